This is an optimization exercise on Yosys and OpenROAD, whose aim is a short achievable clock period and few clock cycles per item, not a production implementation.
Function was checked by simulation only, so behaviour that the tests miss may differ from the original.
Runs are listed by start time; runs that overlapped did not see each other's results, and the first one shown may already differ from the original design.
The series may have gaps, and a smaller design here may also do less where the tests do not look.
Power and IR drop assume default switching activity.

**design.v**
```verilog
`default_nettype none
package cpu_pkg;
    localparam int data_width     = 16;
    localparam int addr_width     = 9;     
    localparam int reg_addr_width = 4;
    localparam int num_regs       = 16;
    localparam logic [3:0] reg_move = 4'b0010;
    localparam logic [2:0] op_load = 3'b000;
    localparam logic [2:0] op_jump = 3'b001;
    localparam logic [2:0] op_store = 3'b010;
    localparam logic [2:0] op_load_imm = 3'b011;
    localparam logic [2:0] op_branch = 3'b100;
    localparam logic [2:0] op_add_imm = 3'b101;
    localparam logic [2:0] op_sub_imm = 3'b110;
    localparam logic [2:0] op_reg = 3'b111;
    localparam logic [3:0] alu_add = 4'd0;
    localparam logic [3:0] alu_sub = 4'd1;
    localparam logic [3:0] alu_and = 4'd3;
    localparam logic [3:0] alu_or = 4'd4;
    localparam logic [3:0] alu_xor = 4'd5;
    localparam logic [3:0] alu_not = 4'd6;
    localparam logic [3:0] alu_neg = 4'd7;
    localparam logic [3:0] alu_cmp = 4'd8;
    localparam logic [1:0] cond_eq = 2'd0;
    localparam logic [1:0] cond_ne = 2'd1;
    localparam logic [1:0] cond_lt = 2'd2;
    localparam logic [1:0] cond_gt = 2'd3;
    localparam logic [1:0] bus_idle = 2'd0;
    localparam logic [1:0] bus_fetch = 2'd1;
    localparam logic [1:0] bus_data = 2'd2;
endpackage
`default_nettype wire
`default_nettype none
import cpu_pkg::*;
module fetch_unit
(
    input  logic                  clk,
    input  logic                  rst,
    input  logic                  fetch_done,
    input  logic [data_width-1:0] instr,
    input  logic                  s0_take,
    input  logic                  resolve,
    input  logic                  taken,
    input  logic [addr_width-1:0] target,
    output logic                  fetch_req,
    output logic [addr_width-1:0] fetch_addr,
    output logic                  s0_valid,
    output logic [data_width-1:0] s0_instr,
    output logic [addr_width-1:0] s0_pc
);
    logic [addr_width-1:0] pc;
    logic                  ctrl_pend;     
    logic                  s0_is_ctrl;
    logic                  hold;
    logic [2:0]            s0_op;
    assign s0_op      = (s0_instr[15:13]);
    assign s0_is_ctrl = (s0_op == op_jump) || (s0_op == op_branch);
    assign hold       = ctrl_pend || (s0_valid && s0_is_ctrl);
    assign fetch_req  = !hold && (!s0_valid || s0_take);
    assign fetch_addr = pc;
    always_ff @(posedge clk or posedge rst)
    begin
        if (rst)
        begin
            pc        <= '0;
            ctrl_pend <= 1'b0;
            s0_valid  <= 1'b0;
        end
        else
        begin
            if (fetch_done)
                pc <= pc + 1'b1;
            else if (resolve && taken)
                pc <= target;
            if (resolve)
                ctrl_pend <= 1'b0;
            else if (s0_take && s0_is_ctrl)
                ctrl_pend <= 1'b1;
            if (fetch_done)
                s0_valid <= 1'b1;
            else if (s0_take)
                s0_valid <= 1'b0;
        end
    end
    always_ff @(posedge clk)
    begin
        if (fetch_done)
        begin
            s0_instr <= instr;
            s0_pc    <= pc;     
        end
    end
endmodule
`default_nettype wire
`default_nettype none
import cpu_pkg::*;
module decode_stage
(
    input  logic                      clk,
    input  logic                      rst,
    input  logic                      s0_valid,
    input  logic [data_width-1:0]     s0_instr,
    input  logic [addr_width-1:0]     s0_pc,
    input  logic [data_width-1:0]     rd_data_a,
    input  logic [data_width-1:0]     rd_data_b,
    input  logic                      s1_take,
    input  logic                      s2_valid,
    input  logic [reg_addr_width-1:0] s2_rd,
    input  logic                      s2_wr_en,
    output logic                      s0_take,
    output logic [reg_addr_width-1:0] rd_addr_a,
    output logic [reg_addr_width-1:0] rd_addr_b,
    output logic                      s1_valid,
    output logic [data_width-1:0]     s1_op_a,
    output logic [data_width-1:0]     s1_op_b,
    output logic [3:0]                s1_alu_op,
    output logic [reg_addr_width-1:0] s1_rd,
    output logic                      s1_wr_en,
    output logic                      s1_mem_rd,
    output logic                      s1_mem_wr,
    output logic [addr_width-1:0]     s1_addr,
    output logic                      s1_jump,
    output logic                      s1_branch,
    output logic [1:0]                s1_cond
);
    logic [2:0]            opcode;
    logic [data_width-1:0] op_a_dec;
    logic [data_width-1:0] op_b_dec;
    logic [3:0]            alu_op_dec;
    logic [addr_width-1:0] addr_dec;
    logic                  wr_en_dec;
    logic                  mem_rd_dec;
    logic                  mem_wr_dec;
    logic                  jump_dec;
    logic                  branch_dec;
    logic                  use_a;
    logic                  use_b;
    logic                  hit_a;
    logic                  hit_b;
    logic                  hazard;
    assign opcode    = (s0_instr[15:13]);
    assign rd_addr_a = s0_instr[reg_addr_width-1:0];      
    assign rd_addr_b = s0_instr[reg_addr_width+3:4];
    always_comb
    begin
        op_a_dec   = '0;
        op_b_dec   = '0;
        alu_op_dec = alu_add;
        addr_dec   = s0_instr[12:4];
        wr_en_dec  = 1'b0;
        mem_rd_dec = 1'b0;
        mem_wr_dec = 1'b0;
        jump_dec   = 1'b0;
        branch_dec = 1'b0;
        use_a      = 1'b0;
        use_b      = 1'b0;
        case (opcode)
            op_load:
            begin
                mem_rd_dec = 1'b1;
                wr_en_dec  = 1'b1;
            end
            op_store:
            begin
                op_a_dec   = rd_data_a;     
                mem_wr_dec = 1'b1;
                use_a      = 1'b1;
            end
            op_jump:
            begin
                addr_dec = s0_pc + s0_instr[addr_width-1:0];
                jump_dec = 1'b1;
            end
            op_branch:
            begin
                addr_dec   = s0_pc + s0_instr[addr_width-1:0];
                branch_dec = 1'b1;
            end
            op_load_imm:
            begin
                op_a_dec  = s0_instr[12] ? {s0_instr[11:4], rd_data_a[7:0]}
                                         : {rd_data_a[15:8], s0_instr[11:4]};
                wr_en_dec = 1'b1;
                use_a     = 1'b1;
            end
            op_add_imm,
            op_sub_imm:
            begin
                op_a_dec   = rd_data_a;
                op_b_dec   = data_width'(s0_instr[12:4]);
                alu_op_dec = (opcode == op_sub_imm) ? alu_sub : alu_add;
                wr_en_dec  = 1'b1;
                use_a      = 1'b1;
            end
            op_reg:
            begin
                op_a_dec = rd_data_a;
                op_b_dec = rd_data_b;
                if (!s0_instr[12])
                begin
                    case (s0_instr[11:8])
                        alu_add, alu_sub, alu_and, alu_or, alu_xor, alu_cmp:
                        begin
                            alu_op_dec = (s0_instr[11:8]);
                            wr_en_dec  = (s0_instr[11:8] != alu_cmp);
                            use_a      = 1'b1;
                            use_b      = 1'b1;
                        end
                        alu_not, alu_neg:
                        begin
                            alu_op_dec = (s0_instr[11:8]);
                            wr_en_dec  = 1'b1;
                            use_a      = 1'b1;
                        end
                        default:
                            wr_en_dec = 1'b0;     
                    endcase
                end
                else if (s0_instr[11:8] == reg_move)
                begin
                    op_a_dec  = rd_data_b;
                    op_b_dec  = '0;
                    wr_en_dec = 1'b1;
                    use_b     = 1'b1;
                end
            end
        endcase
    end
    assign hit_a  = (s1_valid && s1_wr_en && s1_rd == rd_addr_a) ||
                    (s2_valid && s2_wr_en && s2_rd == rd_addr_a);
    assign hit_b  = (s1_valid && s1_wr_en && s1_rd == rd_addr_b) ||
                    (s2_valid && s2_wr_en && s2_rd == rd_addr_b);
    assign hazard = (use_a && hit_a) || (use_b && hit_b);
    assign s0_take = s0_valid && !hazard && (!s1_valid || s1_take);
    always_ff @(posedge clk or posedge rst)
    begin
        if (rst)
            s1_valid <= 1'b0;
        else if (s0_take)
            s1_valid <= 1'b1;
        else if (s1_take)
            s1_valid <= 1'b0;
    end
    always_ff @(posedge clk)
    begin
        if (s0_take)
        begin
            s1_op_a   <= op_a_dec;
            s1_op_b   <= op_b_dec;
            s1_alu_op <= alu_op_dec;
            s1_rd     <= s0_instr[reg_addr_width-1:0];
            s1_wr_en  <= wr_en_dec;
            s1_mem_rd <= mem_rd_dec;
            s1_mem_wr <= mem_wr_dec;
            s1_addr   <= addr_dec;     
            s1_jump   <= jump_dec;
            s1_branch <= branch_dec;
            s1_cond   <= (s0_instr[12:11]);
        end
    end
endmodule
`default_nettype wire
`default_nettype none
import cpu_pkg::*;
module reg_file
(
    input  logic                      clk,
    input  logic                      rst,
    input  logic [reg_addr_width-1:0] rd_addr_a,
    input  logic [reg_addr_width-1:0] rd_addr_b,
    input  logic                      wr_en,
    input  logic [reg_addr_width-1:0] wr_addr,
    input  logic [data_width-1:0]     wr_data,
    output logic [data_width-1:0]     rd_data_a,
    output logic [data_width-1:0]     rd_data_b
);
    logic [data_width-1:0] regs [num_regs];
    always_ff @(posedge clk or posedge rst)
    begin
        if (rst)
        begin
            for (int i = 0; i < num_regs; i++)
                regs[i] <= '0;
        end
        else if (wr_en)
            regs[wr_addr] <= wr_data;
    end
    assign rd_data_a = regs[rd_addr_a];
    assign rd_data_b = regs[rd_addr_b];
endmodule
`default_nettype wire
`default_nettype none
import cpu_pkg::*;
module alu
(
    input  logic                  clk,
    input  logic                  rst,
    input  logic [data_width-1:0] op_a,
    input  logic [data_width-1:0] op_b,
    input  logic [3:0]            alu_op,
    input  logic                  cmp_en,
    output logic [data_width-1:0] result,
    output logic                  equal,
    output logic                  less,
    output logic                  greater
);
    always_comb
    begin
        case (alu_op)
            alu_add: result = op_a + op_b;
            alu_sub: result = op_a - op_b;
            alu_and: result = op_a & op_b;
            alu_or:  result = op_a | op_b;
            alu_xor: result = op_a ^ op_b;
            alu_not: result = ~op_a;
            alu_neg: result = -op_a;
            alu_cmp: result = op_a - op_b;     
            default: result = '0;
        endcase
    end
    always_ff @(posedge clk or posedge rst)
    begin
        if (rst)
        begin
            equal   <= 1'b0;
            less    <= 1'b0;
            greater <= 1'b0;
        end
        else if (cmp_en)
        begin
            equal   <= (op_a == op_b);
            less    <= (op_a < op_b);      
            greater <= (op_a > op_b);
        end
    end
endmodule
`default_nettype wire
`default_nettype none
import cpu_pkg::*;
module mem_stage
(
    input  logic                      clk,
    input  logic                      rst,
    input  logic                      s1_valid,
    input  logic [3:0]                s1_alu_op,
    input  logic [reg_addr_width-1:0] s1_rd,
    input  logic                      s1_wr_en,
    input  logic                      s1_mem_rd,
    input  logic                      s1_mem_wr,
    input  logic [addr_width-1:0]     s1_addr,
    input  logic                      s1_jump,
    input  logic                      s1_branch,
    input  logic [1:0]                s1_cond,
    input  logic [data_width-1:0]     result,
    input  logic                      equal,
    input  logic                      less,
    input  logic                      greater,
    input  logic                      fetch_req,
    input  logic [addr_width-1:0]     fetch_addr,
    input  logic [data_width-1:0]     mem_data_out,
    input  logic                      mem_cplt,
    output logic                      s1_take,
    output logic                      cmp_en,
    output logic                      fetch_done,
    output logic [data_width-1:0]     instr,
    output logic                      resolve,
    output logic                      taken,
    output logic [addr_width-1:0]     target,
    output logic                      s2_valid,
    output logic [reg_addr_width-1:0] s2_rd,
    output logic                      s2_wr_en,
    output logic                      wr_en,
    output logic [reg_addr_width-1:0] wr_addr,
    output logic [data_width-1:0]     wr_data,
    output logic [addr_width-1:0]     mem_addr,
    output logic [data_width-1:0]     mem_data_in,
    output logic                      mem_r_en,
    output logic                      mem_w_en
);
    logic [1:0]            state;
    logic                  s2_mem_rd;
    logic                  s2_mem_wr;
    logic [addr_width-1:0] s2_addr;
    logic [data_width-1:0] s2_data;
    logic                  s2_mem;
    logic                  retire;
    logic                  cond_met;
    assign s2_mem  = s2_mem_rd || s2_mem_wr;
    assign retire  = s2_valid && (!s2_mem || (state == bus_data && mem_cplt));
    assign s1_take = s1_valid && (!s2_valid || retire);
    assign cmp_en  = s1_take && (s1_alu_op == alu_cmp);
    always_comb
    begin
        case (s1_cond)
            cond_eq: cond_met = equal;
            cond_ne: cond_met = !equal;
            cond_lt: cond_met = less;
            cond_gt: cond_met = greater;
        endcase
    end
    always_ff @(posedge clk or posedge rst)
    begin
        if (rst)
        begin
            s2_valid <= 1'b0;
            resolve  <= 1'b0;
            taken    <= 1'b0;
        end
        else
        begin
            resolve <= s1_take && (s1_jump || s1_branch);
            taken   <= s1_take && (s1_jump || (s1_branch && cond_met));
            if (s1_take)
                s2_valid <= 1'b1;
            else if (retire)
                s2_valid <= 1'b0;
        end
    end
    always_ff @(posedge clk)
    begin
        if (s1_take)
        begin
            s2_rd     <= s1_rd;
            s2_wr_en  <= s1_wr_en;
            s2_mem_rd <= s1_mem_rd;
            s2_mem_wr <= s1_mem_wr;
            s2_addr   <= s1_addr;
            s2_data   <= result;
        end
    end
    always_ff @(posedge clk or posedge rst)
    begin
        if (rst)
            state <= bus_idle;
        else
        begin
            case (state)
                bus_idle:
                begin
                    if (s2_valid && s2_mem)
                        state <= bus_data;
                    else if (fetch_req)
                        state <= bus_fetch;
                end
                default:
                begin
                    if (mem_cplt)
                        state <= bus_idle;
                end
            endcase
        end
    end
    assign mem_addr    = (state == bus_data) ? s2_addr : fetch_addr;
    assign mem_data_in = s2_data;
    assign mem_r_en    = (state == bus_fetch) || (state == bus_data && s2_mem_rd);
    assign mem_w_en    = (state == bus_data) && s2_mem_wr;
    assign fetch_done = (state == bus_fetch) && mem_cplt;
    assign instr      = mem_data_out;
    assign target     = s2_addr;
    assign wr_en   = retire && s2_wr_en;
    assign wr_addr = s2_rd;
    assign wr_data = s2_mem_rd ? mem_data_out : s2_data;
endmodule
`default_nettype wire
`default_nettype none
import cpu_pkg::*;
module cpu_top
(
    input  logic                  clk,
    input  logic                  rst,
    input  logic [data_width-1:0] mem_data_out,
    input  logic                  mem_cplt,
    output logic [addr_width-1:0] mem_addr,
    output logic [data_width-1:0] mem_data_in,
    output logic                  mem_r_en,
    output logic                  mem_w_en
);
    logic                      fetch_req;
    logic [addr_width-1:0]     fetch_addr;
    logic                      fetch_done;
    logic [data_width-1:0]     instr;
    logic                      resolve;
    logic                      taken;
    logic [addr_width-1:0]     target;
    logic                      s0_valid;
    logic [data_width-1:0]     s0_instr;
    logic [addr_width-1:0]     s0_pc;
    logic                      s0_take;
    logic [reg_addr_width-1:0] rd_addr_a;
    logic [reg_addr_width-1:0] rd_addr_b;
    logic [data_width-1:0]     rd_data_a;
    logic [data_width-1:0]     rd_data_b;
    logic                      wr_en;
    logic [reg_addr_width-1:0] wr_addr;
    logic [data_width-1:0]     wr_data;
    logic                      s1_valid;
    logic [data_width-1:0]     s1_op_a;
    logic [data_width-1:0]     s1_op_b;
    logic [3:0]                s1_alu_op;
    logic [reg_addr_width-1:0] s1_rd;
    logic                      s1_wr_en;
    logic                      s1_mem_rd;
    logic                      s1_mem_wr;
    logic [addr_width-1:0]     s1_addr;
    logic                      s1_jump;
    logic                      s1_branch;
    logic [1:0]                s1_cond;
    logic                      s1_take;
    logic                      s2_valid;
    logic [reg_addr_width-1:0] s2_rd;
    logic                      s2_wr_en;
    logic [data_width-1:0]     result;
    logic                      equal;
    logic                      less;
    logic                      greater;
    logic                      cmp_en;
    fetch_unit u_fetch_unit (.*);
    decode_stage u_decode_stage (.*);
    reg_file u_reg_file (.*);
    alu u_alu
    (
        .op_a   (s1_op_a),
        .op_b   (s1_op_b),
        .alu_op (s1_alu_op),
        .*
    );
    mem_stage u_mem_stage (.*);
endmodule
`default_nettype wire
```
**run.sh**
```bash
#!/bin/bash
# synth_recipe.tcl (not shown) runs the flow's synth.tcl, then flattens the netlist and writes it again
# the make line also repeats each setting of config.mk as NAME=value (left out here)
make -C /OpenROAD-flow-scripts/flow DESIGN_CONFIG=/design/flow/config.mk WORK_HOME=/design/flow/orfs CLKGATE_MAP_FILE= SYNTH_SCRIPT=/design/flow/synth_recipe.tcl finish
```
**config.mk**
```make
export PLATFORM = sky130hd
export DESIGN_NAME = cpu_top
export DESIGN_NICKNAME = cpu_top
export VERILOG_FILES = /design/flow/design.v
export SDC_FILE = /design/flow/constraint.sdc
export NUM_CORES = 4
export LEC_CHECK = 0
export CAP_MARGIN = 20
export CORE_MARGIN = 2
export CORE_UTILIZATION = 40
export PLACE_DENSITY = 0.6
export SLEW_MARGIN = 20
```
**constraint.sdc**
```tcl
create_clock -name core_clock -period 5.0 [get_ports {clk}]
set_input_delay 1.0000 -clock core_clock [delete_from_list [all_inputs] [get_ports {clk}]]
set_output_delay 1.0000 -clock core_clock [all_outputs]
set_load 0.01 [all_outputs]
```
==> summary.txt, run 1 <==
status=finished clean; Core ar.=roughly 53,000 um^2; Worst Path Max Fanout=15; FF+latch area=10,300 um^2; Row Count=84; power per cell area=630 nW/um^2; Max Freq=0.290 GHz; Via density=around 6.4; Worst Path Arrival=between 2 and 2.5 ns; Die Span Y=236 um; clock buffer depth=3; Max-Cap Viols=0; Synth Net Count=2,322; initial DRC count=about 2,500; ys async rst share=a little under three quarters; hold path cells=0; DP Area=around 23,000 um^2; mapped cell area=21,500 um^2; Netlist cell types=93; Die X=236 um; WL per Instance=26.9 um; Post-synth EDFFs=113; Total GRT Usage=between 20 and 30%; Synth warnings=6; FF-to-FF Start=u_fetch_unit.s0_instr[1]$_DFFE_PP_; # setup viols final=0; GRT overflow=0; # nets final=between 2,000 and 2,500; RSZ-0062 raised after global routing=false; Hold Path End=u_mem_stage.s2_addr[0]$_DFFE_PP_; vias=18,900; hold_buf cts=0; register bit total from synthesis=~390; R2R Setup Slk=1.63 ns; Clock Skews=approximately 0.033 ns; # DRC=0; Syn Area/Cell=9.59 um^2; Worst-Margin Slew=between 1 and 1.5 ns; max_slew headroom=16.3%; ranking of synthesized cells by area=dfrtp_1 (32%), edfxtp_1 (16%), a21oi_1 (5.8%), nor2_1 (4.4%), ha_1 (3.4%); final RePlAce weighted congestion=1.00; Synth area leader=dfrtp_1; H-tree depth=2; commonest non-fill, non-tap cell in the layout=dfrtp_1; Most used DFF post-synth=dfrtp_1; router iterations before antenna repair=6; Port Buf Inserts=45; Worst-Skew Late Latency=around 0.60 ns; period utilization=68.9%; share of layout cells above drive strength 1=10.4%; CTS tree=done; post-synthesis instance total=2,241; diode count=0; Hold Startpoint=u_decode_stage.s1_addr[0]$_DFFE_PP_; initial antenna violation count=0; R2R Path End=u_decode_stage.s1_op_a[12]$_DFFE_PP_; post_cts resized=0; clock sinks=389; hold_ws=0.418 ns; worst hold-check path type=flop to flop; largest net degree at the start of global routing=about 130; area of the multi-input gates=10,300 um^2; Fillers=roughly 5,000; drt total wl=slightly below 80,000 um; TritonCTS Buffers=42; Synth top area share=roughly 32%; Setup Buffers After CTS=0; Crit path required time=~4 ns; first-pass GRT wire length=118,000 um; Syn-to-layout area delta=12.5%; R2R depth=8; Startpoint Class=flop; vias in the first global route=18,000; total die area=55,600 um^2; most frequent cells in the layout=dfrtp_1 (276), nor2_1 (251), a21oi_1 (247); leakage=between 0.009 and 0.01 uW; Routed Antenna Nets=0; fin crit period=3.45 ns; CTS clk-pin slew, worst paths=0.06 ns; Initial Utilization=40.7%; Setup Crit Path Kind=flop to output pin; Max Slew Vio Count=0; Worst VDD drop=294 uV; Sum Neg Setup Slack=0 ns; io pins=46; post-route cell area=24,200 um^2; Final Hold Fails=0; DPL Wire Length=around 52,000 um; Seq/Total Area, Yosys=~48%; CP Capture Type=output pin; Root Buffer=clkbuf_16
==> worst max-delay path: stages (launching register included) <==
cell and delay [ns]:
dfrtp_1 0.40, nor2b_2 0.57, mux2_2 0.41, clkdlybuf4s50_1 0.49
==> cell type report <==
type | instances | area share (%)
well taps | 688 | 3.56
inverters | 63 | 0.994
multi-input cells | 1609 | 42.6
flip-flops and latches | 389 | 42.6
repair buffers | 126 | 4.55
clock buffers | 65 | 5.21
clock inverters | 13 | 0.461
==> worst max-delay path by stage <==
stage / startpoint / end / slack [ns] / cells past startpoint
finish: u_mem_stage.state[1]$_DFFE_PP0P_ / mem_addr[7] / 1.55 / 3
global route: u_mem_stage.state[1]$_DFFE_PP0P_ / mem_addr[7] / 1.46 / 3
CTS: u_mem_stage.state[1]$_DFFE_PP0P_ / mem_addr[7] / 1.21 / 3
detailed placement: mem_cplt / u_decode_stage.s1_op_a[2]$_DFFE_PP_ / 1.56 / 6
global placement: mem_cplt / u_decode_stage.s1_op_a[3]$_DFFE_PP_ / 1.60 / 6
floorplan: rst / u_alu.equal$_DFFE_PP0P_ / 0.35 / 1
==> cells in the mapped netlist (all sizes together), types with 6 or more instances <==
library cell and n:
a31oi 8, and3 13, nor2b 14, nor3 40, a21oi 248, nand2b 14, o211ai 17, nor4 14
a221oi 79, nand4 15, buf 72, ha 58, clkbuf 108, a211oi 14, o21ai 162, a21o 9
xnor2 28, inv 63, a22o 63, nor4b 12, mux2 14, nand2 187, edfxtp 113, mux2i 21
o31ai 6, o22ai 17, a22oi 95, nor2 256, xor2 14, and4bb 6, dfrtp 276, a221o 6
nand3 67, o221a 7, o221ai 7
==> registers in the layout (all words and copies together), names as in the netlist, 2 cells and up <==
register,count
u_decode_stage.s1_op_a,16
u_decode_stage.s1_addr,9
u_mem_stage.state,2
u_fetch_unit.s0_pc,9
u_decode_stage.s1_cond,2
u_decode_stage.s1_rd,4
u_reg_file.regs,256
u_mem_stage.s2_rd,4
u_fetch_unit.s0_instr,16
u_decode_stage.s1_alu_op,4
u_decode_stage.s1_op_b,16
u_fetch_unit.pc,9
u_mem_stage.s2_data,16
u_mem_stage.s2_addr,9
==> routing by layer <==
layer | wire [um] | up-vias | part of all wire [%] | global-route usage [%]
met4 | 3600 | 0 | 4.5 | 12.2
met3 | 7460 | 265 | 9.4 | 6.46
met2 | 35700 | 1099 | 45 | 43.6
li1 | - | 8282 | - | -
met1 | 32500 | 9221 | 41 | 37.5
met5 | 0 | - | 0 | 0
==> logic make-up after synthesis <==
group                    Yosys count  synth area share [%]
buffers and inverters            243                  4.99
flip-flops                       389                  47.9
adder cells (fa/ha/maj)           62                  3.75
AO/OA/AOI/OAI                    792                  24.3
multiplexers                      35                  1.71
AND/OR/NAND/NOR                  678                  15.6
XOR/XNOR                          42                  1.71
==> power breakdown <==
group / internal [uW] / total [uW] / switching, uW
registers: 4910 / 6440 / 1540
clock network: 1790 / 3130 / 1340
logic: 2150 / 5660 / 3510
==> per-stage QoR <==
| step | worst slack (ns) | total power [uW] | cells | util (%) |
|---|---|---|---|---|
| global placement | 1.60 | 11800 | 2874 | 43.1 |
| CTS | 1.21 | 15100 | 2952 | 45.7 |
| detailed placement | 1.56 | 11900 | 2874 | 43.1 |
| floorplan | 0.349 | 9650 | 2241 | - |
| global route | 1.46 | 16100 | 2953 | 45.7 |
| finish | 1.55 | 15200 | 2953 | 45.7 |
Testbench counts, summed over its fixed seeds: cycles 137,821, instrs 21,628.
==> run 2: changes to the inputs <==
==> design.v (replaced) <==
`default_nettype none
package cpu_pkg;
    localparam int data_width     = 16;
    localparam int addr_width     = 9;
    localparam int reg_addr_width = 4;
    localparam int num_regs       = 16;
endpackage
`default_nettype wire
`default_nettype none
module cpu_top
(
    input  logic        clk,
    input  logic        rst,
    input  logic [15:0] mem_data_out,
    input  logic        mem_cplt,
    output logic [8:0]  mem_addr,
    output logic [15:0] mem_data_in,
    output logic        mem_r_en,
    output logic        mem_w_en
);
    localparam int CL = 5;                
    localparam int NL = 1 << CL;
    localparam int TW = 9 - CL;
    localparam logic [8:0] WIN = 9'd20;   
    logic        b_ren, b_wen, b_fetch, b_stale;
    logic [8:0]  b_addr;
    logic [15:0] b_wdata;
    assign mem_r_en    = b_ren;
    assign mem_w_en    = b_wen;
    assign mem_addr    = b_addr;
    assign mem_data_in = b_wdata;
    wire busy     = b_ren | b_wen;
    wire bus_free = !busy | mem_cplt;
    wire f_done   = mem_cplt & b_fetch;
    function automatic logic is_stop(input logic [15:0] w);
        is_stop = (w[15:13] == 3'b001 || w[15:13] == 3'b100) && !w[8];
    endfunction
    logic [NL-1:0] c_v;
    logic [NL-1:0] c_stop;
    logic [TW-1:0] c_tag [NL];
    logic [15:0]   c_dat [NL];
    logic [8:0]  pc_f;
    logic [8:0]  fa;
    logic        blk;
    logic        d_v;
    logic [15:0] d_ir;
    logic [8:0]  d_pc;
    logic        x_v, x_we, x_ld, x_st, x_cmp, x_iss, x_fa, x_fb, x_hi;
    logic [2:0]  x_op;
    logic [3:0]  x_rd;
    logic [8:0]  x_addr;
    logic [15:0] x_a, x_b;
    logic [15:0] r_last;
    logic        fl_eq, fl_lt, fl_gt;
    logic [15:0] rf [16];
    localparam logic [2:0] OP_ADD = 3'd0, OP_SUB = 3'd1, OP_AND = 3'd2,
                           OP_OR  = 3'd3, OP_XOR = 3'd4, OP_MRG = 3'd5;
    wire [CL-1:0] pf_i       = pc_f[CL-1:0];
    wire          pf_hit     = c_v[pf_i] && c_tag[pf_i] == pc_f[8:CL];
    wire          pf_addr_eq = b_addr == pc_f;
    wire          pf_infl    = b_fetch && pf_addr_eq;
    wire          pf_byp     = f_done && pf_addr_eq;
    wire          pf_avail   = pf_hit || pf_byp;
    wire [15:0]   pf_word    = pf_hit ? c_dat[pf_i] : mem_data_out;
    wire x_mem_req = x_v && (x_st || (x_ld && !x_iss));
    wire x_done    = (!x_ld && !x_st) || (x_ld && x_iss && mem_cplt) || (x_st && bus_free);
    wire x_adv     = !x_v || x_done;
    wire [2:0] d_op  = d_ir[15:13];
    wire [3:0] d_rd  = d_ir[3:0];
    wire [3:0] d_rs  = d_ir[7:4];
    wire       d_jmp = d_op == 3'b001;
    wire       d_br  = d_op == 3'b100;
    wire       d_ctl = d_jmp || d_br;
    wire       d_stop = d_ctl && !d_ir[8];
    logic cond;
    always_comb
    begin
        case (d_ir[12:11])
            2'd0:    cond = fl_eq;
            2'd1:    cond = !fl_eq;
            2'd2:    cond = fl_lt;
            default: cond = fl_gt;
        endcase
    end
    wire       d_wait_fl = d_br && x_v && x_cmp;
    wire       d_res     = d_v && d_ctl && !d_wait_fl;
    wire       redirect  = d_res && (d_jmp || cond);
    wire [8:0] d_tgt     = d_pc + d_ir[8:0];
    wire       d_consume = d_v && (d_ctl ? !d_wait_fl : x_adv);
    wire       ir_free   = !d_v || d_consume;
    wire       f_load    = ir_free && !redirect && pf_avail;
    wire       d_to_x    = d_v && !d_ctl;
    wire [15:0] rA = rf[d_rd];
    wire [15:0] rB = rf[d_rs];
    logic        n_we, n_ld, n_st, n_cmp, n_hi, n_fa_en, n_fb_en;
    logic [2:0]  n_op;
    logic [3:0]  n_bsrc;
    logic [15:0] n_a, n_b;
    always_comb
    begin
        n_we = 1'b0; n_ld = 1'b0; n_st = 1'b0; n_cmp = 1'b0; n_hi = d_ir[12];
        n_op = OP_ADD;
        n_a = rA; n_fa_en = 1'b1;
        n_b = rB; n_fb_en = 1'b1; n_bsrc = d_rs;
        case (d_op)
            3'b000: begin
                n_ld = 1'b1; n_we = 1'b1; n_fa_en = 1'b0; n_fb_en = 1'b0;
            end
            3'b010: begin
                n_st = 1'b1; n_fb_en = 1'b0;
            end
            3'b011: begin
                n_we = 1'b1; n_op = OP_MRG; n_fb_en = 1'b0;
                n_b = d_ir[12] ? {d_ir[11:4], 8'h00} : {8'h00, d_ir[11:4]};
            end
            3'b101, 3'b110: begin
                n_we = 1'b1; n_op = d_op[0] ? OP_ADD : OP_SUB; n_fb_en = 1'b0;
                n_b = {7'd0, d_ir[12:4]};
            end
            3'b111: begin
                if (!d_ir[12])
                begin
                    case (d_ir[11:8])
                        4'd0: begin n_we = 1'b1; n_op = OP_ADD; end
                        4'd1: begin n_we = 1'b1; n_op = OP_SUB; end
                        4'd3: begin n_we = 1'b1; n_op = OP_AND; end
                        4'd4: begin n_we = 1'b1; n_op = OP_OR;  end
                        4'd5: begin n_we = 1'b1; n_op = OP_XOR; end
                        4'd6: begin
                            n_we = 1'b1; n_op = OP_XOR; n_b = 16'hffff; n_fb_en = 1'b0;
                        end
                        4'd7: begin
                            n_we = 1'b1; n_op = OP_SUB; n_a = 16'h0000; n_fa_en = 1'b0;
                            n_b = rA; n_bsrc = d_rd;
                        end
                        4'd8: begin n_cmp = 1'b1; n_op = OP_SUB; end
                        default: ;
                    endcase
                end
                else if (d_ir[11:8] == 4'd2)
                begin
                    n_we = 1'b1; n_op = OP_OR; n_a = 16'h0000; n_fa_en = 1'b0;
                end
            end
            default: ;
        endcase
    end
    wire n_fa = n_fa_en && x_v && x_we && x_rd == d_rd;
    wire n_fb = n_fb_en && x_v && x_we && x_rd == n_bsrc;
    wire [15:0] A = x_fa ? r_last : x_a;
    wire [15:0] B = x_fb ? r_last : x_b;
    wire        sub = x_op == OP_SUB;
    wire [16:0] sum = {1'b0, A} + {1'b0, sub ? ~B : B} + {16'd0, sub};
    logic [15:0] res;
    always_comb
    begin
        case (x_op)
            OP_ADD, OP_SUB: res = sum[15:0];
            OP_AND:         res = A & B;
            OP_OR:          res = A | B;
            OP_XOR:         res = A ^ B;
            default:        res = (A & (x_hi ? 16'h00ff : 16'hff00)) | B;
        endcase
    end
    wire [15:0] wb    = x_ld ? mem_data_out : res;
    wire        x_wr  = x_v && x_done && x_we;
    wire [CL-1:0] fa_i    = fa[CL-1:0];
    wire          fa_hit  = c_v[fa_i] && c_tag[fa_i] == fa[8:CL];
    wire          fa_infl = b_fetch && b_addr == fa;
    wire          fa_cov  = fa_hit || fa_infl;
    wire [8:0]    fa_dist = fa - pc_f;
    wire          fa_behind = fa_dist[8];
    wire          fa_inwin  = !fa_behind && fa_dist < WIN;
    wire demand     = !pf_hit && !pf_infl && !(d_v && d_stop);
    wire pre        = !blk && fa_inwin && !fa_cov;
    wire want_fetch = !redirect && (demand || pre);
    wire [8:0] fetch_addr = demand ? pc_f : fa;
    wire issue_x    = bus_free && x_mem_req;
    wire issue_f    = bus_free && !x_mem_req && want_fetch;
    wire walk       = !blk && fa_inwin && fa_cov;
    wire [8:0] tgt_to_fa = fa - d_tgt;
    wire       keep_fa   = d_ir[8] && !fa_behind && tgt_to_fa < 9'd32;
    always_ff @(posedge clk or posedge rst)
    begin
        if (rst)
        begin
            b_ren   <= 1'b1;
            b_wen   <= 1'b0;
            b_fetch <= 1'b1;
            b_stale <= 1'b0;
            b_addr  <= 9'd0;
        end
        else if (bus_free)
        begin
            b_stale <= 1'b0;
            if (x_mem_req)
            begin
                b_ren   <= x_ld;
                b_wen   <= x_st;
                b_fetch <= 1'b0;
                b_addr  <= x_addr;
            end
            else if (want_fetch)
            begin
                b_ren   <= 1'b1;
                b_wen   <= 1'b0;
                b_fetch <= 1'b1;
                b_addr  <= fetch_addr;
            end
            else
            begin
                b_ren   <= 1'b0;
                b_wen   <= 1'b0;
                b_fetch <= 1'b0;
            end
        end
        else if (redirect)
            b_stale <= 1'b1;
    end
    always_ff @(posedge clk)
    begin
        if (bus_free && x_mem_req)
            b_wdata <= A;
    end
    logic [8:0] blk_addr;
    always_ff @(posedge clk or posedge rst)
    begin
        if (rst)
        begin
            fa  <= 9'd1;
            blk <= 1'b0;
        end
        else
        begin
            if (redirect && !keep_fa)
                fa <= d_tgt;
            else if (issue_f)
                fa <= fetch_addr + 9'd1;
            else if (fa_behind)
                fa <= pc_f;
            else if (walk)
                fa <= fa + 9'd1;
            if (redirect && !keep_fa)
                blk <= 1'b0;
            else if (f_done && !b_stale && is_stop(mem_data_out))
                blk <= 1'b1;
            else if (walk && fa_hit && c_stop[fa_i])
                blk <= 1'b1;
            else if (d_res && d_stop)
                blk <= 1'b0;
        end
    end
    always_ff @(posedge clk or posedge rst)
    begin
        if (rst)
            c_v <= '0;
        else if (f_done)
            c_v[b_addr[CL-1:0]] <= 1'b1;
    end
    always_ff @(posedge clk)
    begin
        if (f_done)
        begin
            c_tag[b_addr[CL-1:0]]  <= b_addr[8:CL];
            c_dat[b_addr[CL-1:0]]  <= mem_data_out;
            c_stop[b_addr[CL-1:0]] <= is_stop(mem_data_out);
        end
    end
    always_ff @(posedge clk or posedge rst)
    begin
        if (rst)
        begin
            pc_f <= 9'd0;
            d_v  <= 1'b0;
        end
        else if (redirect)
        begin
            pc_f <= d_tgt;
            d_v  <= 1'b0;
        end
        else if (ir_free)
        begin
            d_v <= pf_avail;
            if (pf_avail)
                pc_f <= pc_f + 9'd1;
        end
    end
    always_ff @(posedge clk)
    begin
        if (f_load)
        begin
            d_ir <= pf_word;
            d_pc <= pc_f;
        end
    end
    always_ff @(posedge clk or posedge rst)
    begin
        if (rst)
        begin
            x_v   <= 1'b0;
            x_iss <= 1'b0;
        end
        else if (x_adv)
        begin
            x_v   <= d_v && d_to_x && d_consume;
            x_iss <= 1'b0;
        end
        else if (x_ld && bus_free)
            x_iss <= 1'b1;
    end
    always_ff @(posedge clk)
    begin
        if (x_adv)
        begin
            x_we   <= n_we;
            x_ld   <= n_ld;
            x_st   <= n_st;
            x_cmp  <= n_cmp;
            x_hi   <= n_hi;
            x_op   <= n_op;
            x_rd   <= d_rd;
            x_addr <= d_ir[12:4];
            x_a    <= n_a;
            x_b    <= n_b;
            x_fa   <= n_fa;
            x_fb   <= n_fb;
        end
    end
    always_ff @(posedge clk or posedge rst)
    begin
        if (rst)
        begin
            fl_eq <= 1'b0;
            fl_lt <= 1'b0;
            fl_gt <= 1'b0;
        end
        else if (x_v && x_cmp)
        begin
            fl_eq <= A == B;
            fl_lt <= !sum[16];
            fl_gt <= sum[16] && A != B;
        end
    end
    always_ff @(posedge clk or posedge rst)
    begin
        if (rst)
        begin
            for (int i = 0; i < 16; i++)
                rf[i] <= 16'h0000;
        end
        else if (x_wr)
            rf[x_rd] <= wb;
    end
    always_ff @(posedge clk)
    begin
        if (x_wr)
            r_last <= wb;
    end
endmodule
`default_nettype wire
==> run 2 against run 1 <==
  * Core utilization grew 0.25 points
  * Die area is 140% higher
  * First-iteration DRC count grew 86%
  * Design area up 140%
  * Via count increased by 82%
  * Wire length is 98% higher
  * Area after synthesis up 140%
  * Critical path depth rose by 12
  * Sequential share of layout area is 11 points higher
  * Largest cell class unchanged
==> summary.txt, run 2 <==
first-pass GRT wire length=about 230,000 um; Crit path required time=5.66 ns; hold path cells=1; crit-path cells=mux4_2, and2_1, a211oi_1, nor4_1, xnor2_1, nand4_1, o21bai_2, mux2_2, ha_1, nand2_1, xor2_1, mux2i_1, mux2i_1, mux2i_1, mux2_1; CTS tree=done; Seq pwr share=about 36%; DPL Wire Length=97,700 um; Synth warnings=2; top-count cell post-synth=edfxtp_1; ranking of synthesized cells by area=edfxtp_1 (45%), dfrtp_1 (16%), mux4_2 (10%), a22oi_1 (3.1%), o21ai_0 (2.3%); Row Count=131; GRT overflow=0; hold_buf cts=0; overall power=~36,000 uW; Clock Skews=0.0926 ns; R2R Setup Slk=0.55 ns; Most used DFF post-synth=edfxtp_1; FF-to-FF Start=pc_f[0]$_DFFE_PP0P_; Final Hold Fails=0; io pins=46; # DRC=0; largest net degree at the start of global routing=120; Via density=about 6; # nets final=between 3,000 and 4,000; power per cell area=614 nW/um^2; WL per Instance=~28 um; max incr delay on CP=approximately 0.75 ns; Worst Setup SP=pc_f[0]$_DFFE_PP0P_; H-tree depth=3; Worst-Skew Late Latency=0.78 ns; Fillers=11,200; Port Buf Inserts=45; R2R depth=15; status=finished clean; register bit total from synthesis=between 1,000 and 1,500; Sum Neg Setup Slack=0 ns; Worst-Margin Slew=1.24 ns; combinational cell fraction of total power=40.1%; Setup Buffers After CTS=0; Worst Path Max Fanout=27; Syn Area/Cell=13.8 um^2; Core ar.=128,000 um^2; ys async rst share=29.4%; CP Capture Type=flop; slowest CP cell=dfrtp_4; Worst VDD drop=432 uV; commonest non-fill, non-tap cell in the layout=edfxtp_1; Hold Startpoint=fl_eq$_DFFE_PP0P_; Setup Crit Path Kind=flop to flop; Total GRT Usage=a little under a quarter; Netlist cell types=87; Synth Net Count=3,826; vias in the first global route=33,800; Sw Share=between 30% and 40%; Worst Path Arrival=5.11 ns; post_cts resized=0; # setup viols final=0; worst hold-check path type=flop to flop; period utilization=about 89%; max FFs per register=between 500 and 600; diode count=0; commonest cells in the synthesized netlist=edfxtp_1 (783), dfrtp_1 (323), nand2_1 (280); CTS clk-pin slew, worst paths=0.07 ns; final RePlAce weighted congestion=between 0.9 and 1; most frequent cells in the layout=edfxtp_1 (783), dfrtp_1 (319), nand2_1 (279); mapped cell area=51,700 um^2; router iterations before antenna repair=7; Routed Antenna Nets=0; Max Slew Vio Count=0; Initial Utilization=40.4%; total die area=132,000 um^2; Die Span Y=363 um; leakage=0.0213 uW; sw power=13,900 uW; initial DRC count=4,639; Max-Cap Viols=0; initial antenna violation count=1; Post-synth EDFFs=783; TritonCTS Buffers=115; Clk pwr share=23.9%; critical path's most frequent cell=mux2i_1; Startpoint Class=flop; clock sinks=~1,100; Seq/Total Area, Yosys=between 60% and 70%; fin crit period=4.45 ns; vias=~34,000; internal power=22,200 uW; Die X=363 um; max_slew headroom=17.5%; clock buffer depth=3; worst setup path end=fa[4]$_DFFE_PP0P_; share of layout cells above drive strength 1=about a fifth; Synth area leader=edfxtp_1; Synth top area share=45.5%; RSZ-0062 raised after global routing=false; R2R Path End=fa[4]$_DFFE_PP0P_; post-synthesis instance total=3,747; Root Buffer=clkbuf_16; drt total wl=157,000 um; Max Freq=0.225 GHz; Syn-to-layout area delta=13.7%
-- run 2: how the worst min path moves through the flow --
| stage | endpoint | slack (ns) |
|---|---|---|
| after floorplan | d_pc[4]$_DFFE_PP_ | 0.42 |
| after global placement | fl_lt$_DFFE_PP0P_ | 0.46 |
| after detailed placement | c_v[20]$_DFFE_PP0P_ | 0.47 |
| after CTS | c_v[20]$_DFFE_PP0P_ | 0.48 |
| after global routing | c_v[18]$_DFFE_PP0P_ | 0.50 |
| final | fl_eq$_DFFE_PP0P_ | 0.49 |
-- run 2: worst max-delay path: cells and delay by family (launching register included) --
family	cells	cell delay, ns
AOI/OAI and AO/OA	2	0.74
DFF	1	0.75
xor gates and xnor gates	2	0.31
and+or+nand+nor	4	0.67
adders and majority gates	1	0.30
muxes	6	1.55
-- run 2: power by group through the flow --
stage | combinational (uW) | sequential, uW | clock (uW)
2_1_floorplan | 10100 | 12400 | 0
6_report | 14500 | 13000 | 8620
5_1_grt | 15600 | 13100 | 9120
3_3_place_gp | 14200 | 13100 | 0
3_5_place_dp | 14300 | 13100 | 0
4_1_cts | 14400 | 12900 | 8750
-- run 2: metal layers --
layer | part of all wire, % | vias up | GRT usage (%)
met1 | 41 | 17500 | 32.2
met3 | 8.4 | 400 | 5.29
met5 | 0 | - | 0
met4 | 3.5 | 0 | 7.64
li1 | - | 14800 | -
met2 | 47 | 1654 | 38.0
-- run 2: cell type report --
| type | count | area (um^2) | area share, % |
|---|---|---|---|
| Multi-Input combinational cell | 2313 | 19000 | 32.3 |
| Inverter | 64 | 244 | 0.415 |
| Clock buffer | 150 | 3110 | 5.29 |
| Clock inverter | 64 | 711 | 1.21 |
| Timing Repair Buffer | 239 | 1980 | 3.36 |
| Sequential cell | 1109 | 31700 | 53.9 |
| Tap cell | 1662 | 2080 | 3.54 |
-- run 2: kinds of logic after synthesis --
| logic type | after synthesis | synth area share (%) |
|---|---|---|
| simple gates | 808 | 7.17 |
| flops | 1109 | 61.3 |
| compound gates | 905 | 11.3 |
| fa+ha+maj | 61 | 1.50 |
| xor+xnor | 103 | 1.75 |
| mux | 436 | 14.5 |
| buf+inv | 325 | 2.53 |
-- run 2: through the flow --
step / cell area [um^2] / util, % / setup slack [ns] / std cells / hold slack (ns)
3_5_place_dp: 54900 / 43.0 / 0.537 / 5387 / 0.471
6_report: 58800 / 46.0 / 0.554 / 5601 / 0.486
2_1_floorplan: 51700 / - / -0.348 / 3747 / 0.423
5_1_grt: 58800 / 46.0 / 0.203 / 5601 / 0.500
4_1_cts: 58800 / 46.0 / 0.530 / 5601 / 0.484
3_3_place_gp: 54900 / 43.0 / 0.537 / 5387 / 0.458
Testbench counts for the RTL of run 2, summed over its fixed seeds: cycles 73,834, instrs 21,628.
==> run 3: changes to the inputs <==
--- a/config.mk
+++ b/config.mk
@@ -6,7 +6,10 @@
 export NUM_CORES = 4
 export LEC_CHECK = 0
+export ABC_CLOCK_PERIOD_IN_PS = 2500
 export CAP_MARGIN = 20
 export CORE_MARGIN = 2
 export CORE_UTILIZATION = 40
 export PLACE_DENSITY = 0.6
+export SETUP_SLACK_MARGIN = 2.0
 export SLEW_MARGIN = 20
+export TNS_END_PERCENT = 100
==> run 3 against run 2 <==
  * Critical endpoint is now fa[8]$_DFFE_PP0P_
  * Sequential share of layout area fell by 3.5 points
  * Non-clock buffer count up 159
  * Die area stayed put
  * Largest power group unchanged
  * Still clean on timing, DRC and antenna
  * Worst hold slack worse by 0.0076 ns
  * Clock-buffer cell count did not move
  * Clock skew fell by 0.032 ns
  * Total power increased by 17%
==> summary.txt, run 3 <==
Die X=363 um; Worst-Margin Slew=1.07 ns; mapped cell area=51,700 um^2; fin crit period=slightly below 4 ns; vias in the first global route=35,300; Setup Crit Path Kind=flop to flop; total die area=132,000 um^2; commonest non-fill, non-tap cell in the layout=edfxtp_1; ys async rst share=29.4%; DP Cell Count=between 5,000 and 6,000; drt total wl=168,000 um; initial DRC count=4,548; max FFs per register=512; Syn-to-layout area delta=21.5%; CTS tree=done; vias=~36,000; worst hold-check path type=flop to flop; pre-CTS setup slack=around 0.64 ns; CP Capture Type=flop; most frequent cells in the layout=edfxtp_1 (783), dfrtp_1 (314), nand2_1 (268); GRT overflow=0; Final Hold Fails=0; Row Count=around 130; Post-synth EDFFs=783; Most used DFF post-synth=edfxtp_1; Root Buffer=clkbuf_16; power per cell area=roughly 670 nW/um^2; period utilization=approximately 79%; Core ar.=128,000 um^2; router iterations before antenna repair=6; Syn Area/Cell=13.8 um^2; # setup viols final=0; Worst Path Max Fanout=7; clock sinks=~1,100; hold_ws=0.479 ns; non-filler cells, final=between 5,000 and 6,000; # DRC=0; Sum Neg Setup Slack=0 ns; WL per Instance=29.2 um; share of layout cells above drive strength 1=a little under a third; Synth warnings=2; RSZ-0062 raised after global routing=true; fin worst setup slack=1.06 ns; ranking of synthesized cells by area=edfxtp_1 (45%), dfrtp_1 (16%), mux4_2 (10%), a22oi_1 (3.1%), o21ai_0 (2.3%); Port Buf Inserts=45; final RePlAce weighted congestion=0.925; Netlist cell types=87; hold_buf cts=0; Max-Cap Viols=0; Worst-Skew Late Latency=0.75 ns; H-tree depth=3; Startpoint Class=flop; Synth top area share=a little under half; Initial Utilization=40.4%; Routed Antenna Nets=0; register bit total from synthesis=1,109; Via density=6.26; top-count cell post-synth=edfxtp_1; largest net degree at the start of global routing=89; Synth area leader=edfxtp_1; status=finished clean; Clock Skews=0.0607 ns; initial antenna violation count=5; commonest cells in the synthesized netlist=edfxtp_1 (783), dfrtp_1 (323), nand2_1 (280); first-pass GRT wire length=244,000 um; clock buffer depth=3; Worst Path Arrival=around 4.6 ns; TritonCTS Buffers=114; Max Slew Vio Count=0; Max Freq=0.254 GHz; # nets final=4,085; max_slew headroom=28.1%; Worst VDD drop=470 uV; io pins=46; Total GRT Usage=approximately a quarter; Crit path required time=5.63 ns; CTS clk-pin slew, worst paths=0.06 ns; post-synthesis instance total=3,747; DPL Wire Length=97,000 um; Synth Net Count=roughly 3,800; Die Span Y=363 um; leakage=0.0230 uW; Seq/Total Area, Yosys=61.3%
run 3: cell types whose count changed in the layout (fill, tap and decap cells not counted), moves of 13 or more:
cell	delta
a21oi_1	-56
buf_6	+58
o21ai_0	-133
a21oi_2	+52
buf_16	+16
nor2_4	+28
buf_12	+33
xnor2_1	-13
o21ai_2	+123
buf_4	+38
clkinv_2	-13
nor2_2	-15
run 3: final cells by class:
class,instances,area (um^2)
clock buffer,150,3140
inverter,64,263
timing repair buffer,398,4300
fill,10900,65000
antenna,1,2.50
sequential,1109,31700
tap,1662,2080
multi-input combinational,2319,20700
clock inverter,59,597
run 3: worst paths after layout:
| check | startpoint | to | slack [ns] | cells after the start |
|---|---|---|---|---|
| setup / recovery | fa[0]$_DFFE_PP1P_ | fa[8]$_DFFE_PP0P_ | 1.06 | 13 |
| hold / removal | c_v[18]$_DFFE_PP0P_ | c_v[18]$_DFFE_PP0P_ | 0.48 | 1 |
| setup reg to reg | fa[0]$_DFFE_PP1P_ | fa[8]$_DFFE_PP0P_ | 1.06 | 13 |
| hold reg to reg | c_v[18]$_DFFE_PP0P_ | c_v[18]$_DFFE_PP0P_ | 0.48 | 1 |
| max in group asynchronous | rst | rf[12][0]$_DFFE_PP0P_ | 3.34 | 3 |
| min in group asynchronous | rst | c_v[31]$_DFFE_PP0P_ | 0.73 | 2 |
run 3: through the flow:
step	util, %	cell area (um^2)	total power (uW)
floorplan	-	52100	22800
global placement	43.1	55100	27600
detailed placement	43.1	55200	27700
CTS	48.2	61700	40500
global route	49.1	62800	43700
finish	49.1	62800	42000
run 3: repair_timing:
| action | CTS | global route |
|---|---|---|
| pin swaps | 137 | 89 |
| endpoints found under the setup margin | 472 | 598 |
| gates resized for setup | 418 | 199 |
| cloned | 28 | 2 |
| setup buffers | 95 | 46 |
run 3: power breakdown:
part | switching, uW | internal (uW) | total (uW)
clock network | 3650 | 4880 | 8530
registers | 1180 | 11600 | 12700
logic | 11500 | 9290 | 20800
total | 16300 | 25700 | 42000
run 3: critical path, cell delays in order (launching register included):
cell,delay (ns)
dfstp_4,0.65
buf_12,0.12
buf_12,0.14
mux4_2,0.52
mux4_2,0.50
mux2i_4,0.25
xnor2_1,0.11
or4_4,0.62
nand4_4,0.13
a21oi_4,0.09
buf_6,0.13
a2111o_1,0.33
o211a_1,0.12
o2bb2ai_2,0.11
run 3: routing by layer:
layer	vias up	track usage [%]	share of wire, %
li1	15200	-	-
met1	18400	35.6	41
met2	2058	38.4	45
met3	469	5.21	9.7
met4	2	10.1	4.6
met5	-	0	0.0059
run 3: logic make-up (layout without fill, tap and decap cells):
family | after synthesis | in the layout | synth area share, %
XOR/XNOR | 103 | 103 | 1.75
flip-flops | 1109 | 1109 | 61.3
multiplexers | 436 | 436 | 14.5
AND/OR/NAND/NOR | 808 | 812 | 7.17
buffers and inverters | 325 | 671 | 2.53
AO/OA/AOI/OAI | 905 | 907 | 11.3
adder cells (fa/ha/maj) | 61 | 61 | 1.50
other | 0 | 1 | 0
==> run 4: changes to the inputs <==
==> design.v (replaced) <==
`default_nettype none
package cpu_pkg;
    localparam int data_width     = 16;
    localparam int addr_width     = 9;
    localparam int reg_addr_width = 4;
    localparam int num_regs       = 16;
endpackage
`default_nettype wire
`default_nettype none
module cpu_top
(
    input  logic        clk,
    input  logic        rst,
    input  logic [15:0] mem_data_out,
    input  logic        mem_cplt,
    output logic [8:0]  mem_addr,
    output logic [15:0] mem_data_in,
    output logic        mem_r_en,
    output logic        mem_w_en
);
    localparam int NL = 32;                  
    localparam logic [5:0] WIN = 6'd20;      
    logic        b_ren, b_wen, b_fetch, b_stale;
    logic [8:0]  b_addr;
    logic [15:0] b_wdata;
    assign mem_r_en    = b_ren;
    assign mem_w_en    = b_wen;
    assign mem_addr    = b_addr;
    assign mem_data_in = b_wdata;
    wire busy     = b_ren | b_wen;
    wire bus_free = !busy | mem_cplt;
    wire inf_f    = b_fetch & !b_stale;      
    wire f_done   = mem_cplt & inf_f;
    function automatic logic is_stop(input logic [15:0] w);
        is_stop = (w[15:13] == 3'b001 || w[15:13] == 3'b100) && !w[8];
    endfunction
    wire stop_now = f_done & is_stop(mem_data_out);
    function automatic logic [7:0] predec(input logic [15:0] w);
        logic [2:0] o;
        logic [3:0] f;
        logic r2, rn, mv;
        o  = w[15:13];
        f  = w[11:8];
        r2 = o == 3'b111 && !w[12] && (f == 4'd0 || f == 4'd1 || f == 4'd3 || f == 4'd4 ||
                                         f == 4'd5 || f == 4'd8);
        rn = o == 3'b111 && !w[12] && (f == 4'd6 || f == 4'd7);
        mv = o == 3'b111 && w[12] && f == 4'd2;
        predec[7] = o == 3'b111 && !w[12] && f == 4'd8;
        predec[6] = o == 3'b001 || o == 3'b100;
        predec[5] = o == 3'b100;
        predec[4] = o == 3'b001;
        predec[3] = o == 3'b000 || o == 3'b010;
        predec[2] = o == 3'b010 || o == 3'b011 || o == 3'b101 || o == 3'b110 || r2 || rn;
        predec[1] = r2 || mv;
        predec[0] = o == 3'b011 || o == 3'b101 || o == 3'b110 || rn || mv ||
                    (r2 && f != 4'd8);
    endfunction
    logic [15:0] c_dat [NL];
    logic [8:0]  pc_f, fa, blk_addr, tgt_r;
    logic [5:0]  ahead, rlen;
    logic        blk, rd_pend, rd_pend2, t_in_r, d_isblk;
    logic [5:0]  tdist_r;
    logic [NL-1:0] pf_oh;                
    logic [15:0] d_rdoh, d_rsoh;         
    logic        q1_v, q1_isblk, pf_fix;
    logic [15:0] q1_ir, q1_rdoh, q1_rsoh;
    logic [7:0]  d_pd, q1_pd;
    logic [15:0] dq_oh;
    logic [8:0]  tdist_r9;
    logic [8:0]  q1_pc, tgt_f;
    logic        w_v;
    logic [3:0]  w_rd;
    logic [15:0] w_res, w_woh;
    logic        d_v;
    logic [15:0] d_ir;
    logic [8:0]  d_pc;
    logic        x_v, x_we, x_cmp, x_add, x_cin;
    logic [4:0]  x_lsel;                     
    logic [3:0]  x_rd;
    logic [15:0] x_woh;
    logic [15:0] x_p, x_q;
    logic        dq_v, dq_st;
    logic [8:0]  dq_addr;
    logic [3:0]  dq_rd;
    logic [15:0] dq_wdata;
    logic        il_v;
    logic [3:0]  il_rd;
    logic [15:0] il_oh;
    logic        fl_eq, fl_lt, fl_gt;
    logic [15:0] rf [16];
    wire a_ge2 = ahead >= 6'd2;
    wire a_eq1 = ahead == 6'd1;
    wire byp   = a_eq1 & f_done;
    wire avail = a_ge2 | (a_eq1 & !inf_f) | byp;
    logic [15:0] lw;
    always_comb
    begin
        lw = '0;
        for (int i = 0; i < NL; i++)
            lw = lw | ({16{pf_oh[i]}} & c_dat[i]);
    end
    wire [15:0] f_word = byp ? mem_data_out : lw;
    wire [2:0] op  = d_ir[15:13];
    wire [3:0] rd  = d_ir[3:0];
    wire [3:0] rs  = d_ir[7:4];
    wire [3:0] fn  = d_ir[11:8];
    wire       b12 = d_ir[12];
    wire is_ld  = op == 3'b000;
    wire is_jmp = op == 3'b001;
    wire is_st  = op == 3'b010;
    wire is_li  = op == 3'b011;
    wire is_br  = op == 3'b100;
    wire is_ai  = op == 3'b101;
    wire is_si  = op == 3'b110;
    wire is_r   = op == 3'b111;
    wire p_ctl  = d_pd[6];
    wire p_br   = d_pd[5];
    wire p_jmp  = d_pd[4];
    wire p_mem  = d_pd[3];
    wire is_ctl = p_ctl;
    wire is_mem = p_mem;
    wire r_add = is_r & !b12 & fn == 4'd0;
    wire r_sub = is_r & !b12 & fn == 4'd1;
    wire r_and = is_r & !b12 & fn == 4'd3;
    wire r_or  = is_r & !b12 & fn == 4'd4;
    wire r_xor = is_r & !b12 & fn == 4'd5;
    wire r_not = is_r & !b12 & fn == 4'd6;
    wire r_neg = is_r & !b12 & fn == 4'd7;
    wire r_cmp = is_r & !b12 & fn == 4'd8;
    wire r_mov = is_r &  b12 & fn == 4'd2;
    wire r2    = r_add | r_sub | r_and | r_or | r_xor | r_cmp;
    wire use_a = is_st | is_li | is_ai | is_si | r2 | r_not | r_neg;
    wire use_b = r2 | r_mov;
    wire d_wr  = is_ld | is_li | is_ai | is_si | r_add | r_sub | r_and | r_or |
                 r_xor | r_not | r_neg | r_mov;
    wire d_alu = is_li | is_ai | is_si | r2 | r_not | r_neg | r_mov;
    wire [15:0] lmask = dq_oh | il_oh;
    wire [15:0] pmask = x_woh | lmask;
    wire stall = (d_pd[2] & |(d_rdoh & pmask)) | (d_pd[1] & |(d_rsoh & pmask)) |
                 (d_pd[0] & |(d_rdoh & lmask)) | (p_mem & dq_v);
    wire d_go  = d_v & !is_ctl & !stall;
    logic cond;
    always_comb
    begin
        case (d_ir[12:11])
            2'd0:    cond = fl_eq;
            2'd1:    cond = !fl_eq;
            2'd2:    cond = fl_lt;
            default: cond = fl_gt;
        endcase
    end
    wire       d_res    = d_v & p_ctl & !(p_br & x_v & x_cmp);
    wire       taken    = p_jmp | cond;
    wire [8:0] d_tgt    = d_pc + d_ir[8:0];
    wire [8:0] d_tgt1   = d_pc + d_ir[8:0] + 9'd1;
    wire       blocking = blk & d_isblk;
    wire       redir    = d_res & taken;
    wire       fast_tk  = redir & blocking;
    wire       fast_nt  = d_res & !taken & blocking;
    wire       gen_rd   = redir & !blocking;
    wire d_cons  = d_v & (is_ctl ? d_res : !stall);
    wire take0   = !d_v | d_cons;
    wire f_adv   = avail & !q1_v & !rd_pend & !rd_pend2 & !pf_fix;
    logic [15:0] ra, rb;
    always_comb
    begin
        ra = '0;
        rb = '0;
        for (int i = 0; i < 16; i++)
        begin
            ra = ra | ({16{d_rdoh[i]}} & rf[i]);
            rb = rb | ({16{d_rsoh[i]}} & rf[i]);
        end
        if (w_v && w_rd == rd)
            ra = w_res;
        if (w_v && w_rd == rs)
            rb = w_res;
    end
    wire        inv_a = r_not | r_neg;
    wire        q_imm = is_ai | is_si;
    wire        q_inv = is_si | r_sub | r_cmp;
    wire        q_zero = r_neg;
    wire [15:0] p_mrg;
    assign p_mrg[15:8] = (is_li &  b12) ? d_ir[11:4] : ra[15:8] ^ {8{inv_a}};
    assign p_mrg[7:0]  = (is_li & !b12) ? d_ir[11:4] : ra[7:0]  ^ {8{inv_a}};
    wire [15:0] q_raw = q_zero ? 16'h0000 : (q_imm ? {7'd0, d_ir[12:4]} : rb);
    wire [15:0] n_q   = q_raw ^ {16{q_inv}};
    wire        n_add = is_ai | is_si | r_add | r_sub | r_neg | r_cmp;
    wire        n_cin = is_si | r_sub | r_neg | r_cmp;
    wire [4:0]  n_lsel = {r_mov, is_li | r_not, r_xor, r_or, r_and};
    wire [16:0] sum  = {1'b0, x_p} + {1'b0, x_q} + {16'd0, x_cin};
    wire [15:0] lres = ({16{x_lsel[0]}} & (x_p & x_q)) |
                       ({16{x_lsel[1]}} & (x_p | x_q)) |
                       ({16{x_lsel[2]}} & (x_p ^ x_q)) |
                       ({16{x_lsel[3]}} & x_p) |
                       ({16{x_lsel[4]}} & x_q);
    wire [15:0] res  = x_add ? sum[15:0] : lres;
    wire        eq   = &(x_p ^ x_q);         
    wire       a_lt_w = ahead < WIN;
    logic e_cond;
    always_comb
    begin
        case (mem_data_out[12:11])
            2'd0:    e_cond = fl_eq;
            2'd1:    e_cond = !fl_eq;
            2'd2:    e_cond = fl_lt;
            default: e_cond = fl_gt;
        endcase
    end
    wire       e_jmp   = mem_data_out[15:13] == 3'b001;
    wire       fl_fin  = !(x_v & x_cmp) & !(d_v & d_pd[7]) & !(q1_v & q1_pd[7]);
    wire       early   = stop_now & byp & f_adv & (e_jmp | fl_fin);
    wire       e_tk    = early & (e_jmp | e_cond);
    wire       stop_blk = stop_now & !early;
    wire       iss_e   = !dq_v;
    wire [8:0] e_tgt   = b_addr + mem_data_out[8:0];
    wire [8:0] e_tgt1  = b_addr + mem_data_out[8:0] + 9'd1;
    wire       pf_ok  = (!blk | fast_nt) & a_lt_w & !rd_pend & !rd_pend2 & !stop_blk & !e_tk;
    wire       iss_dq = bus_free & dq_v;
    wire       iss_tk = bus_free & !dq_v & fast_tk;
    wire       iss_pf = bus_free & !dq_v & pf_ok;
    wire [8:0] tdist   = fa - tgt_r;
    wire       t_in = tdist != 9'd0 && tdist[8:6] == 3'd0 && tdist[5:0] <= rlen;
    wire       t_in2  = tdist_r9 != 9'd0 && tdist_r9[8:6] == 3'd0 && tdist_r9[5:0] <= rlen;
    wire       rd_out = rd_pend2 & !t_in2;
    wire [5:0] ahead_p1 = ahead + 6'd1;
    wire [5:0] ahead_m1 = ahead - 6'd1;
    always_ff @(posedge clk or posedge rst)
    begin
        if (rst)
        begin
            b_ren   <= 1'b1;
            b_wen   <= 1'b0;
            b_fetch <= 1'b1;
            b_stale <= 1'b0;
            b_addr  <= 9'd0;
        end
        else if (bus_free)
        begin
            b_stale <= 1'b0;
            if (dq_v)
            begin
                b_ren   <= !dq_st;
                b_wen   <= dq_st;
                b_fetch <= 1'b0;
                b_addr  <= dq_addr;
            end
            else if (fast_tk)
            begin
                b_ren   <= 1'b1;
                b_wen   <= 1'b0;
                b_fetch <= 1'b1;
                b_addr  <= d_tgt;
            end
            else if (e_tk)
            begin
                b_ren   <= 1'b1;
                b_wen   <= 1'b0;
                b_fetch <= 1'b1;
                b_addr  <= e_tgt;
            end
            else if (pf_ok)
            begin
                b_ren   <= 1'b1;
                b_wen   <= 1'b0;
                b_fetch <= 1'b1;
                b_addr  <= fa;
            end
            else
            begin
                b_ren   <= 1'b0;
                b_wen   <= 1'b0;
                b_fetch <= 1'b0;
            end
        end
        else if (rd_out)
            b_stale <= 1'b1;
    end
    always_ff @(posedge clk)
    begin
        if (iss_dq)
            b_wdata <= dq_wdata;
    end
    always_ff @(posedge clk or posedge rst)
    begin
        if (rst)
        begin
            pc_f     <= 9'd0;
            fa       <= 9'd1;
            ahead    <= 6'd1;
            rlen     <= 6'd1;
            blk      <= 1'b0;
            blk_addr <= 9'd0;
            rd_pend  <= 1'b0;
            rd_pend2 <= 1'b0;
            tdist_r9 <= 9'd0;
            pf_oh    <= 32'd1;
            pf_fix   <= 1'b0;
            tgt_f    <= 9'd0;
            tgt_r    <= 9'd0;
        end
        else
        begin
            rd_pend  <= gen_rd;
            rd_pend2 <= rd_pend;
            tdist_r9 <= tdist;
            if (gen_rd)
                tgt_r <= d_tgt;
            pf_fix <= fast_tk | e_tk;
            if (fast_tk)
                tgt_f <= d_tgt;
            else if (e_tk)
                tgt_f <= e_tgt;
            if (pf_fix)
                pf_oh <= 32'd1 << tgt_f[4:0];
            else if (rd_pend2)
                pf_oh <= 32'd1 << tgt_r[4:0];
            else if (f_adv)
                pf_oh <= {pf_oh[NL-2:0], pf_oh[NL-1]};
            if (fast_tk)
                pc_f <= d_tgt;
            else if (rd_pend2)
                pc_f <= tgt_r;
            else if (e_tk)
                pc_f <= e_tgt;
            else if (f_adv)
                pc_f <= pc_f + 9'd1;
            if (fast_tk)
                fa <= iss_tk ? d_tgt1 : d_tgt;
            else if (rd_out)
                fa <= tgt_r;
            else if (e_tk)
                fa <= iss_e ? e_tgt1 : e_tgt;
            else if (iss_pf)
                fa <= fa + 9'd1;
            if (fast_tk)
                ahead <= iss_tk ? 6'd1 : 6'd0;
            else if (rd_pend2)
                ahead <= t_in2 ? tdist_r9[5:0] : 6'd0;
            else if (e_tk)
                ahead <= iss_e ? 6'd1 : 6'd0;
            else if (iss_pf & !f_adv)
                ahead <= ahead_p1;
            else if (!iss_pf & f_adv)
                ahead <= ahead_m1;
            if (fast_tk)
                rlen <= iss_tk ? 6'd1 : 6'd0;
            else if (rd_out)
                rlen <= 6'd0;
            else if (e_tk)
                rlen <= iss_e ? 6'd1 : 6'd0;
            else if (iss_pf && rlen != 6'd32)
                rlen <= rlen + 6'd1;
            if (fast_tk || rd_out)
                blk <= 1'b0;
            else if (stop_blk)
            begin
                blk      <= 1'b1;
                blk_addr <= b_addr;
            end
            else if (fast_nt)
                blk <= 1'b0;
        end
    end
    always_ff @(posedge clk)
    begin
        for (int i = 0; i < NL; i++)
            if (f_done && b_addr[4:0] == i[4:0])
                c_dat[i] <= mem_data_out;
    end
    logic [15:0] f_rdoh, f_rsoh;
    always_comb
        for (int i = 0; i < 16; i++)
        begin
            f_rdoh[i] = f_word[3:0] == i[3:0];
            f_rsoh[i] = f_word[7:4] == i[3:0];
        end
    wire f_isblk = (byp & stop_blk) | (blk & pc_f == blk_addr);
    wire [7:0] f_pd = early ? 8'd0 : predec(f_word);
    always_ff @(posedge clk or posedge rst)
    begin
        if (rst)
        begin
            d_v      <= 1'b0;
            q1_v     <= 1'b0;
            d_isblk  <= 1'b0;
            q1_isblk <= 1'b0;
        end
        else if (redir)
        begin
            d_v  <= 1'b0;
            q1_v <= 1'b0;
        end
        else if (take0)
        begin
            if (q1_v)
            begin
                d_v     <= 1'b1;
                q1_v    <= 1'b0;
                d_isblk <= q1_isblk & !stop_now;
            end
            else
            begin
                d_v     <= f_adv;
                d_isblk <= f_adv & f_isblk;
            end
        end
        else
        begin
            if (stop_now)
                d_isblk <= 1'b0;
            if (f_adv)
            begin
                q1_v     <= 1'b1;
                q1_isblk <= f_isblk;
            end
        end
    end
    always_ff @(posedge clk)
    begin
        if (take0 && (q1_v || f_adv))
        begin
            d_ir   <= q1_v ? q1_ir   : f_word;
            d_pc   <= q1_v ? q1_pc   : pc_f;
            d_rdoh <= q1_v ? q1_rdoh : f_rdoh;
            d_rsoh <= q1_v ? q1_rsoh : f_rsoh;
            d_pd   <= q1_v ? q1_pd   : f_pd;
        end
        if (!take0 && f_adv)
        begin
            q1_ir   <= f_word;
            q1_pc   <= pc_f;
            q1_rdoh <= f_rdoh;
            q1_rsoh <= f_rsoh;
            q1_pd   <= f_pd;
        end
    end
    always_ff @(posedge clk or posedge rst)
    begin
        if (rst)
        begin
            x_v <= 1'b0;
            w_v <= 1'b0;
        end
        else
        begin
            x_v <= d_go & d_alu;
            w_v <= x_v & x_we;
        end
    end
    always_ff @(posedge clk)
    begin
        x_we   <= d_wr;
        x_cmp  <= r_cmp;
        x_add  <= n_add;
        x_cin  <= n_cin;
        x_lsel <= n_lsel;
        x_rd   <= rd;
        x_p    <= p_mrg;
        w_res  <= res;
        w_rd   <= x_rd;
        w_woh  <= x_v ? x_woh : 16'h0000;
        x_q    <= n_q;
        for (int i = 0; i < 16; i++)
            x_woh[i] <= d_go & d_alu & d_wr & rd == i[3:0];
    end
    always_ff @(posedge clk or posedge rst)
    begin
        if (rst)
        begin
            dq_v  <= 1'b0;
            dq_oh <= '0;
            il_v  <= 1'b0;
            il_oh <= '0;
        end
        else
        begin
            if (iss_dq)
            begin
                dq_v  <= 1'b0;
                dq_oh <= '0;
            end
            else if (d_go & is_mem)
            begin
                dq_v  <= 1'b1;
                dq_oh <= is_ld ? d_rdoh : 16'h0000;
            end
            if (iss_dq & !dq_st)
            begin
                il_v <= 1'b1;
                for (int i = 0; i < 16; i++)
                    il_oh[i] <= dq_rd == i[3:0];
            end
            else if (mem_cplt)
            begin
                il_v  <= 1'b0;
                il_oh <= '0;
            end
        end
    end
    always_ff @(posedge clk)
    begin
        if (d_go & is_mem)
        begin
            dq_st    <= is_st;
            dq_addr  <= d_ir[12:4];
            dq_rd    <= rd;
            dq_wdata <= ra;
        end
        if (iss_dq)
            il_rd <= dq_rd;
    end
    always_ff @(posedge clk or posedge rst)
    begin
        if (rst)
        begin
            fl_eq <= 1'b0;
            fl_lt <= 1'b0;
            fl_gt <= 1'b0;
        end
        else if (x_v && x_cmp)
        begin
            fl_eq <= eq;
            fl_lt <= !sum[16];
            fl_gt <= sum[16] & !eq;
        end
    end
    always_ff @(posedge clk or posedge rst)
    begin
        if (rst)
        begin
            for (int i = 0; i < 16; i++)
                rf[i] <= 16'h0000;
        end
        else
        begin
            for (int i = 0; i < 16; i++)
            begin
                if (w_woh[i])
                    rf[i] <= w_res;
                else if (mem_cplt && il_oh[i])
                    rf[i] <= mem_data_out;
            end
        end
    end
endmodule
`default_nettype wire
--- a/config.mk
+++ b/config.mk
@@ -6,10 +6,10 @@
 export NUM_CORES = 4
 export LEC_CHECK = 0
-export ABC_CLOCK_PERIOD_IN_PS = 2500
+export ABC_CLOCK_PERIOD_IN_PS = 2400
 export CAP_MARGIN = 20
 export CORE_MARGIN = 2
 export CORE_UTILIZATION = 40
 export PLACE_DENSITY = 0.6
-export SETUP_SLACK_MARGIN = 2.0
+export SETUP_SLACK_MARGIN = 2.6
 export SLEW_MARGIN = 20
 export TNS_END_PERCENT = 100
==> run 4 against run 3 <==
  * First-iteration DRC count increased by 54%
  * Flip-flop and latch count increased by 85
  * Clock power increased by 18%
  * Total power increased by 6.4%
  * Largest cell class unchanged
  * Highest routed layer unchanged
==> summary.txt, run 4 <==
status=finished clean; R2R Setup Slk=around 1.9 ns; WP depth=11; Final Hold Fails=0; # setup viols final=0; Root Buffer=clkbuf_16; Worst Path Max Fanout=8; CP Capture Type=flop; Seq/Total Area, Yosys=approximately three fifths; post-layout util=a little over half; Worst VDD drop=437 uV; Syn-to-layout area delta=30.7%; FF+latch area=~33,000 um^2; Clk pwr share=22.6%; internal power=26,700 uW; combinational cell fraction of total power=44.7%; max_slew headroom=21.5%; Seq pwr share=32.7%; Netlist cell types=79; Crit path required time=about 5.5 ns; CP delay by family, top=compound AO/OA/AOI/OAI gates; # nets final=5,227; crit-path cells=o31ai_1, nand4_1, or4_4, a22o_4, o211ai_1, buf_4, a21boi_4, buf_12, buf_12, buf_12, buf_16; ranking of synthesized cells by area=edfxtp_1 (38%), dfrtp_1 (19%), mux2i_1 (4.9%), a22oi_1 (4.7%), dfxtp_1 (3.6%); period utilization=62.3%; # DRC=0; Worst Path Arrival=3.62 ns; commonest cells in the synthesized netlist=edfxtp_1 (688), nand2_1 (460), dfrtp_1 (403); Synth warnings=3; most frequent cells in the layout=edfxtp_1 (688), nand2_1 (430), buf_4 (372); Die X=373 um; drt total wl=about 220,000 um; Core ar.=135,000 um^2; Initial Utilization=40.3%; TritonCTS Buffers=134; buffer and inverter count on the worst path=5; Synth top area share=a little under two fifths; R2R depth=11; Clock Skews=0.0513 ns; DPL Wire Length=roughly 130,000 um; vias=45,000; hold_buf cts=0; initial DRC count=7,007; Worst Setup SP=il_oh[10]$_DFFE_PP0P_; area of the multi-input gates=23,700 um^2; power per cell area=around 630 nW/um^2; top-count cell post-synth=edfxtp_1; Row Count=135; vias in the first global route=41,600; largest net degree at the start of global routing=110; Startpoint Class=flop; Max Slew Vio Count=0; FF-to-FF Start=il_oh[10]$_DFFE_PP0P_; worst setup path end=d_rsoh[8]$_DFFE_PP_; pre-CTS setup slack=roughly 0.8 ns; Max Freq=0.321 GHz; mapped cell area=54,500 um^2; sw power=18,100 uW; total die area=~140,000 um^2; Via density=6.41; CTS clk-pin slew, worst paths=0.06 ns; Sw Share=40.4%; overall power=44,800 uW; fin worst setup slack=between 1.5 and 2 ns; register bit total from synthesis=1,194; worst hold-check path type=flop to flop; CTS tree=done; RSZ-0062 raised after global routing=true; Synth Net Count=4,792; router iterations before antenna repair=13; Most used DFF post-synth=edfxtp_1; max incr delay on CP=about 0.6 ns; first-pass GRT wire length=308,000 um; slowest CP cell=or4_4; final RePlAce weighted congestion=about 0.93; clock buffer depth=3; post-synthesis instance total=~4,700; Fillers=11,200; Setup Crit Path Kind=flop to flop; Die Span Y=373 um; Syn Area/Cell=11.6 um^2; R2R Path End=d_rsoh[8]$_DFFE_PP_; critical path's most frequent cell=buf_12; Worst-Margin Slew=1.17 ns; H-tree depth=4; GRT overflow=0; share of layout cells above drive strength 1=30.5%; io pins=46; ys async rst share=34.3%; WL per Instance=around 32 um; max FFs per register=512; Worst-Skew Late Latency=0.82 ns; Port Buf Inserts=45; commonest non-fill, non-tap cell in the layout=edfxtp_1; hold_ws=between 0.3 and 0.4 ns; Synth area leader=edfxtp_1; Routed Antenna Nets=0; clock sinks=1,194; leakage=~0.026 uW; Total GRT Usage=30.5%; fin crit period=3.12 ns; initial antenna violation count=11; Max-Cap Viols=0; Post-synth EDFFs=688
run 4: kinds of logic after synthesis:
kind of cell               count (synthesis)  share of synthesized area, %
buffers and inverters                    491                          3.50
DFF                                     1194                          60.3
adders and majority gates                 77                          1.84
muxes                                    316                          5.92
xor gates and xnor gates                 103                          1.66
and+or+nand+nor                         1162                          9.70
AOI/OAI and AO/OA                       1353                          17.1
run 4: worst min path at each step:
stage                                from               to  slack [ns]  cells after the start
after floorplan           x_rd[0]$_DFF_P_  w_rd[0]$_DFF_P_        0.31                      0
after global placement    x_rd[2]$_DFF_P_  w_rd[2]$_DFF_P_        0.31                      0
after detailed placement  x_rd[2]$_DFF_P_  w_rd[2]$_DFF_P_        0.31                      0
after CTS                 x_rd[2]$_DFF_P_  w_rd[2]$_DFF_P_        0.32                      0
after global routing      x_rd[3]$_DFF_P_  w_rd[3]$_DFF_P_        0.33                      0
final                     x_rd[2]$_DFF_P_  w_rd[2]$_DFF_P_        0.33                      0
run 4: what timing repair did:
item / in CTS / in global routing
endpoints found under the setup margin: 959 / 663
setup buffers: 323 / 120
gates resized for setup: 788 / 430
pin swaps: 211 / 218
cloned: 29 / 14
run 4: layout make-up:
class	instances	area share (%)
flip-flops and latches	1194	46.3
multi-input cells	3022	33.3
repair buffers	687	10.4
clock buffers	177	5.06
well taps	1781	3.13
clock inverters	69	1.25
inverters	92	0.495
diodes	5	0.0176
run 4: metrics by stage:
stage / area [um^2] / cells / TNS (ns)
after floorplan: 54900 / 4696 / -607.22
after global placement: 57400 / 6289 / 0
after detailed placement: 57400 / 6289 / 0
after CTS: 68100 / 6887 / 0
after global routing: 71200 / 7024 / 0
final: 71200 / 7027 / 0
run 4: worst register-to-register path, cell delays in order (launching register included):
cell      delay (ns)
dfrtp_2         0.44
o31ai_1         0.30
nand4_1         0.16
or4_4           0.59
a22o_4          0.27
o211ai_1        0.21
buf_4           0.15
a21boi_4        0.19
buf_12          0.13
buf_12          0.13
buf_12          0.13
buf_16          0.13
run 4: routing by layer:
metal	global-route usage, %	wire length (um)	vias to the layer above
met3	11.1	31100	715
met2	44.2	95400	3277
met5	0.755	52	-
met4	12.1	10900	8
met1	41.5	86400	22300
li1	-	-	18700
run 4: power by group through the flow:
stage / Sequential [uW] / Combinational [uW] / Clock, uW
final: 14700 / 20000 / 10100
after global routing: 14700 / 20600 / 10600
after floorplan: 13500 / 8110 / 0
after detailed placement: 15100 / 12000 / 0
after CTS: 14500 / 17200 / 10100
after global placement: 15100 / 11900 / 0
Testbench counts for the RTL of run 4, summed over its fixed seeds: cycles 74,493, instrs 21,628.
==> run 5: changes to the inputs <==
--- a/design.v
+++ b/design.v
@@ -67,4 +67,10 @@
     logic [7:0]  d_pd, q1_pd;
     logic [15:0] dq_oh;
+    logic        dq_hit, il_nf;
+    logic [15:0] dq_hdata;
+    logic [8:0]  il_addr;
+    logic [15:0] dc_v;
+    logic [4:0]  dc_tag [16];
+    logic [15:0] dc_dat [16];
     logic [8:0]  tdist_r9;
     logic [8:0]  q1_pc, tgt_f;
@@ -135,6 +141,7 @@
                  r_xor | r_not | r_neg | r_mov;
     wire d_alu = is_li | is_ai | is_si | r2 | r_not | r_neg | r_mov;
-    wire [15:0] lmask = dq_oh | il_oh;
-    wire [15:0] pmask = x_woh | lmask;
+    logic [15:0] pend, lpend;
+    wire [15:0] lmask = lpend;
+    wire [15:0] pmask = pend;
     wire stall = (d_pd[2] & |(d_rdoh & pmask)) | (d_pd[1] & |(d_rsoh & pmask)) |
                  (d_pd[0] & |(d_rdoh & lmask)) | (p_mem & dq_v);
@@ -162,4 +169,16 @@
     wire take0   = !d_v | d_cons;
     wire f_adv   = avail & !q1_v & !rd_pend & !rd_pend2 & !pf_fix;
+    logic        d_hit;
+    logic [15:0] d_hdat;
+    always_comb
+    begin
+        d_hit  = 1'b0;
+        d_hdat = '0;
+        for (int i = 0; i < 16; i++)
+        begin
+            d_hit  = d_hit | (d_rsoh[i] & dc_v[i] & dc_tag[i] == d_ir[12:8]);
+            d_hdat = d_hdat | ({16{d_rsoh[i]}} & dc_dat[i]);
+        end
+    end
     logic [15:0] ra, rb;
     always_comb
@@ -213,11 +232,13 @@
     wire       e_tk    = early & (e_jmp | e_cond);
     wire       stop_blk = stop_now & !early;
-    wire       iss_e   = !dq_v;
+    wire       dq_bus  = dq_v & !dq_hit;
+    wire       hcomp   = dq_v & dq_hit & !il_v;
+    wire       iss_e   = !dq_bus;
     wire [8:0] e_tgt   = b_addr + mem_data_out[8:0];
     wire [8:0] e_tgt1  = b_addr + mem_data_out[8:0] + 9'd1;
     wire       pf_ok  = (!blk | fast_nt) & a_lt_w & !rd_pend & !rd_pend2 & !stop_blk & !e_tk;
-    wire       iss_dq = bus_free & dq_v;
-    wire       iss_tk = bus_free & !dq_v & fast_tk;
-    wire       iss_pf = bus_free & !dq_v & pf_ok;
+    wire       iss_dq = bus_free & dq_bus;
+    wire       iss_tk = bus_free & !dq_bus & fast_tk;
+    wire       iss_pf = bus_free & !dq_bus & pf_ok;
     wire [8:0] tdist   = fa - tgt_r;
     wire       t_in = tdist != 9'd0 && tdist[8:6] == 3'd0 && tdist[5:0] <= rlen;
@@ -239,5 +260,5 @@
         begin
             b_stale <= 1'b0;
-            if (dq_v)
+            if (dq_bus)
             begin
                 b_ren   <= !dq_st;
@@ -463,5 +484,23 @@
         x_q    <= n_q;
         for (int i = 0; i < 16; i++)
-            x_woh[i] <= d_go & d_alu & d_wr & rd == i[3:0];
+            x_woh[i] <= d_alu & d_wr & d_rdoh[i];
+    end
+    wire [15:0] dqm_cur  = {16{dq_v}} & dq_oh;
+    wire [15:0] dqm_next = (iss_dq | hcomp) ? 16'h0000 :
+                           (d_go & is_mem & is_ld) ? d_rdoh : dqm_cur;
+    wire [15:0] ilm_next = (iss_dq & !dq_st) ? dq_oh : (mem_cplt ? 16'h0000 : il_oh);
+    wire [15:0] xm_next  = (d_go & d_alu & d_wr) ? d_rdoh : 16'h0000;
+    always_ff @(posedge clk or posedge rst)
+    begin
+        if (rst)
+        begin
+            pend  <= '0;
+            lpend <= '0;
+        end
+        else
+        begin
+            lpend <= dqm_next | ilm_next;
+            pend  <= dqm_next | ilm_next | xm_next;
+        end
     end
     always_ff @(posedge clk or posedge rst)
@@ -473,17 +512,23 @@
             il_v  <= 1'b0;
             il_oh <= '0;
+            il_nf <= 1'b0;
+            dc_v  <= '0;
         end
         else
         begin
-            if (iss_dq)
-            begin
+            if (iss_dq || hcomp)
                 dq_v  <= 1'b0;
-                dq_oh <= '0;
-            end
             else if (d_go & is_mem)
-            begin
                 dq_v  <= 1'b1;
+            if (!dq_v)
                 dq_oh <= is_ld ? d_rdoh : 16'h0000;
-            end
+            if (iss_dq & !dq_st)
+                il_nf <= 1'b0;
+            else if (d_go & is_st & il_v)
+                il_nf <= 1'b1;
+            if (dq_v & dq_st)
+                dc_v[dq_addr[3:0]] <= 1'b1;
+            else if (mem_cplt & il_v & !il_nf)
+                dc_v[il_addr[3:0]] <= 1'b1;
             if (iss_dq & !dq_st)
             begin
@@ -501,5 +546,5 @@
     always_ff @(posedge clk)
     begin
-        if (d_go & is_mem)
+        if (!dq_v)
         begin
             dq_st    <= is_st;
@@ -507,7 +552,25 @@
             dq_rd    <= rd;
             dq_wdata <= ra;
+            dq_hit   <= is_ld & d_hit;
+            dq_hdata <= d_hdat;
         end
         if (iss_dq)
-            il_rd <= dq_rd;
+        begin
+            il_rd   <= dq_rd;
+            il_addr <= dq_addr;
+        end
+        for (int i = 0; i < 16; i++)
+        begin
+            if (dq_v && dq_st && dq_addr[3:0] == i[3:0])
+            begin
+                dc_tag[i] <= dq_addr[8:4];
+                dc_dat[i] <= dq_wdata;
+            end
+            else if (mem_cplt && il_v && !il_nf && il_addr[3:0] == i[3:0])
+            begin
+                dc_tag[i] <= il_addr[8:4];
+                dc_dat[i] <= mem_data_out;
+            end
+        end
     end
     always_ff @(posedge clk or posedge rst)
@@ -537,5 +600,7 @@
             for (int i = 0; i < 16; i++)
             begin
-                if (w_woh[i])
+                if (hcomp && dq_oh[i])
+                    rf[i] <= dq_hdata;
+                else if (w_woh[i])
                     rf[i] <= w_res;
                 else if (mem_cplt && il_oh[i])
==> run 5 against run 4 <==
  * Non-clock buffer count rose by 70
  * Die area rose by 40%
  * Sequential power rose by about 40%
==> summary.txt, run 5 <==
post-synthesis instance total=roughly 6,700; io pins=46; R2R Setup Slk=1.90 ns; total die area=roughly 200,000 um^2; initial DRC count=10,200; ranking of synthesized cells by area=edfxtp_1 (41%), dfrtp_1 (15%), mux2_2 (5.4%), a22oi_1 (3.6%), a21oi_1 (2.9%); power per cell area=622 nW/um^2; Seq/Total Area, Yosys=58.6%; Total GRT Usage=about 30%; Worst VDD drop=787 uV; first-pass GRT wire length=433,000 um; R2R depth=11; Clock Skews=approximately 0.026 ns; GRT overflow=0; overall power=around 60,000 uW; Fillers=16,400; Final Hold Fails=0; adder-cell area share of the yosys netlist=under 10%; Row Count=160; Syn-to-layout area delta=23.2%; Core ar.=190,000 um^2; Die Span Y=roughly 440 um; Max-Cap Viols=0; max_slew headroom=between 20% and 30%; Max Freq=around 0.32 GHz; Worst-Skew Late Latency=around 0.83 ns; # DRC=0; DPL Wire Length=183,000 um; FF+latch area=between 40,000 and 50,000 um^2; # nets final=7,094; met1 usage=40.7%; WL per Instance=32.6 um; Worst Path Max Fanout=4; share of layout cells above drive strength 1=between 20 and 30%; clock sinks=between 1,500 and 2,000; CP Capture Type=flop; R2R Path End=d_pd[1]$_DFFE_PP_; Syn Area/Cell=about 11 um^2; Initial Utilization=40.3%; hold path cells=0; CTS tree=done; hold_buf cts=0; Most used DFF post-synth=edfxtp_1; status=finished clean; mapped cell area=76,700 um^2; vias in the first global route=58,300; Netlist cell types=92; Compound-Gate Fraction of Synth Area=16.3%; drt total wl=314,000 um; commonest non-fill, non-tap cell in the layout=edfxtp_1; Max Slew Vio Count=0; Worst Path Arrival=3.73 ns; H-tree depth=4; top-count cell post-synth=edfxtp_1; Port Buf Inserts=45; leakage=0.0335 uW; FF-to-FF Start=pf_oh[7]$_DFFE_PP0P_; Hold Path End=w_rd[3]$_DFF_P_; vias=62,300; CTS clk-pin slew, worst paths=0.06 ns; Synth Net Count=6,777; ys async rst share=28.6%; clock buffer depth=3; post-synthesis mux area share=just over 8%; GRT busiest layer=met2; area of the multi-input gates=roughly 33,000 um^2; commonest cells in the synthesized netlist=edfxtp_1 (1,050), nand2_1 (576), nor2_1 (516); final RePlAce weighted congestion=0.961; Routed Antenna Nets=0; Worst-Margin Slew=1.08 ns; Synth warnings=5; # setup viols final=0; Crit path required time=between 5 and 6 ns; Post-synth EDFFs=1,050; period utilization=between 60% and 70%; xor/xnor cell area share of the yosys netlist=2.25%; Die X=442 um; largest net degree at the start of global routing=116; Via density=6.47; Startpoint Class=flop; TritonCTS Buffers=around 170; Setup Crit Path Kind=flop to flop; Synth top area share=between 40% and 50%; RSZ-0062 raised after global routing=true; Root Buffer=clkbuf_16; met2 usage=45.6%; GRT met3 Usage=8.46%; worst hold-check path type=flop to flop; initial antenna violation count=6; Hold Startpoint=x_rd[3]$_DFF_P_; Synth area leader=edfxtp_1; fin crit period=3.10 ns; most frequent cells in the layout=edfxtp_1 (1,050), nand2_1 (531), buf_4 (438); Simple-Gate Fraction of Synth Area=9.61%; largest family of logic cells by synthesized area=compound AO/OA/AOI/OAI gates; router iterations before antenna repair=12; register bit total from synthesis=1,606; post-layout util=49.6%; max FFs per register=512
-- run 5: cells by family (layout without fill, tap and decap cells) --
kind of cell,count (synthesis),count (layout)
muxes,579,579
xor gates and xnor gates,196,196
and+or+nand+nor,1629,1636
other,0,1
AOI/OAI and AO/OA,1855,1860
buffers and inverters,719,1166
adders and majority gates,87,87
DFF,1606,1606
-- run 5: stage by stage --
stage          hold slack, ns  cell area [um^2]  setup WS, ns  instances   TNS, ns
5_1_grt                 0.331             94500          1.89       9642         0
2_1_floorplan           0.310             77400         -2.21       6671  -1002.26
3_5_place_dp            0.312             80800          1.08       8872         0
6_report                0.326             94500          1.90       9642         0
3_3_place_gp            0.311             80800          1.07       8872         0
4_1_cts                 0.326             90900          2.04       9463         0
-- run 5: worst max-delay path by stage --
stage	start	endpoint	slack (ns)
after CTS	pf_oh[7]$_DFFE_PP0P_	d_pd[2]$_DFFE_PP_	2.04
after detailed placement	mem_cplt	b_addr[4]$_DFFE_PP0P_	1.08
final	pf_oh[7]$_DFFE_PP0P_	d_pd[1]$_DFFE_PP_	1.90
after floorplan	rst	ahead[1]$_DFFE_PP0P_	-2.21
after global routing	pf_oh[7]$_DFFE_PP0P_	d_pd[1]$_DFFE_PP_	1.89
after global placement	mem_data_out[15]	b_addr[4]$_DFFE_PP0P_	1.07
-- run 5: report_power, final --
group | internal (uW) | total [uW] | switching, uW
clock | 7190 | 12800 | 5640
combinational | 10400 | 25300 | 14900
sequential | 17300 | 20600 | 3340
total | 34900 | 58800 | 23900
-- run 5: worst max-delay path, stage by stage (launching register included) --
cell      delay [ns]
dfrtp_2         0.49
buf_12          0.16
a22o_1          0.21
a221oi_2        0.26
nand4_1         0.39
or3_4           0.52
o21ai_4         0.08
inv_2           0.07
buf_6           0.13
o21ai_2         0.12
nand2_2         0.11
o41ai_4         0.36
-- run 5: timing repair --
| action | in CTS | in global routing |
|---|---|---|
| pin swaps | 108 | 196 |
| endpoints found under the setup margin | 1728 | 796 |
| resized for setup | 646 | 442 |
| cloned | 26 | 13 |
| setup buffers | 255 | 165 |
-- run 5: area by class of cell --
| cell class | count | area share [%] |
|---|---|---|
| sequential | 1606 | 47.7 |
| multi-input combinational | 4358 | 34.6 |
| timing repair buffer | 757 | 8.07 |
| clock buffer | 222 | 4.90 |
| tap | 2511 | 3.32 |
| clock inverter | 88 | 0.936 |
| inverter | 99 | 0.422 |
| antenna | 1 | 0.00265 |
-- run 5: routing by layer --
metal  up-vias  wire length (um)
met2      4591            137000
met5         -               115
met3      1009             39800
met4         6             19800
met1     31000            118000
li1      25800                 -
Testbench counts for the RTL of run 5, summed over its fixed seeds: cycles 73,280, instrs 21,628.
==> run 6: changes to the inputs <==
--- a/design.v
+++ b/design.v
@@ -99,12 +99,19 @@
     wire byp   = a_eq1 & f_done;
     wire avail = a_ge2 | (a_eq1 & !inf_f) | byp;
+    logic [7:0]  c_pd [NL];
     logic [15:0] lw;
+    logic [7:0]  lpd;
     always_comb
     begin
-        lw = '0;
+        lw  = '0;
+        lpd = '0;
         for (int i = 0; i < NL; i++)
-            lw = lw | ({16{pf_oh[i]}} & c_dat[i]);
+        begin
+            lw  = lw  | ({16{pf_oh[i]}} & c_dat[i]);
+            lpd = lpd | ({8{pf_oh[i]}} & c_pd[i]);
+        end
     end
     wire [15:0] f_word = byp ? mem_data_out : lw;
+    wire [7:0]  f_pd_raw = byp ? predec(mem_data_out) : lpd;
     wire [2:0] op  = d_ir[15:13];
     wire [3:0] rd  = d_ir[3:0];
@@ -388,5 +395,8 @@
         for (int i = 0; i < NL; i++)
             if (f_done && b_addr[4:0] == i[4:0])
+            begin
                 c_dat[i] <= mem_data_out;
+                c_pd[i]  <= predec(mem_data_out);
+            end
     end
     logic [15:0] f_rdoh, f_rsoh;
@@ -398,5 +408,5 @@
         end
     wire f_isblk = (byp & stop_blk) | (blk & pc_f == blk_addr);
-    wire [7:0] f_pd = early ? 8'd0 : predec(f_word);
+    wire [7:0] f_pd = early ? 8'd0 : f_pd_raw;
     always_ff @(posedge clk or posedge rst)
     begin
==> run 6 against run 5 <==
  * Still clean on timing, DRC and antenna
  * Global-route usage grew 0.52 points
  * First-iteration DRC count increased by 5.2%
  * Combinational power decreased by 24%
  * Synthesized cell count rose by 6.2%
==> summary.txt, run 6 <==
router iterations before antenna repair=8; register bit total from synthesis=about 1,900; FF-to-FF Start=d_rdoh[4]$_DFFE_PP_; RSZ-0062 raised after global routing=true; pre-CTS setup slack=1.06 ns; Final Hold Fails=0; CP Capture Type=flop; Setup Crit Path Kind=flop to flop; CP delay by family, top=compound AO/OA/AOI/OAI gates; # nets final=between 7,000 and 8,000; Max Freq=~0.34 GHz; mapped cell area=between 80,000 and 90,000 um^2; ys async rst share=24.7%; Netlist cell types=99; vias in the first global route=64,100; hold_ws=0.326 ns; Initial Utilization=40.2%; largest net degree at the start of global routing=133; Crit path required time=5.54 ns; Root Buffer=clkbuf_16; final RePlAce weighted congestion=0.957; slowest CP cell=edfxtp_1; R2R Setup Slk=2.07 ns; max_slew headroom=24.8%; Syn Area/Cell=~12 um^2; commonest cells in the synthesized netlist=edfxtp_1 (1,306), nand2_1 (559), clkbuf_1 (532); commonest non-fill, non-tap cell in the layout=edfxtp_1; R2R Path End=d_ir[15]$_DFFE_PP_; Core ar.=around 210,000 um^2; buffer and inverter count on the worst path=4; total die area=219,000 um^2; fin crit period=2.93 ns; critical path's most frequent cell=nor2_4; Worst Path Arrival=3.48 ns; Worst Path Max Fanout=7; WL per Instance=between 30 and 40 um; Max-Cap Viols=0; Post-synth EDFFs=1,306; met1 usage=39.6%; Total GRT Usage=between 30% and 40%; Synth top area share=between 40 and 50%; Hold Startpoint=x_rd[0]$_DFF_P_; Synth warnings=6; Die X=~470 um; io pins=46; hold_buf cts=0; Most used DFF post-synth=edfxtp_1; Synth Net Count=7,193; Port Buf Inserts=45; initial DRC count=~11,000; CTS clk-pin slew, worst paths=0.06 ns; Row Count=170; max incr delay on CP=0.43 ns; Routed Antenna Nets=0; Seq/Total Area, Yosys=61.2%; initial antenna violation count=13; TritonCTS Buffers=188; vias=68,000; GRT overflow=0; # DRC=0; Worst-Margin Slew=1.12 ns; leakage=0.0368 uW; worst hold-check path type=flop to flop; share of layout cells above drive strength 1=approximately 28%; Startpoint Class=flop; power per cell area=507 nW/um^2; Syn-to-layout area delta=22.8%; # setup viols final=0; ranking of synthesized cells by area=edfxtp_1 (46%), dfrtp_1 (13%), mux2_2 (5.1%), a22oi_1 (3.3%), mux2i_1 (2.8%); top-count cell post-synth=edfxtp_1; clock buffer depth=3; Max Slew Vio Count=0; hold path cells=0; post-synthesis instance total=7,087; period utilization=58.7%; first-pass GRT wire length=487,000 um; GRT met3 Usage=7.41%; clock sinks=1,862; status=finished clean; H-tree depth=4; Hold Path End=w_rd[0]$_DFF_P_; most frequent cells in the layout=edfxtp_1 (1,306), nand2_1 (532), buf_4 (475); DPL Wire Length=203,000 um; Worst VDD drop=about 370 uV; Worst-Skew Late Latency=0.87 ns; Clock Skews=0.0422 ns; CTS tree=done; R2R depth=11; crit-path cells=buf_8, a22o_1, a221oi_2, nand4_1, a221o_1, a221oi_4, nor2_4, nor2_4, buf_6, buf_12, buf_16; Via density=6.50; Synth area leader=edfxtp_1; GRT busiest layer=met2; drt total wl=352,000 um; Die Span Y=about 470 um; fin worst setup slack=2.07 ns; max FFs per register=512; met2 usage=48.0%
[run 6: cell types whose count changed in the layout (fill, tap and decap cells not counted), moves of 20 or more]
cell and change:
a21oi_1 -56, clkbuf_16 +22, nand4_1 +20, a22o_1 +66
a221oi_2 +22, a221oi_1 +43, edfxtp_1 +256, buf_12 +30
mux2i_1 +31, buf_4 +37, a22oi_1 +20, nand3_1 -20
[run 6: through the flow]
step / area (um^2) / utilization, % / total power [uW] / cells / setup TNS, ns
final: 106000 / 49.3 / 53600 / 10500 / 0
after global routing: 106000 / 49.3 / 54700 / 10400 / 0
after CTS: 103000 / 48.0 / 51300 / 10300 / 0
after detailed placement: 90600 / 42.3 / 33600 / 9590 / 0
after global placement: 90500 / 42.2 / 33500 / 9586 / 0
after floorplan: 86600 / - / 27200 / 7087 / -1002.26
[run 6: kinds of logic after synthesis]
logic type / after synthesis / share of synthesized area, %
AO/OA/AOI/OAI: 1923 / 15.6
XOR/XNOR: 192 / 1.95
adder cells (fa/ha/maj): 87 / 1.31
buffers and inverters: 767 / 3.44
flip-flops: 1862 / 61.2
multiplexers: 631 / 7.90
AND/OR/NAND/NOR: 1625 / 8.68
[run 6: power breakdown]
part           internal, uW  switching (uW)  total (uW)
registers             17900            1660       19600
clock network          8420            6340       14800
logic                  7280           11900       19200
total                 33600           19900       53600
[run 6: cell type report]
cell class	instances	area (um^2)
antenna	9	22.5
clock buffer	247	5230
clock inverter	105	1140
fill	18300	109000
inverter	101	393
multi-input combinational	4470	34000
sequential	1862	52700
tap	2838	3550
timing repair buffer	822	8570
[run 6: worst max-delay path by stage]
stage | slack, ns | depth (start not counted) | endpoint | start
2_1_floorplan | -2.21 | 1 | ahead[1]$_DFFE_PP0P_ | rst
3_3_place_gp | 1.11 | 10 | fa[8]$_DFFE_PP0P_ | mem_data_out[4]
3_5_place_dp | 1.06 | 8 | fa[8]$_DFFE_PP0P_ | mem_data_out[15]
4_1_cts | 2.13 | 11 | d_ir[11]$_DFFE_PP_ | d_rdoh[4]$_DFFE_PP_
5_1_grt | 2.02 | 11 | d_pd[5]$_DFFE_PP_ | d_rdoh[4]$_DFFE_PP_
6_report | 2.07 | 11 | d_ir[15]$_DFFE_PP_ | d_rdoh[4]$_DFFE_PP_
[run 6: worst register-to-register path, cell delays in order (launching register included)]
cell and delay (ns):
edfxtp_1 0.43, buf_8 0.15, a22o_1 0.21, a221oi_2 0.19
nand4_1 0.23, a221o_1 0.41, a221oi_4 0.33, nor2_4 0.09
nor2_4 0.14, buf_6 0.13, buf_12 0.14, buf_16 0.17
[run 6: per-layer routing]
metal,vias up,wire length (um)
met5,-,57
li1,27700,-
met2,5111,156000
met3,1303,41000
met1,33900,128000
met4,8,27400
[run 6: timing repair]
item	in CTS	in global routing
pin swaps	243	211
endpoints found under the setup margin	1462	899
setup buffers	338	128
gates resized for setup	715	341
gates cloned	22	15
Testbench counts for the RTL of run 6, summed over its fixed seeds: cycles 73,280, instrs 21,628.
==> run 7: changes to the inputs <==
--- a/config.mk
+++ b/config.mk
@@ -10,5 +10,5 @@
 export CORE_MARGIN = 2
 export CORE_UTILIZATION = 40
-export PLACE_DENSITY = 0.6
+export PLACE_DENSITY = 0.5
 export SETUP_SLACK_MARGIN = 2.6
 export SLEW_MARGIN = 20
==> run 7 against run 6 <==
  * Still clean on timing, DRC and antenna
  * Die area unchanged
  * Fmax is 1.2% higher
  * Via count increased by 0.53%
  * Clock-buffer cell count grew 50
==> summary.txt, run 7 <==
drt total wl=392,000 um; CTS tree=done; router iterations before antenna repair=11; register bit total from synthesis=1,862; vias in the first global route=64,500; post-route cell area=109,000 um^2; fin crit period=2.90 ns; # nets final=7,726; fin worst setup slack=2.10 ns; DPL Wire Length=230,000 um; initial antenna violation count=11; Worst Path Arrival=3.53 ns; share of layout cells above drive strength 1=a little under a third; vias=around 70,000; final RePlAce weighted congestion=0.939; post-synthesis instance total=7,087; period utilization=58.0%; Max-Cap Viols=0; power per cell area=slightly above 500 nW/um^2; Compound-Gate Fraction of Synth Area=between 10% and 20%; Crit path required time=5.63 ns; io pins=46; largest net degree at the start of global routing=115; H-tree depth=4; most frequent cells in the layout=edfxtp_1 (1,306), buf_4 (576), nand2_1 (536); adder-cell area share of the yosys netlist=1.31%; GRT overflow=0; ranking of synthesized cells by area=edfxtp_1 (46%), dfrtp_1 (13%), mux2_2 (5.1%), a22oi_1 (3.3%), mux2i_1 (2.8%); non-filler cells, final=10,600; Core ar.=~210,000 um^2; Row Count=170; met2 usage=54.6%; Simple-Gate Fraction of Synth Area=8.68%; # setup viols final=0; ys async rst share=24.7%; Synth top area share=roughly 46%; post-layout util=50.7%; Max Freq=0.345 GHz; Via density=6.42; RSZ-0062 raised after global routing=true; Total GRT Usage=34.9%; overall power=56,000 uW; Initial Utilization=40.2%; Worst VDD drop=395 uV; GRT busiest layer=met2; Worst-Skew Late Latency=approximately 0.90 ns; first-pass GRT wire length=532,000 um; met1 usage=approximately 44%; Startpoint Class=flop; # DRC=0; pre-CTS setup slack=0.961 ns; Netlist cell types=99; Port Buf Inserts=45; TritonCTS Buffers=200; Syn-to-layout area delta=26.1%; Worst-Margin Slew=1.26 ns; post-synthesis mux area share=7.90%; GRT met3 Usage=8.15%; Die Span Y=~470 um; Synth Net Count=7,193; Final Hold Fails=0; Syn Area/Cell=12.1 um^2; commonest non-fill, non-tap cell in the layout=edfxtp_1; Post-synth EDFFs=1,306; initial DRC count=10,100; Root Buffer=clkbuf_16; max_slew headroom=16.2%; xor/xnor cell area share of the yosys netlist=1.95%; DP Cell Count=9,644; top-count cell post-synth=edfxtp_1; Routed Antenna Nets=0; WL per Instance=36.9 um; CP Capture Type=flop; Seq/Total Area, Yosys=61.2%; Setup Crit Path Kind=flop to flop; DP Area=91,100 um^2; Most used DFF post-synth=edfxtp_1; Worst Path Max Fanout=8; Synth warnings=6; Die X=roughly 470 um; leakage=0.0381 uW; max FFs per register=512; largest family of logic cells by synthesized area=compound AO/OA/AOI/OAI gates; commonest cells in the synthesized netlist=edfxtp_1 (1,306), nand2_1 (559), clkbuf_1 (532); Clock Skews=0.0663 ns; Max Slew Vio Count=0; CTS clk-pin slew, worst paths=about 0.060 ns; clock sinks=between 1,500 and 2,000; hold_buf cts=0; worst hold-check path type=flop to flop; mapped cell area=86,100 um^2; Synth area leader=edfxtp_1; status=finished clean; clock buffer depth=3; total die area=219,000 um^2
[run 7: final cells by class]
class	instances	area (um^2)
fill	18500	106000
sequential	1862	52800
multi-input combinational	4465	34400
timing repair buffer	990	10500
clock buffer	297	5730
tap	2838	3550
clock inverter	83	1110
inverter	101	402
antenna	9	22.5
[run 7: critical path, cell delays in order (launching register included)]
cell	delay [ns]
edfxtp_1	0.46
buf_4	0.20
a22o_1	0.21
a221oi_1	0.30
nand4_1	0.30
a221oi_4	0.45
nor2_4	0.11
and2_4	0.26
buf_8	0.17
clkbuf_16	0.20
[run 7: path summary, 6_finish.rpt]
path / startpoint / to / cells past startpoint / slack, ns
setup reg to reg: d_rdoh[5]$_DFFE_PP_ / q1_ir[12]$_DFFE_PP_ / 9 / 2.10
hold reg to reg: x_rd[3]$_DFF_P_ / w_rd[3]$_DFF_P_ / 0 / 0.33
setup / recovery: d_rdoh[5]$_DFFE_PP_ / q1_ir[12]$_DFFE_PP_ / 9 / 2.10
max in group asynchronous: rst / rf[3][13]$_DFFE_PP0P_ / 3 / 3.08
hold / removal: x_rd[3]$_DFF_P_ / w_rd[3]$_DFF_P_ / 0 / 0.33
min in group asynchronous: rst / rf[12][9]$_DFFE_PP0P_ / 2 / 0.70
[run 7: logic make-up after synthesis]
kind of cell             count (synthesis)
flip-flops                            1862
AO/OA/AOI/OAI                         1923
buffers and inverters                  767
AND/OR/NAND/NOR                       1625
multiplexers                           631
XOR/XNOR                               192
adder cells (fa/ha/maj)                 87
[run 7: report_power, final]
group | switching, uW | internal (uW)
Combinational | 12600 | 8070
Clock | 6650 | 8830
Sequential | 1870 | 18000
[run 7: routing by layer]
layer	part of all wire (%)	vias to the layer above
met2	45	4363
li1	-	28000
met4	7.9	10
met3	9.8	1223
met1	37	34700
met5	0.018	-
[run 7: stage by stage]
| stage | hold WS (ns) | setup TNS [ns] |
|---|---|---|
| 6_report | 0.325 | 0 |
| 5_1_grt | 0.332 | 0 |
| 4_1_cts | 0.326 | 0 |
| 3_5_place_dp | 0.312 | 0 |
| 3_3_place_gp | 0.311 | 0 |
| 2_1_floorplan | 0.310 | -1002.26 |
[run 7: repair_timing]
action	CTS	global route
gates resized for setup	860	375
gates cloned	25	14
setup buffers	432	141
endpoints found under the setup margin	2142	759
pin swaps	242	222

==> separate check: timing with driven ports <==
The flow's constraints put no driver on any port. The routed layouts listed below were extracted and timed again, unchanged, in two steps. Step 1, drivers: a clkbuf_16 drives clk and a buf_2 each remaining input, both assumed. Step 2 moves the port delays by t, midway between the first and last clock arrival at a register: inputs arrive t later, outputs are due t later. That takes back most of the time a late clock gives input paths. Slacks: ideal / step 1 / step 2; pairs: ideal / step 1.
run | t, ns | slack for setup (ns) | worst hold slack (ns) | slew at the worst register clock pin (ns)
run 1 | 0.642 | 1.553 / 1.490 / 1.561 | 0.418 / 0.418 / 0.418 | 0.07 / 0.07
run 2 | 0.808 | 0.554 / 0.554 / 0.554 | 0.486 / 0.486 / 0.486 | 0.07 / 0.07
run 3 | 0.791 | 1.061 / 1.061 / 0.980 | 0.479 / 0.479 / 0.479 | 0.07 / 0.07
run 4 | 0.866 | 1.883 / 1.883 / 1.324 | 0.326 / 0.326 / 0.326 | 0.07 / 0.07
run 5 | 0.912 | 1.903 / 1.903 / 1.321 | 0.326 / 0.326 / 0.326 | 0.07 / 0.07
run 6 | 0.931 | 2.066 / 2.066 / 1.285 | 0.326 / 0.326 / 0.326 | 0.07 / 0.07
run 7 | 0.969 | 2.102 / 2.102 / 1.350 | 0.325 / 0.325 / 0.325 | 0.07 / 0.07
After both steps every run listed still meets setup and hold. For run 6, which loses most, drivers alone change the setup slack by 0.000 ns; drivers and shift together by -0.781 ns.
